Background: an optimization exercise with open tools, aiming at small area. Do not read the settings as production practice. Function was checked by simulation only, so behaviour that the tests miss may differ from the original. Runs are listed by start time; runs that overlapped did not see each other's results, and the first one shown may already differ from the original design. The series may have gaps, and a smaller design here may also do less where the tests do not look. No activity file was given, so power comes from the tool's default toggle rates.

`flow/design.v`:
```
package regfile_pkg;
    typedef enum logic {CLEAR, RUN} rf_state_t;
    localparam int DEF_DATA_W = 32;
    localparam int DEF_DEPTH  = 32;
    function automatic integer addr_w(input integer depth);
        addr_w = $clog2(depth);
    endfunction
endpackage
module regfile_clear_seq
#(
    parameter  int DEPTH = regfile_pkg::DEF_DEPTH,
    localparam int AW    = regfile_pkg::addr_w(DEPTH)
) (
    input  logic          clk,
    input  logic          rst,
    input  logic          clr_req,
    output logic          clr_we,
    output logic [AW-1:0] clr_addr,
    output logic          ready,
    output logic          clr_next
);
    localparam logic [AW-1:0] LAST = AW'(DEPTH - 1);
    regfile_pkg::rf_state_t state_q, state_d;
    logic [AW-1:0] clr_cnt_q, clr_cnt_d;
    always_comb begin
        state_d   = state_q;
        clr_cnt_d = clr_cnt_q;
        clr_we    = 1'b0;
        case (state_q)
            regfile_pkg::CLEAR: begin
                clr_we = 1'b1;
                if (clr_cnt_q == LAST) state_d = regfile_pkg::RUN;
                else                   clr_cnt_d = clr_cnt_q + AW'(1);
            end
            regfile_pkg::RUN: begin
                if (clr_req) begin
                    state_d   = regfile_pkg::CLEAR;
                    clr_cnt_d = AW'(1);
                end
            end
            default: state_d = regfile_pkg::CLEAR;
        endcase
    end
    always_ff @(posedge clk) begin
        if (rst) begin
            state_q   <= regfile_pkg::CLEAR;
            clr_cnt_q <= AW'(1);
        end else begin
            state_q   <= state_d;
            clr_cnt_q <= clr_cnt_d;
        end
    end
    assign clr_addr = clr_cnt_q;
    assign ready    = (state_q == regfile_pkg::RUN);
    assign clr_next = rst | (state_d == regfile_pkg::CLEAR);
endmodule
module regfile_mp
#(
    parameter  int DATA_W  = regfile_pkg::DEF_DATA_W,
    parameter  int DEPTH   = regfile_pkg::DEF_DEPTH,
    parameter  int NUM_RD  = 2,
    parameter  int DBG_IDX = 8,
    localparam int AW      = regfile_pkg::addr_w(DEPTH)
) (
    input  logic                     clk,
    input  logic                     rst,
    input  logic                     clr_req,
    input  logic                     we0,
    input  logic [AW-1:0]            wa0,
    input  logic [DATA_W-1:0]        wd0,
    input  logic                     we1,
    input  logic [AW-1:0]            wa1,
    input  logic [DATA_W-1:0]        wd1,
    input  logic [NUM_RD*AW-1:0]     ra,
    output logic [NUM_RD*DATA_W-1:0] rd,
    output logic                     ready,
    output logic [DATA_W-1:0]        dbg_data
);
    logic          clr_we, clr_next;
    logic [AW-1:0] clr_addr;
    logic          run;
    logic [DATA_W-1:0] regs_q [DEPTH];
    logic [DATA_W-1:0] regs_d [DEPTH];
    logic [DATA_W-1:0] dbg_q;
    regfile_clear_seq #(.DEPTH(DEPTH)) u_clr (
        .clk      (clk),
        .rst      (rst),
        .clr_req  (clr_req),
        .clr_we   (clr_we),
        .clr_addr (clr_addr),
        .ready    (ready),
        .clr_next (clr_next)
    );
    assign run = ready;
    for (genvar r = 0; r < DEPTH; r++) begin : g_wr
        always_comb begin
            regs_d[r] = regs_q[r];
            if (clr_we && (clr_addr == AW'(r))) regs_d[r] = '0;
            if (run) begin
                if (we0 && (wa0 != '0) && !(we1 && (wa1 == wa0)) && (wa0 == AW'(r))) regs_d[r] = wd0;
                if (we1 && (wa1 != '0) && (wa1 == AW'(r)))                           regs_d[r] = wd1;
            end
        end
        always_ff @(posedge clk) begin
            regs_q[r] <= regs_d[r];
        end
    end
    always_ff @(posedge clk) begin
        if (rst) dbg_q <= '0;
        else     dbg_q <= clr_next ? '0 : regs_d[DBG_IDX];
    end
    assign dbg_data = dbg_q;
    for (genvar i = 0; i < NUM_RD; i++) begin : g_rd
        logic [AW-1:0]     addr;
        logic [DATA_W-1:0] val;
        assign addr = ra[i*AW +: AW];
        always_comb begin
            val = regs_q[addr];
            if (!run || (addr == '0)) val = '0;
        end
        assign rd[i*DATA_W +: DATA_W] = val;
    end
endmodule
```
`flow/run.sh`:
```
#!/bin/bash
# synth_recipe.tcl (not shown) runs the flow's synth.tcl, then flattens the netlist and writes it again
# the make line also repeats each setting of config.mk as NAME=value (left out here)
make -C /OpenROAD-flow-scripts/flow DESIGN_CONFIG=/design/flow/config.mk WORK_HOME=/design/flow/orfs CLKGATE_MAP_FILE= SYNTH_SCRIPT=/design/flow/synth_recipe.tcl finish
```
`flow/config.mk`:
```
export PLATFORM = sky130hd
export DESIGN_NAME = regfile_mp
export DESIGN_NICKNAME = regfile_mp
export VERILOG_FILES = /design/flow/design.v
export SDC_FILE = /design/flow/constraint.sdc
export NUM_CORES = 4
export LEC_CHECK = 0
export CAP_MARGIN = 20
export CELL_PAD_IN_SITES_GLOBAL_PLACEMENT = 2
export CORE_MARGIN = 2
export CORE_UTILIZATION = 25
export PLACE_DENSITY = 0.35
export SLEW_MARGIN = 20
```
`flow/constraint.sdc`:
```
create_clock -name core_clock -period 8.0 [get_ports {clk}]
set_input_delay 1.6000 -clock core_clock [delete_from_list [all_inputs] [get_ports {clk}]]
set_output_delay 1.6000 -clock core_clock [all_outputs]
set_load 0.01 [all_outputs]
```
==> results of run 1 <==
[routing by layer]
metal,global-route usage,up-vias
met5,0,-
met4,0.236,22
met3,0.109,1348
met2,0.627,5144
met1,0.579,36900
li1,-,26700
[cells by family after synthesis]
family	count (synthesis)	synth area share
XOR/XNOR	4	0.000557
adder cells (fa/ha/maj)	6	0.00119
AND/OR/NAND/NOR	2602	0.202
buffers and inverters	901	0.0590
AO/OA/AOI/OAI	856	0.104
multiplexers	1921	0.306
flip-flops	1030	0.328
[synthesized netlist by cell type (57+ instances only)]
library cell	count	area share
a22o_1	106	0.015
a22oi_1	375	0.045
and3_1	182	0.018
buf_2	93	0.0074
buf_4	57	0.0068
clkbuf_1	660	0.039
dfxtp_1	1030	0.33
mux2i_1	1910	0.30
nand2_1	1052	0.063
nand3_1	742	0.059
nand4_1	236	0.023
nor2_1	79	0.0047
[cell usage in the layout (no fill, tap or decap), types with 26 or more instances in the layout]
cell,instances
nor2_1,27
diode_2,27
clkbuf_8,30
nand2_1,1017
a2111oi_0,51
buf_4,396
dfxtp_1,1029
a31oi_1,38
clkbuf_16,151
a22o_1,93
nor4_1,46
buf_12,39
a22oi_1,375
nand2_4,33
and4_1,37
a21o_1,33
and3_1,180
inv_1,47
mux2i_1,1910
o21ai_0,52
nand3_1,735
clkbuf_1,40
o31a_1,26
nor3_1,31
nand2b_1,49
a21oi_1,38
clkdlybuf4s50_1,173
nor2_4,45
nand4_1,236
[state kept, by name (all words and copies together) (netlist names)]
name             flops
regs_q             992
dbg_q               32
u_clr.state_q        1
u_clr.clr_cnt_q      5
[per-stage QoR]
stage,cells,worst slack [ns]
finish,10700,0.566
global placement,10400,0.926
CTS,10700,0.874
global route,10700,0.771
detailed placement,10400,0.862
floorplan,7320,2.94
[power breakdown]
group / switching (mW) / leakage [nW] / total [mW] / internal [mW]
sequential: 1.24 / 8.44 / 7.10 / 5.86
clock: 2.93 / 2.36 / 6.92 / 4.00
combinational: 1.57 / 21.5 / 2.35 / 0.777
[final cells by class]
class | count | area (um^2)
repair buffers | 619 | 5630
well taps | 3348 | 4190
inverters | 48 | 180
flip-flops and latches | 1030 | 20600
multi-input cells | 5389 | 40000
clock buffers | 221 | 4340
diodes | 27 | 67.6
fillers | 26500 | 175000
clock inverters | 37 | 482
[worst register-to-register path, delay by kind of cell, from the launching register on]
kind,cells,cell delay [ns]
buf+inv,3,2.03
compound gates,2,0.88
flops,1,0.63
mux,1,0.30
simple gates,1,0.26
[how the worst max path moves through the flow]
stage,end,slack [ns]
4_1_cts,rd[1],0.87
6_report,rd[1],0.57
3_5_place_dp,rd[1],0.86
3_3_place_gp,rd[8],0.93
5_1_grt,rd[1],0.77
2_1_floorplan,rd[44],2.94
==> results.yml, run 1 <==
clocking:
  cts_made_buffers: 146
  cts_buffer_depth: 3
  tritoncts: "built"
  clock_latency_ns: 0.84
  htreeDepth: 4
  cts_setup_buffers: 0
  clockRootBuffer: "clkbuf_16"
  clkSinkCount: 1030
  cts.repair.resized: 0
  cts_hold_buf: 0
  clk_pin_slew_ns: 0.06
cells_and_area:
  final_core_util: 0.301
  synthToLayoutAreaGrowth_pct: 20.0
  drive_gt1_frac: 0.120
  nets: 7329
  post-route-cell-area_um2: 75500
worst_hold_path:
  hold_depth: 2
  hold_path_class: "flop to flop"
  min_from: "regs_q[2][6]"
  min_delay_worst_endpoint: "regs_q[2][6]"
setup_path:
  path_depth: 8
  cp-start-kind: "input pin"
  cp_slowest_cell: "nor2_4"
  cp.arrival_ns: 5.83
  path_cells: "buf_2, nand2b_1, nor2_4, buf_4, a22oi_1, and4_1, a31oi_1, clkdlybuf4s50_1"
  timing.reg2reg.setup_slack_ns: 3.83
  critPathRequiredTime_ns: 6.40
  r2r-start: "u_clr.state_q"
  max_stage_delay_ns: 1.11
  worstSetupPathType: "input pin to output port"
  crit_start: "ra[1]"
  crit_path_end_kind: "output port"
  critPathTopFamily: "simple AND/OR/NAND/NOR gates"
  r2r_end: "regs_q[11][12]"
  r2r_cells: 7
  crit_buf_inv: 3
  crit_fanout: 19
timing:
  worst_hold_slack_ns: 0.476
  setup_tns_ns: 0
  period_share: 0.929
  fmax_mhz: 135
  fin_skew_ns: 0.0212
  maxSlewHeadroom: 0.145
  worstMarginPinSlew_ns: 1.28
  fin_crit_ns: 7.43
  finalSetupViolCount: 0
  hold_violations: 0
  drv_slew: 0
  rsz0062_at_grt: "false"
logic_synthesis:
  netlist_area_um2: 62900
  syn_area_per_cell_um2: 8.60
  yosysSeqAreaShare: 0.328
  yosys_warnings: 4
  synth_edf_count: 0
  ys.flop_type: "dfxtp_1"
  synth_cell_types: 71
  yosys_register_bits: 1030
  syn_nets: 7415
  async_reset_ff_frac: 0
  netlist_instances: 7320
routing:
  num_vias: 70100
  drt_wl_total_mm: 575
  drcViolationCount: 0
  via_per_inst: 6.54
  route.met2.wl_mm: 239
  routedWlPerCell_um: 53.7
  drt-met1-wl_mm: 245
  ant_nets: 0
  wl_met3_mm: 54.8
  top_layer_used: "met5"
  first_pass_iters: 8
  first_iter_violations: 10800
global_route:
  grt_util_all_layers: 0.431
  grt_start_max_net_pins: 124
  grt-ovfl-total: 0
  grt_pass1_vias: 64100
  grt_pass1_wl_mm: 726
  antenna_found_initial: 71
die:
  initial_core_util: 0.251
  die-area_um2: 256000
  die_y_um: 506
  die_width_um: 506
  core_region_area_um2: 251000
  row_count: 184
  io_pins: 186
run:
  cap_violations: 0
placed_design:
  place_area_um2: 70600
  portBuffers: 185
  gp_congestion: 0.991
  dpl.hpwl_mm: 374
power:
  power.total_mw: 16.4
  peakVddDrop_v: 0.000218
  leakagePower_nw: 32.3
  p_per_area_nw_per_um2: 217
outcome:
  outcome: "finished clean"
==> run 2: changes to the inputs <==
==> flow/design.v (replaced) <==
package regfile_pkg;
    localparam int DEF_DATA_W = 32;
    localparam int DEF_DEPTH  = 32;
    function automatic integer addr_w(input integer depth);
        addr_w = $clog2(depth);
    endfunction
endpackage
module regfile_clear_seq
#(
    parameter  int DEPTH = regfile_pkg::DEF_DEPTH,
    localparam int AW    = regfile_pkg::addr_w(DEPTH)
) (
    input  logic          rst,
    input  logic          clr_req,
    input  logic [AW-1:0] cnt_q,
    output logic [AW-1:0] cnt_d,
    output logic          ready,
    output logic          stay_run
);
    assign ready    = (cnt_q == '0);
    assign stay_run = ready & ~rst & ~clr_req;
    always_comb begin
        if (rst)        cnt_d = AW'(1);
        else if (ready) cnt_d = AW'(clr_req);
        else            cnt_d = cnt_q + AW'(1);
    end
endmodule
module regfile_wbit (
    input  logic s1,
    input  logic w1,
    input  logic s0_n,
    input  logic w0_n,
    input  logic hold_n,
    input  logic q_n,
    output logic d_n
);
    logic keep;   
    assign keep = ~((s0_n | w0_n) & (hold_n | q_n));
    assign d_n  = ~((s1 & w1) | keep);
endmodule
module regfile_rterm3 (
    input  logic a0, b0,
    input  logic a1, b1,
    input  logic a2, b2,
    output logic y_n
);
    assign y_n = ~((a0 & b0) | (a1 & b1) | (a2 & b2));
endmodule
module regfile_rterm1 (
    input  logic a, b,
    output logic y_n
);
    assign y_n = ~(a & b);
endmodule
module regfile_nand4 (
    input  logic [3:0] a,
    output logic       y
);
    assign y = ~&a;
endmodule
module regfile_nor3 (
    input  logic [2:0] a,
    output logic       y
);
    assign y = ~|a;
endmodule
module regfile_mp
#(
    parameter  int DATA_W  = regfile_pkg::DEF_DATA_W,
    parameter  int DEPTH   = regfile_pkg::DEF_DEPTH,
    parameter  int NUM_RD  = 2,
    parameter  int DBG_IDX = 8,
    localparam int AW      = regfile_pkg::addr_w(DEPTH)
) (
    input  logic                     clk,
    input  logic                     rst,
    input  logic                     clr_req,
    input  logic                     we0,
    input  logic [AW-1:0]            wa0,
    input  logic [DATA_W-1:0]        wd0,
    input  logic                     we1,
    input  logic [AW-1:0]            wa1,
    input  logic [DATA_W-1:0]        wd1,
    input  logic [NUM_RD*AW-1:0]     ra,
    output logic [NUM_RD*DATA_W-1:0] rd,
    output logic                     ready,
    output logic [DATA_W-1:0]        dbg_data
);
    logic              stay_run;
    logic [DATA_W-1:0] wd0_n;
    logic [DATA_W-1:0] regs_n [1:DEPTH-1];
    logic [AW-1:0]     cnt_q, cnt_d;
    regfile_clear_seq #(.DEPTH(DEPTH)) u_clr (
        .rst      (rst),
        .clr_req  (clr_req),
        .cnt_q    (cnt_q),
        .cnt_d    (cnt_d),
        .ready    (ready),
        .stay_run (stay_run)
    );
    always_ff @(posedge clk) begin
        cnt_q <= cnt_d;
    end
    assign wd0_n = ~wd0;
    for (genvar r = 1; r < DEPTH; r++) begin : g_wr
        logic dec0, dec1, s1, s0_n, hold_n;
        logic [DATA_W-1:0] d_n;
        assign dec1   = we1 && (wa1 == AW'(r));
        assign dec0   = we0 && (wa0 == AW'(r)) && !dec1;
        assign s1     = stay_run & dec1;
        assign s0_n   = ~(stay_run & dec0);
        assign hold_n = ~(stay_run & ~dec1 & ~dec0);
        for (genvar b = 0; b < DATA_W; b++) begin : g_bit
            regfile_wbit u_wbit (
                .s1(s1), .w1(wd1[b]), .s0_n(s0_n), .w0_n(wd0_n[b]),
                .hold_n(hold_n), .q_n(regs_n[r][b]), .d_n(d_n[b])
            );
        end
        always_ff @(posedge clk) begin
            regs_n[r] <= d_n;
        end
    end
    assign dbg_data = ~regs_n[DBG_IDX];
    for (genvar i = 0; i < NUM_RD; i++) begin : g_rd
        logic [AW-1:0]    addr;
        logic [DEPTH-1:1] sel;
        logic             sel0_n;
        assign addr   = ra[i*AW +: AW];
        assign sel0_n = (addr != '0);
        for (genvar r = 1; r < DEPTH; r++) begin : g_sel
            assign sel[r] = (addr == AW'(r));
        end
        for (genvar b = 0; b < DATA_W; b++) begin : g_bit
            logic [11:0] y_n;
            logic [2:0]  p;
            for (genvar g = 0; g < 10; g++) begin : g_grp
                regfile_rterm3 u_t (
                    .a0(sel[3*g+1]), .b0(regs_n[3*g+1][b]),
                    .a1(sel[3*g+2]), .b1(regs_n[3*g+2][b]),
                    .a2(sel[3*g+3]), .b2(regs_n[3*g+3][b]),
                    .y_n(y_n[g])
                );
            end
            regfile_rterm1 u_t31 (.a(sel[31]), .b(regs_n[31][b]), .y_n(y_n[10]));
            assign y_n[11] = sel0_n;
            for (genvar k = 0; k < 3; k++) begin : g_red
                regfile_nand4 u_n (.a(y_n[4*k +: 4]), .y(p[k]));
            end
            regfile_nor3 u_o (.a(p), .y(rd[i*DATA_W + b]));
        end
    end
endmodule
--- a/flow/config.mk
+++ b/flow/config.mk
@@ -6,8 +6,11 @@
 export NUM_CORES = 4
 export LEC_CHECK = 0
 export CAP_MARGIN = 20
-export CELL_PAD_IN_SITES_GLOBAL_PLACEMENT = 2
+export CELL_PAD_IN_SITES_GLOBAL_PLACEMENT = 1
 export CORE_MARGIN = 2
-export CORE_UTILIZATION = 25
-export PLACE_DENSITY = 0.35
+export CORE_UTILIZATION = 35
+export CTS_BUF_LIST = sky130_fd_sc_hd__clkbuf_8 sky130_fd_sc_hd__clkbuf_16
+export PLACE_DENSITY = 0.45
 export SLEW_MARGIN = 20
+export SYNTH_HIERARCHICAL = 1
+export SYNTH_MINIMUM_KEEP_SIZE = 0
==> run 2 against run 1 <==
  * Clock skew is 0.0040 ns lower
  * Area after synthesis is 34% lower
  * Global-route usage is 1.1 points higher
  * Critical path type unchanged
  * Largest power group is now clock
  * Highest routed layer unchanged
==> results.yml, run 2 <==
outcome:
  outcome: "finished clean"
cells_and_area:
  drive_gt1_frac: 0.133
  final_core_util: 0.442
  layout_commonest_cell: "dfxtp_1"
  final_cell_mix: "dfxtp_1 (997), o22ai_1 (992), a21oi_1 (992), a222oi_1 (640), buf_4 (221)"
  synthToLayoutAreaGrowth_pct: 25.2
  largest_reg_flops: 992
  nets: 4947
  largestRegisters: "regs_n x992, cnt_q x5"
  n_fill_cell: 11500
  top_register: "regs_n"
power:
  pwr-share-clk: 0.452
  pwr-share-comb: 0.143
  power.total_mw: 12.4
  peakVddDrop_v: 0.000202
  p_per_area_nw_per_um2: 237
  leakagePower_nw: 16.7
  p_seq_frac: 0.405
  switching_share: 0.297
  cell_internal_pwr_mw: 8.70
  netSwitchingPower_mw: 3.67
die:
  initial_core_util: 0.353
  row_count: 126
  io_pins: 186
  die_y_um: 349
  core_region_area_um2: 118000
  die-area_um2: 122000
  die_width_um: 349
clocking:
  cts_setup_buffers: 0
  tritoncts: "built"
  clock_latency_ns: 0.73
  clk_pin_slew_ns: 0.06
  cts_hold_buf: 0
  cts_buffer_depth: 3
  htreeDepth: 3
  clkSinkCount: 997
  clockRootBuffer: "clkbuf_16"
  cts.repair.resized: 0
  cts_made_buffers: 112
setup_path:
  cp_slowest_cell: "nand2_1"
  cp.arrival_ns: 5.40
  max_stage_delay_ns: 0.66
  crit_buf_inv: 3
  cp-start-kind: "input pin"
  critPathRequiredTime_ns: 6.40
  critPathTopFamily: "simple AND/OR/NAND/NOR gates"
  crit_fanout: 20
  crit_path_end_kind: "output port"
  path_common_cell: "clkdlybuf4s50_1"
  path_cells: "clkdlybuf4s50_1, nand2_1, nor2_4, buf_4, a222oi_1, nand4_1, nor3_2, clkdlybuf4s50_1"
  worstSetupPathType: "input pin to output port"
placed_design:
  gp_congestion: 0.926
  portBuffers: 185
  place_ws_ns: 1.22
  dpl.hpwl_mm: 157
timing:
  rsz0062_at_grt: "false"
  setup_tns_ns: 0
  drv_slew: 0
  fmax_mhz: 143
  worst_hold_slack_ns: 0.568
  hold_violations: 0
  period_share: 0.875
  worst_slack_ns: 1.00
  fin_skew_ns: 0.0172
  finalSetupViolCount: 0
  worstMarginPinSlew_ns: 1.32
  fin_crit_ns: 7.00
  maxSlewHeadroom: 0.117
worst_hold_path:
  hold_path_class: "flop to flop"
global_route:
  grt-ovfl-total: 0
  grt_start_max_net_pins: 33
  grt_util_all_layers: 0.442
  grt_pass1_wl_mm: 384
  grt_pass1_vias: 48600
  antenna_found_initial: 5
routing:
  routedWlPerCell_um: 43.5
  drt_wl_total_mm: 282
  via_per_inst: 7.97
  first_iter_violations: 10500
  ant_nets: 0
  num_vias: 51700
  first_pass_iters: 22
  drcViolationCount: 0
logic_synthesis:
  yosys_warnings: 10
  syn_nets: 4449
  ys.flop_type: "dfxtp_1"
  yosysSeqAreaShare: 0.479
  synth_top_cell_area_share: 0.479
  synth_top_area_cell: "dfxtp_1"
  async_reset_ff_frac: 0
  synth_most_common_cell: "dfxtp_1"
  synth_edf_count: 0
  syn_area_per_cell_um2: 9.57
  netlist_instances: 4358
  netlist_area_um2: 41700
  synth_cell_types: 41
  synthTopCellsByCount: "dfxtp_1 (997), a21oi_1 (992), o22ai_1 (992)"
  synth.area.top_cells: "dfxtp_1 (48%), a222oi_1 (15%), o22ai_1 (15%)"
  yosys_register_bits: 997
run:
  cap_violations: 0
run 2: cell count changes after synthesis, sizes merged, moves of 54 or more:
cell,before,now
nand3,742,81
a222oi,15,640
mux2i,1910,1
o21ai,54,0
a22o,106,0
clkbuf,660,12
o22ai,11,992
and3,182,3
nand2,1052,122
a22oi,375,0
buf,193,21
a2111oi,54,0
a21oi,41,992
run 2: modules after synthesis, one instance, submodules excluded, a selection:
| module | flip-flops and latches | cell area, um^2 |
|---|---|---|
| regfile_nand4 | 0 | 6.26 |
| regfile_mp | 997 | 21900 |
| regfile_wbit | 0 | 11.3 |
| regfile_rterm1 | 0 | 3.75 |
| regfile_rterm3 | 0 | 10.0 |
| regfile_nor3 | 0 | 10.0 |
run 2: through the flow:
stage          area [um^2]  instances
6_report             52200       6487
5_1_grt              52200       6485
4_1_cts              52100       6480
3_5_place_dp         48200       6273
3_3_place_gp         48000       6267
2_1_floorplan        41700       4358
run 2: cell type report:
cell class	instances	area [um^2]	share of cell area
Multi-Input combinational cell	3262	22400	0.429
Sequential cell	997	20000	0.382
Timing Repair Buffer	417	3790	0.0725
Clock buffer	145	3280	0.0628
Tap cell	1536	1920	0.0368
Clock inverter	62	643	0.0123
Inverter	66	248	0.00474
Antenna cell	2	5.00	0.0000958
run 2: routing by layer:
| layer | part of all wire | GRT usage | up-vias | wire (um) |
|---|---|---|---|---|
| met5 | 0.00017 | 0.00440 | - | 48 |
| met4 | 0.080 | 0.307 | 2 | 22500 |
| met3 | 0.13 | 0.141 | 1176 | 37100 |
| met2 | 0.42 | 0.645 | 4534 | 117000 |
| met1 | 0.37 | 0.552 | 25500 | 105000 |
| li1 | - | - | 20500 | - |
run 2: path summary, 6_finish.rpt:
kind,end,slack (ns),startpoint,cells past startpoint
worst max-delay path,rd[0],1.00,ra[0],8
worst min-delay path,regs_n[23][3],0.57,regs_n[23][3],2
worst max register to register,regs_n[15][23],3.72,cnt_q[0],8
worst min register to register,regs_n[23][3],0.57,regs_n[23][3],2
run 2: power by group through the flow:
| stage | sequential (mW) | combinational [mW] | clock (mW) |
|---|---|---|---|
| finish | 5.01 | 1.77 | 5.59 |
| global route | 5.01 | 1.74 | 5.79 |
| CTS | 5.01 | 1.65 | 5.60 |
| detailed placement | 5.12 | 1.65 | 0 |
| global placement | 5.12 | 1.64 | 0 |
| floorplan | 5.11 | 0.628 | 0 |
run 2: worst min-delay path: cells and delay by family (launching register included):
family             cells  cell delay (ns)
AOI/OAI and AO/OA      2             0.19
DFF                    1             0.34
run 2: logic make-up after synthesis:
logic type	count (synthesis)	synth area share
AO/OA/AOI/OAI	2624	0.421
flip-flops	997	0.479
AND/OR/NAND/NOR	632	0.0885
buffers and inverters	99	0.00993
multiplexers	3	0.000780
adder cells (fa/ha/maj)	2	0.000600
XOR/XNOR	1	0.000210
==> run 3: changes to the inputs <==
==> flow/flow/run.sh (new file) <==
#!/bin/bash
# Own layout flow: the standard ORFS flow, with smaller port buffers
# and a clock tree built without dummy loads. Each make step's full output
# goes to its own log file in this folder.
set -euo pipefail

export BUFFER_PORTS_ARGS="-buffer_cell sky130_fd_sc_hd__buf_1"
export CTS_ARGS="-sink_clustering_enable -repair_clock_nets -dont_use_dummy_load -buf_list {sky130_fd_sc_hd__clkbuf_8 sky130_fd_sc_hd__clkbuf_16}"

for step in synth floorplan place cts route finish; do
    bash standard.sh "$step" > "flow_${step}.log" 2>&1
done
==> flow/standard.sh (new file) <==
#!/bin/bash
# synth_recipe.tcl (not shown) runs the flow's synth.tcl, then flattens the netlist and writes it again
# the make line also repeats each setting of config.mk as NAME=value (left out here)
make -C /OpenROAD-flow-scripts/flow DESIGN_CONFIG=/design/flow/config.mk WORK_HOME=/design/flow/orfs CLKGATE_MAP_FILE= SYNTH_SCRIPT=/design/flow/synth_recipe.tcl "${@:-finish}"
removed: flow/run.sh
==> run 3 against run 2 <==
  * Total power decreased by 8.8%
  * Clock power decreased by 17%
  * Register-to-register slack got worse by 0.26 ns
  * Fmax increased by 6.7%
  * Synthesized cell count unchanged
  * Count of clock-buffer cells in the layout decreased by 29
  * Die area unchanged
  * Area after synthesis unchanged
  * First-iteration DRC count decreased by 9.3%
  * Via count decreased by 1.8%
==> results.yml, run 3 <==
outcome:
  outcome: "finished clean"
setup_path:
  cp.arrival_ns: 4.96
  crit_fanout: 19
  cp-start-kind: "input pin"
  critPathRequiredTime_ns: 6.40
  crit_path_end_kind: "output port"
  worstSetupPathType: "input pin to output port"
global_route:
  antenna_found_initial: 8
  grt_pass1_wl_mm: 381
  grt_pass1_vias: 47600
  grt-ovfl-total: 0
  grt_util_all_layers: 0.440
  grt_start_max_net_pins: 33
die:
  die-area_um2: 122000
  core_region_area_um2: 118000
  io_pins: 186
  die_y_um: 349
  row_count: 126
  die_width_um: 349
  initial_core_util: 0.353
placed_design:
  dpl.hpwl_mm: 155
  placed_cells: 6235
  gp_congestion: 0.898
  portBuffers: 185
timing:
  fin_crit_ns: 6.56
  fin_skew_ns: 0.0571
  drv_slew: 0
  maxSlewHeadroom: 0.179
  setup_tns_ns: 0
  fmax_mhz: 152
  period_share: 0.820
  finalSetupViolCount: 0
  hold_violations: 0
  rsz0062_at_grt: "false"
  worstMarginPinSlew_ns: 1.23
clocking:
  cts_made_buffers: 116
  clk_pin_slew_ns: 0.06
  htreeDepth: 3
  cts_setup_buffers: 0
  clkSinkCount: 997
  cts.repair.resized: 0
  cts_buffer_depth: 3
  cts_hold_buf: 0
  clockRootBuffer: "clkbuf_16"
  clock_latency_ns: 0.74
  tritoncts: "built"
logic_synthesis:
  yosysSeqAreaShare: 0.479
  netlist_instances: 4358
  synthTopCellsByCount: "dfxtp_1 (997), a21oi_1 (992), o22ai_1 (992)"
  ys.flop_type: "dfxtp_1"
  syn_area_per_cell_um2: 9.57
  syn_nets: 4449
  yosys_register_bits: 997
  async_reset_ff_frac: 0
  synth_edf_count: 0
  synth_top_area_cell: "dfxtp_1"
  netlist_area_um2: 41700
  yosys_warnings: 10
  synth.area.top_cells: "dfxtp_1 (48%), a222oi_1 (15%), o22ai_1 (15%)"
  synth_most_common_cell: "dfxtp_1"
  synth_top_cell_area_share: 0.479
  synth_cell_types: 41
routing:
  ant_nets: 0
  num_vias: 50800
  drcViolationCount: 0
  routedWlPerCell_um: 44.2
  via_per_inst: 7.99
  first_iter_violations: 9531
  first_pass_iters: 13
  drt_wl_total_mm: 281
cells_and_area:
  n_fill_cell: 11800
  largest_reg_flops: 992
  layout_commonest_cell: "dfxtp_1"
  final_cell_mix: "dfxtp_1 (997), o22ai_1 (992), a21oi_1 (992), a222oi_1 (640), nand4_1 (201)"
  synthToLayoutAreaGrowth_pct: 19.5
  finalNonFillerCells: 6359
  final_core_util: 0.422
  top_register: "regs_n"
  nets: 4910
  largestRegisters: "regs_n x992, cnt_q x5"
  drive_gt1_frac: 0.119
run:
  cap_violations: 0
power:
  p_per_area_nw_per_um2: 226
  peakVddDrop_v: 0.000195
  leakagePower_nw: 15.5
worst_hold_path:
  hold_path_class: "flop to flop"
-- run 3: critical path, stage by stage --
cell and delay (ns):
buf_1 0.12, nand2b_1 0.75, nor2_4 0.32, buf_4 0.36, a222oi_1 0.40, nand4_1 0.73, nor3_2 0.45, buf_1 0.20
-- run 3: final cells by class --
class	count	area, um^2	area share
clock buffers	116	2900	0.0583
flip-flops and latches	997	20000	0.401
inverters	66	248	0.00497
repair buffers	376	2360	0.0474
multi-input cells	3262	22400	0.450
diodes	6	15.0	0.000301
well taps	1536	1920	0.0386
-- run 3: layer usage --
metal | GRT usage | share of wire | vias to the layer above
met1 | 0.553 | 0.38 | 25100
met3 | 0.138 | 0.13 | 1134
met5 | 0 | 0.00014 | -
met4 | 0.299 | 0.079 | 6
met2 | 0.640 | 0.41 | 4226
li1 | - | - | 20300
-- run 3: worst paths after layout --
path                  from              to  slack (ns)  cells after the start
max                  ra[6]          rd[57]        1.44                      8
min          regs_n[29][4]   regs_n[29][4]        0.57                      2
max reg2reg       cnt_q[0]  regs_n[15][31]        3.46                      9
min reg2reg  regs_n[29][4]   regs_n[29][4]        0.57                      2
-- run 3: logic make-up (layout without fill, tap and decap cells) --
| family | after synthesis | count (layout) | synth area share |
|---|---|---|---|
| other | 0 | 6 | 0 |
| AOI/OAI and AO/OA | 2624 | 2624 | 0.421 |
| buffers and inverters | 99 | 558 | 0.00993 |
| adders and majority gates | 2 | 2 | 0.000600 |
| DFF | 997 | 997 | 0.479 |
| muxes | 3 | 3 | 0.000780 |
| xor gates and xnor gates | 1 | 1 | 0.000210 |
| and+or+nand+nor | 632 | 632 | 0.0885 |
-- run 3: modules after synthesis, one instance, submodules excluded, excerpt --
module | flip-flops and latches | area (um^2)
regfile_rterm1 | 0 | 3.75
regfile_nand4 | 0 | 6.26
regfile_rterm3 | 0 | 10.0
regfile_mp | 997 | 21900
regfile_wbit | 0 | 11.3
regfile_nor3 | 0 | 10.0
-- run 3: where the power goes --
part,switching (mW),internal [mW],leakage [nW]
sequential,0.0215,4.99,8.07
clock,2.12,2.51,1.43
combinational,1.29,0.339,6.02
total,3.44,7.84,15.5
-- run 3: through the flow --
step	power, mW	worst slack [ns]	hold slack (ns)	instance area, um^2
after floorplan	5.74	2.87	0.530	41700
after global placement	6.64	1.73	0.544	46600
after detailed placement	6.65	1.70	0.555	46900
after CTS	11.2	1.69	0.572	49800
after global routing	11.5	1.42	0.585	49800
final	11.3	1.44	0.570	49800
==> run 4: changes to the inputs <==
--- a/flow/design.v
+++ b/flow/design.v
@@ -52,6 +52,12 @@
 );
     assign y_n = ~(a & b);
 endmodule
+module regfile_inv (
+    input  logic a,
+    output logic y
+);
+    assign y = ~a;
+endmodule
 module regfile_nand4 (
     input  logic [3:0] a,
     output logic       y
@@ -101,15 +107,17 @@
     always_ff @(posedge clk) begin
         cnt_q <= cnt_d;
     end
-    assign wd0_n = ~wd0;
+    for (genvar b = 0; b < DATA_W; b++) begin : g_wd0
+        regfile_inv u_inv (.a(wd0[b]), .y(wd0_n[b]));
+    end
     for (genvar r = 1; r < DEPTH; r++) begin : g_wr
         logic dec0, dec1, s1, s0_n, hold_n;
         logic [DATA_W-1:0] d_n;
         assign dec1   = we1 && (wa1 == AW'(r));
         assign dec0   = we0 && (wa0 == AW'(r)) && !dec1;
-        assign s1     = stay_run & dec1;
-        assign s0_n   = ~(stay_run & dec0);
-        assign hold_n = ~(stay_run & ~dec1 & ~dec0);
+        regfile_inv u_s1   (.a(~(stay_run & dec1)),          .y(s1));
+        regfile_inv u_s0   (.a(stay_run & dec0),             .y(s0_n));
+        regfile_inv u_hold (.a(stay_run & ~dec1 & ~dec0),    .y(hold_n));
         for (genvar b = 0; b < DATA_W; b++) begin : g_bit
             regfile_wbit u_wbit (
                 .s1(s1), .w1(wd1[b]), .s0_n(s0_n), .w0_n(wd0_n[b]),
@@ -126,9 +134,9 @@
         logic [DEPTH-1:1] sel;
         logic             sel0_n;
         assign addr   = ra[i*AW +: AW];
-        assign sel0_n = (addr != '0);
+        regfile_inv u_sel0 (.a(addr == '0), .y(sel0_n));
         for (genvar r = 1; r < DEPTH; r++) begin : g_sel
-            assign sel[r] = (addr == AW'(r));
+            regfile_inv u_sel (.a(addr != AW'(r)), .y(sel[r]));
         end
         for (genvar b = 0; b < DATA_W; b++) begin : g_bit
             logic [11:0] y_n;
==> flow/flow/run.sh (replaced) <==
#!/bin/bash
# Own layout flow: the standard ORFS flow (standard synthesis
# unchanged), with three changes to how the layout is made:
#  - after floorplanning, combinational cells are swapped to the smallest
#    drive strength of their family (flow/downsize.tcl); the usual repair
#    steps then size up only what timing, slew or capacitance need;
#  - port buffers use the smallest buffer cell;
#  - the clock tree is built without dummy loads.
# Each make step's full output goes to its own log file in this folder.
set -euo pipefail

here=$(pwd)
export POST_FLOORPLAN_TCL="$here/flow/downsize.tcl"
export BUFFER_PORTS_ARGS="-buffer_cell sky130_fd_sc_hd__buf_1"
export CTS_ARGS="-sink_clustering_enable -repair_clock_nets -dont_use_dummy_load -sink_clustering_size 22 -sink_clustering_max_diameter 80 -buf_list {sky130_fd_sc_hd__clkbuf_16}"

for step in synth floorplan place cts route finish; do
    bash standard.sh "$step" > "flow_${step}.log" 2>&1
done
==> flow/flow/downsize.tcl (new file) <==
# Swap every combinational cell to the smallest-area cell of its family
# (same function, lower drive strength); later repair steps size up what
# timing, slew or capacitance need. Flip-flops, clock cells, tap cells and
# tie cells are left alone.
set db [ord::get_db]
set block [ord::get_db_block]
array set master_area {}
array set master_obj {}
foreach lib [$db getLibs] {
    foreach m [$lib getMasters] {
        set master_area([$m getName]) [expr {[$m getWidth] * [$m getHeight]}]
        set master_obj([$m getName]) $m
    }
}
set swapped 0
set saved 0
foreach inst [$block getInsts] {
    set mname [[$inst getMaster] getName]
    if {![regexp {^(sky130_fd_sc_hd__([a-z0-9]+))_([0-9]+)$} $mname -> fam base sz]} {
        continue
    }
    if {[regexp {^(df|ed|sd|se|dl|tap|clk|conb|fill|decap|diode|probe|lpflow)} $base]} {
        continue
    }
    set best $mname
    set best_area $master_area($mname)
    foreach s {0 1 2} {
        set cand ${fam}_$s
        if {[info exists master_area($cand)] && $master_area($cand) < $best_area} {
            set best $cand
            set best_area $master_area($cand)
        }
    }
    if {$best ne $mname} {
        set saved [expr {$saved + $master_area($mname) - $best_area}]
        $inst swapMaster $master_obj($best)
        incr swapped
    }
}
puts "downsize: swapped $swapped cells, saved [expr {$saved / 1e6}] um2"
==> run 4 against run 3 <==
  * Clock power down 31%
  * Still clean
  * Cell area is 4.5% lower
  * Cell count up 1.8%
  * Critical endpoint is now rd[4]
  * Synthesized cell count grew 2.3%
  * Wire length barely moved
  * Register-to-register slack improved by 0.36 ns
  * Flip-flop and latch count is the same
  * Total power fell by 13%
  * Largest cell class unchanged
  * Via count rose by 0.90%
  * Critical path type unchanged
==> results.yml, run 4 <==
setup_path:
  path_common_cell: "buf_1"
  crit_buf_inv: 4
  crit_path_end_kind: "output port"
  critPathRequiredTime_ns: 6.40
  cp_slowest_cell: "clkinv_1"
  worstSetupPathType: "input pin to output port"
  r2r-start: "cnt_q[0]"
  cp-start-kind: "input pin"
  r2r_end: "regs_n[23][5]"
  timing.reg2reg.setup_slack_ns: 3.82
  cp.arrival_ns: 5.56
  r2r_cells: 9
  path_cells: "buf_1, and3b_1, nand2_1, clkinv_1, buf_4, a222oi_1, nand4_1, nor3_1, buf_1"
  crit_fanout: 17
  critPathTopFamily: "buffers and inverters"
  max_stage_delay_ns: 0.95
global_route:
  grt_pass1_wl_mm: 381
  antenna_found_initial: 10
  grt_pass1_vias: 47500
  grt_util_all_layers: 0.426
  grt_start_max_net_pins: 33
  grt-ovfl-total: 0
logic_synthesis:
  synthTopCellsByCount: "dfxtp_1 (997), a21oi_1 (992), o22ai_1 (992)"
  syn_area_per_cell_um2: 9.53
  ys.flop_type: "dfxtp_1"
  synth_edf_count: 0
  synth.area.top_cells: "dfxtp_1 (47%), a222oi_1 (15%), o22ai_1 (15%)"
  async_reset_ff_frac: 0
  yosys_warnings: 10
  yosys_register_bits: 997
  synth_top_cell_area_share: 0.469
  netlist_instances: 4459
  netlist_area_um2: 42500
  syn_nets: 4550
  yosysSeqAreaShare: 0.469
  synth_top_area_cell: "dfxtp_1"
  synth_most_common_cell: "dfxtp_1"
  synth_cell_types: 45
power:
  p_per_area_nw_per_um2: 206
  leakagePower_nw: 15.4
  power.total_mw: 9.79
  peakVddDrop_v: 0.000207
cells_and_area:
  nets: 4954
  largest_reg_flops: 992
  largestRegisters: "regs_n x992, cnt_q x5"
  final_cell_mix: "dfxtp_1 (997), o22ai_1 (992), a21oi_1 (992), a222oi_1 (640), buf_4 (200)"
  final_core_util: 0.395
  drive_gt1_frac: 0.0734
  top_register: "regs_n"
  layout_commonest_cell: "dfxtp_1"
  synthToLayoutAreaGrowth_pct: 11.9
  n_fill_cell: 12300
clocking:
  cts_made_buffers: 61
  tritoncts: "built"
  clk_pin_slew_ns: 0.07
  clockRootBuffer: "clkbuf_16"
  cts_hold_buf: 0
  cts_setup_buffers: 0
  htreeDepth: 2
  clock_latency_ns: 0.75
  cts.repair.resized: 0
  cts_buffer_depth: 3
  clkSinkCount: 997
die:
  die_width_um: 353
  initial_core_util: 0.353
  io_pins: 186
  row_count: 127
  die_y_um: 353
  die-area_um2: 124000
  core_region_area_um2: 120000
worst_hold_path:
  hold_path_class: "flop to flop"
  min_delay_worst_endpoint: "cnt_q[4]"
  hold_depth: 2
  min_from: "cnt_q[4]"
timing:
  period_share: 0.894
  rsz0062_at_grt: "false"
  drv_slew: 0
  fin_skew_ns: 0.0875
  hold_violations: 0
  setup_tns_ns: 0
  fin_crit_ns: 7.16
  worst_slack_ns: 0.844
  worst_hold_slack_ns: 0.567
  worstMarginPinSlew_ns: 1.32
  fmax_mhz: 140
  maxSlewHeadroom: 0.119
  finalSetupViolCount: 0
routing:
  drt-met1-wl_mm: 107
  first_iter_violations: 10500
  routedWlPerCell_um: 43.4
  first_pass_iters: 12
  ant_nets: 0
  wl_met3_mm: 37.9
  drt_wl_total_mm: 281
  top_layer_used: "met5"
  via_per_inst: 7.91
  num_vias: 51300
  drcViolationCount: 0
  route.met2.wl_mm: 115
placed_design:
  dpl.hpwl_mm: 155
  place_ws_ns: 1.33
  gp_congestion: 0.912
  portBuffers: 185
run:
  cap_violations: 0
outcome:
  outcome: "finished clean"
run 4: how the worst max path moves through the flow:
| stage | cells after the start | endpoint | from | slack (ns) |
|---|---|---|---|---|
| 6_report | 9 | rd[4] | ra[2] | 0.84 |
| 5_1_grt | 9 | rd[4] | ra[4] | 0.95 |
| 4_1_cts | 9 | rd[0] | ra[2] | 1.34 |
| 3_5_place_dp | 9 | rd[0] | ra[2] | 1.33 |
| 3_3_place_gp | 9 | rd[19] | ra[2] | 1.30 |
| 2_1_floorplan | 7 | rd[32] | ra[8] | 3.38 |
run 4: metrics by stage:
| step | instance area [um^2] | instances |
|---|---|---|
| floorplan | 42500 | 4459 |
| global placement | 46000 | 6411 |
| detailed placement | 46000 | 6412 |
| CTS | 47500 | 6473 |
| global route | 47600 | 6473 |
| finish | 47600 | 6476 |
run 4: kinds of logic after synthesis:
family / share of synthesized area
buf+inv: 0.0253
simple gates: 0.0741
xor+xnor: 0.000206
compound gates: 0.430
fa+ha+maj: 0.000589
mux: 0.000765
flops: 0.469
run 4: layer usage:
| layer | global-route usage | up-vias |
|---|---|---|
| met5 | 0 | - |
| met4 | 0.264 | 18 |
| met3 | 0.138 | 985 |
| met2 | 0.612 | 4311 |
| met1 | 0.550 | 25500 |
| li1 | - | 20400 |
run 4: per-module statistics from Yosys (local to each module, per instance), a selection:
module,flip-flops and latches,cell area (um^2),cells inside,copies in the design
regfile_nand4,0,6.26,1,192
regfile_inv,0,3.75,1,189
regfile_nor3,0,10.0,1,64
regfile_wbit,0,11.3,2,992
regfile_mp,997,22000,1306,1
regfile_rterm1,0,3.75,1,64
regfile_rterm3,0,10.0,1,640
run 4: power breakdown:
group	total [mW]	switching, mW	internal, mW
combinational	1.58	1.27	0.312
sequential	5.00	0.0199	4.98
clock	3.20	1.86	1.34
total	9.79	3.15	6.64
run 4: area by class of cell:
class	count	area, um^2	area share
multi-input combinational	3193	21000	0.441
sequential	997	20000	0.420
timing repair buffer	386	2240	0.0472
tap	1612	2020	0.0424
clock buffer	61	1530	0.0321
inverter	224	842	0.0177
antenna	3	7.51	0.000158
run 4: worst register-to-register path, delay by kind of cell, from the launching register on:
kind,cells,cell delay [ns]
AND/OR/NAND/NOR,3,1.31
adder cells (fa/ha/maj),1,0.13
flip-flops,1,0.34
AO/OA/AOI/OAI,3,1.17
buffers and inverters,2,1.06
==> run 5: changes to the inputs <==
==> flow/config.mk (replaced) <==
export PLATFORM = sky130hd
export DESIGN_NAME = regfile_mp
export DESIGN_NICKNAME = regfile_mp
export VERILOG_FILES = /design/flow/design.v
export SDC_FILE = /design/flow/constraint.sdc
export NUM_CORES = 4
export LEC_CHECK = 0
export CAP_MARGIN = 5
export CELL_PAD_IN_SITES_GLOBAL_PLACEMENT = 1
export CORE_MARGIN = 2
export CORE_UTILIZATION = 35
export PLACE_DENSITY = 0.45
export SLEW_MARGIN = 5
export SYNTH_HIERARCHICAL = 1
export SYNTH_MINIMUM_KEEP_SIZE = 0
==> run 5 against run 4 <==
  * Combinational power is essentially flat
  * Critical path depth is the same
  * Global-route usage is essentially flat
  * Utilization is essentially flat
  * Clock power shrank 1%
  * Register-to-register slack gained 0.41 ns
  * Cell count is the same
  * Non-clock buffer count shrank 1
  * Largest power group unchanged
  * Highest routed layer unchanged
==> results.yml, run 5 <==
run:
  cap_violations: 0
die:
  row_count: 127
  die_width_um: 353
  die-area_um2: 124000
  io_pins: 186
  core_region_area_um2: 120000
  die_y_um: 353
  initial_core_util: 0.353
cells_and_area:
  layout_commonest_cell: "dfxtp_1"
  drive_gt1_frac: 0.0726
  post-route-cell-area_um2: 47500
  synthToLayoutAreaGrowth_pct: 11.8
  final_cell_mix: "dfxtp_1 (997), o22ai_1 (992), a21oi_1 (992), a222oi_1 (640), buf_4 (200)"
  multi_input_area_um2: 21000
  final_core_util: 0.395
  largestRegisters: "regs_n x992, cnt_q x5"
  top_register: "regs_n"
  n_fill_cell: 12400
  seqCellArea_um2: 20000
  largest_reg_flops: 992
  nets: 4952
logic_synthesis:
  synth-compound-area-share: 0.430
  synth_top_area_cell: "dfxtp_1"
  synthMuxAreaShare: 0.000765
  yosysSeqAreaShare: 0.469
  syn_nets: 4550
  netlist_instances: 4459
  yosys_register_bits: 997
  netlist_area_um2: 42500
  synth_top_cell_area_share: 0.469
  synth_edf_count: 0
  async_reset_ff_frac: 0
  synthTopCellsByCount: "dfxtp_1 (997), a21oi_1 (992), o22ai_1 (992)"
  syn_area_per_cell_um2: 9.53
  synth_comb_area_leader: "compound AO/OA/AOI/OAI gates"
  ys.flop_type: "dfxtp_1"
  yosys_warnings: 10
  synth.area.top_cells: "dfxtp_1 (47%), a222oi_1 (15%), o22ai_1 (15%)"
  synth_fa_ha_area_frac: 0.000589
  synth_most_common_cell: "dfxtp_1"
  synthSimpleGateAreaFrac: 0.0741
  synth_cell_types: 45
  synthXorXnorAreaFrac: 0.000206
clocking:
  htreeDepth: 2
  cts_made_buffers: 60
  clock_latency_ns: 0.73
  tritoncts: "built"
  cts_setup_buffers: 0
  cts_hold_buf: 0
  clk_pin_slew_ns: 0.08
  clkSinkCount: 997
  cts_buffer_depth: 3
  cts.repair.resized: 0
  clockRootBuffer: "clkbuf_16"
global_route:
  grt_pass1_wl_mm: 381
  grt_start_max_net_pins: 33
  grt_pass1_vias: 47500
  grt-ovfl-total: 0
  grt_util_all_layers: 0.426
  antenna_found_initial: 8
power:
  pwr-share-comb: 0.162
  power.total_mw: 9.75
  p_seq_frac: 0.513
  pwr-share-clk: 0.325
  netSwitchingPower_mw: 3.13
  cell_internal_pwr_mw: 6.62
  peakVddDrop_v: 0.000182
  switching_share: 0.321
  leakagePower_nw: 15.4
  p_per_area_nw_per_um2: 205
routing:
  num_vias: 51300
  first_iter_violations: 10600
  first_pass_iters: 14
  ant_nets: 0
  drt_wl_total_mm: 281
  via_per_inst: 7.93
  routedWlPerCell_um: 43.4
  drcViolationCount: 0
timing:
  rsz0062_at_grt: "false"
  period_share: 0.903
  setup_tns_ns: 0
  finalSetupViolCount: 0
  drv_slew: 0
  fin_crit_ns: 7.22
  worst_slack_ns: 0.777
  fmax_mhz: 138
  fin_skew_ns: 0.0545
  maxSlewHeadroom: 0.129
  hold_violations: 0
  worstMarginPinSlew_ns: 1.31
placed_design:
  place_area_um2: 46000
  place_ws_ns: 1.29
  portBuffers: 185
  dpl.hpwl_mm: 154
  gp_congestion: 0.912
worst_hold_path:
  hold_depth: 2
  hold_path_class: "flop to flop"
  min_delay_worst_endpoint: "cnt_q[4]"
  min_from: "cnt_q[4]"
outcome:
  outcome: "finished clean"
setup_path:
  cp.arrival_ns: 5.62
  r2r-start: "cnt_q[0]"
  r2r_end: "regs_n[22][5]"
  r2r_cells: 10
  crit_fanout: 17
  timing.reg2reg.setup_slack_ns: 4.23
  critPathRequiredTime_ns: 6.40
  worstSetupPathType: "input pin to output port"
  cp-start-kind: "input pin"
  crit_path_end_kind: "output port"
[run 5: cell count changes in the layout (fill, tap and decap cells not counted), sizes merged]
cell	delta
buf	-1
clkbuf	-1
clkinv	-2
diode	+2
inv	+2
[run 5: modules after synthesis (local to each module, per instance), a selection]
module	area, um^2	copies in the design	flops+latches
regfile_mp	22000	1	997
regfile_wbit	11.3	992	0
regfile_nor3	10.0	64	0
regfile_rterm3	10.0	640	0
regfile_nand4	6.26	192	0
regfile_inv	3.75	189	0
regfile_rterm1	3.75	64	0
[run 5: layout make-up]
class	instances	share of cell area
Sequential cell	997	0.420
Antenna cell	5	0.000263
Clock buffer	60	0.0316
Timing Repair Buffer	385	0.0468
Tap cell	1612	0.0424
Inverter	224	0.0177
Multi-Input combinational cell	3193	0.441
[run 5: worst max path at each step]
stage,startpoint,endpoint,slack (ns),cells after the start
3_3_place_gp,ra[2],rd[19],1.30,9
2_1_floorplan,ra[8],rd[32],3.38,7
4_1_cts,ra[2],rd[19],1.29,9
5_1_grt,ra[4],rd[4],0.84,9
3_5_place_dp,ra[2],rd[19],1.29,9
6_report,ra[2],rd[4],0.78,9
[run 5: power groups by stage]
stage | Combinational [mW] | Sequential (mW) | Clock, mW
after global placement | 1.48 | 5.12 | 0
after global routing | 1.56 | 5.01 | 3.36
after detailed placement | 1.48 | 5.12 | 0
final | 1.58 | 5.00 | 3.16
after floorplan | 0.650 | 5.11 | 0
after CTS | 1.48 | 5.00 | 3.19
[run 5: critical path, stage by stage]
cell	delay, ns
buf_1	0.44
and3b_1	0.29
nand2_1	0.09
clkinv_1	0.91
buf_4	0.65
a222oi_1	0.37
nand4_1	0.14
nor3_1	0.82
buf_1	0.24
[run 5: cell families (layout without fill, tap and decap cells)]
| kind of cell | Yosys count | in the layout |
|---|---|---|
| AO/OA/AOI/OAI | 2686 | 2686 |
| XOR/XNOR | 1 | 1 |
| adder cells (fa/ha/maj) | 2 | 2 |
| buffers and inverters | 269 | 669 |
| flip-flops | 997 | 997 |
| multiplexers | 3 | 3 |
| other | 0 | 5 |
| AND/OR/NAND/NOR | 501 | 501 |
[run 5: metal layers]
metal  up-vias  global-route usage  wire, um
met1     25600               0.552    108000
met3       876               0.139     38200
met2      4387               0.610    116000
met4        10               0.258     18900
met5         -                   0        63
li1      20400                   -         -
[run 5: through the flow]
step | hold slack, ns | instances
4_1_cts | 0.574 | 6471
5_1_grt | 0.588 | 6471
2_1_floorplan | 0.530 | 4459
3_5_place_dp | 0.554 | 6411
6_report | 0.569 | 6476
3_3_place_gp | 0.542 | 6411
==> run 6: changes to the inputs <==
==> flow/flow/run.sh (replaced) <==
#!/bin/bash
# Own layout flow: the standard ORFS flow (standard synthesis
# unchanged), with these changes to how the layout is made:
#  - after floorplanning, combinational cells are swapped to the smallest
#    drive strength of their family and the inverters that drive
#    high-fanout lines are set to inv_2 (flow/downsize.tcl,
#    flow/drivers.tcl); the usual repair steps then size up only what
#    timing, slew or capacitance need;
#  - before repair_design on the final global placement, the buffers that
#    timing-driven global placement inserted are removed again and the
#    line drivers reset to inv_2 (flow/rebuffer.tcl);
#  - port buffers use the smallest buffer cell;
#  - the clock tree is built without dummy loads.
# Each make step's full output goes to its own log file in this folder.
set -euo pipefail

here=$(pwd)
export POST_FLOORPLAN_TCL="$here/flow/downsize.tcl"
export PRE_RESIZE_TCL="$here/flow/rebuffer.tcl"
export BUFFER_PORTS_ARGS="-buffer_cell sky130_fd_sc_hd__buf_1"
export CTS_ARGS="-sink_clustering_enable -repair_clock_nets -dont_use_dummy_load -sink_clustering_size 22 -sink_clustering_max_diameter 80 -buf_list {sky130_fd_sc_hd__clkbuf_16}"

for step in synth floorplan place cts route finish; do
    bash standard.sh "$step" > "flow_${step}.log" 2>&1
done
--- a/flow/flow/downsize.tcl
+++ b/flow/flow/downsize.tcl
@@ -38,3 +38,6 @@
     }
 }
 puts "downsize: swapped $swapped cells, saved [expr {$saved / 1e6}] um2"
+
+source [file join [file dirname [info script]] drivers.tcl]
+my_size_line_drivers
==> flow/flow/drivers.tcl (new file) <==
# Inverters that drive a high-fanout row, select or data line are set to
# inv_2 (the same area as inv_1, twice the drive), so that these lines
# meet the slew limit without an added buffer.
proc my_size_line_drivers {} {
    set inv2 [[ord::get_db] findMaster sky130_fd_sc_hd__inv_2]
    set n 0
    foreach inst [[ord::get_db_block] getInsts] {
        set m [[$inst getMaster] getName]
        if {![regexp {^sky130_fd_sc_hd__(clk)?inv_[0-9]+$} $m]} {
            continue
        }
        set fanout 0
        foreach it [$inst getITerms] {
            if {[$it isOutputSignal] && [$it getNet] ne "NULL"} {
                foreach lt [[$it getNet] getITerms] {
                    if {[$lt isInputSignal]} { incr fanout }
                }
            }
        }
        if {$fanout >= 16 && $m ne "sky130_fd_sc_hd__inv_2"} {
            $inst swapMaster $inv2
            incr n
        }
    }
    puts "line drivers: set $n inverters to inv_2"
}
==> flow/flow/rebuffer.tcl (new file) <==
# Before repair_design on the final global placement: remove the buffers
# that timing-driven global placement inserted on its early, spread-out
# placements (port buffers are kept), set the line-driving inverters to
# inv_2 again, and let repair_design buffer only what still needs it.
set bufs {}
foreach inst [[ord::get_db_block] getInsts] {
    if {![regexp {^sky130_fd_sc_hd__buf_[0-9]+$} [[$inst getMaster] getName]]} {
        continue
    }
    set on_port 0
    foreach it [$inst getITerms] {
        set net [$it getNet]
        if {$net ne "NULL" && [llength [$net getBTerms]] > 0} {
            set on_port 1
        }
    }
    if {!$on_port} {
        lappend bufs [$inst getName]
    }
}
puts "rebuffer: removing [llength $bufs] placement buffers"
if {[llength $bufs] > 0} {
    remove_buffers {*}$bufs
}

source [file join [file dirname [info script]] drivers.tcl]
my_size_line_drivers
--- a/flow/config.mk
+++ b/flow/config.mk
@@ -5,11 +5,11 @@
 export SDC_FILE = /design/flow/constraint.sdc
 export NUM_CORES = 4
 export LEC_CHECK = 0
-export CAP_MARGIN = 5
+export CAP_MARGIN = 10
 export CELL_PAD_IN_SITES_GLOBAL_PLACEMENT = 1
 export CORE_MARGIN = 2
 export CORE_UTILIZATION = 35
 export PLACE_DENSITY = 0.45
-export SLEW_MARGIN = 5
+export SLEW_MARGIN = 10
 export SYNTH_HIERARCHICAL = 1
 export SYNTH_MINIMUM_KEEP_SIZE = 0
==> run 6 against run 5 <==
  * Clock power grew 6%
  * Flip-flop and latch count is the same
  * Combinational power shrank 5%
  * Area after synthesis is the same
  * First-iteration DRC count grew 2.7%
  * Via count shrank 2.3%
  * Setup slack gained 1.0 ns
  * Total power grew 1.1%
  * Sequential share of layout area grew 1.2 points
  * Synthesized cell count is the same
  * Critical path type unchanged
  * Largest cell class unchanged
==> results.yml, run 6 <==
outcome:
  outcome: "finished clean"
logic_synthesis:
  syn_nets: 4550
  synth_top_area_cell: "dfxtp_1"
  synth.area.top_cells: "dfxtp_1 (47%), a222oi_1 (15%), o22ai_1 (15%)"
  synth_top_cell_area_share: 0.469
  syn_area_per_cell_um2: 9.53
  yosys_warnings: 10
  ys.flop_type: "dfxtp_1"
  synth_most_common_cell: "dfxtp_1"
  synthTopCellsByCount: "dfxtp_1 (997), a21oi_1 (992), o22ai_1 (992)"
  yosys_register_bits: 997
  netlist_instances: 4459
  synth_edf_count: 0
  netlist_area_um2: 42500
  synth_cell_types: 45
  yosysSeqAreaShare: 0.469
  async_reset_ff_frac: 0
routing:
  num_vias: 50100
  ant_nets: 0
  drcViolationCount: 0
  first_pass_iters: 15
  first_iter_violations: 10900
  routedWlPerCell_um: 43.0
  drt_wl_total_mm: 270
  via_per_inst: 7.99
power:
  leakagePower_nw: 14.5
  peakVddDrop_v: 0.000164
  p_seq_frac: 0.508
  pwr-share-comb: 0.152
  cell_internal_pwr_mw: 6.72
  switching_share: 0.318
  netSwitchingPower_mw: 3.13
  p_per_area_nw_per_um2: 213
  pwr-share-clk: 0.340
  power.total_mw: 9.85
cells_and_area:
  top_register: "regs_n"
  largest_reg_flops: 992
  layout_commonest_cell: "dfxtp_1"
  synthToLayoutAreaGrowth_pct: 8.63
  final_core_util: 0.384
  drive_gt1_frac: 0.0637
  nets: 4759
  finalNonFillerCells: 6280
  final_cell_mix: "dfxtp_1 (997), o22ai_1 (992), a21oi_1 (992), a222oi_1 (640), nand4_1 (193)"
  largestRegisters: "regs_n x992, cnt_q x5"
  post-route-cell-area_um2: 46200
clocking:
  clock_latency_ns: 0.66
  clkSinkCount: 997
  cts_setup_buffers: 0
  cts.repair.resized: 0
  clk_pin_slew_ns: 0.08
  cts_buffer_depth: 3
  cts_hold_buf: 0
  cts_made_buffers: 66
  tritoncts: "built"
  clockRootBuffer: "clkbuf_16"
  htreeDepth: 3
timing:
  worst_hold_slack_ns: 0.566
  drv_slew: 0
  period_share: 0.778
  fin_skew_ns: 0.0656
  worstMarginPinSlew_ns: 1.43
  setup_tns_ns: 0
  maxSlewHeadroom: 0.0484
  worst_slack_ns: 1.77
  rsz0062_at_grt: "false"
  hold_violations: 0
  fmax_mhz: 161
  fin_crit_ns: 6.23
  finalSetupViolCount: 0
placed_design:
  gp_congestion: 0.928
  placed_cells: 6212
  portBuffers: 185
  place_area_um2: 44500
  place_ws_ns: 2.00
  dpl.hpwl_mm: 144
setup_path:
  worstSetupPathType: "input pin to output port"
  timing.reg2reg.setup_slack_ns: 3.31
  cp-start-kind: "input pin"
  r2r_cells: 9
  critPathRequiredTime_ns: 6.40
  crit_path_end_kind: "output port"
  r2r-start: "cnt_q[0]"
  r2r_end: "regs_n[28][27]"
  cp.arrival_ns: 4.63
  crit_fanout: 32
die:
  die_width_um: 353
  core_region_area_um2: 120000
  die_y_um: 353
  row_count: 127
  die-area_um2: 124000
  io_pins: 186
  initial_core_util: 0.353
worst_hold_path:
  hold_depth: 2
  min_from: "cnt_q[4]"
  min_delay_worst_endpoint: "cnt_q[4]"
  hold_path_class: "flop to flop"
run:
  cap_violations: 0
global_route:
  grt_pass1_wl_mm: 365
  grt_start_max_net_pins: 33
  grt_util_all_layers: 0.408
  grt-ovfl-total: 0
  grt_pass1_vias: 45700
  antenna_found_initial: 15
[run 6: worst max-delay path, stage by stage]
cell and delay (ns):
buf_1 0.25, and3b_1 0.27, nand2_1 0.10, inv_2 0.36
a222oi_1 0.49, nand4_1 0.30, nor3_1 1.00, buf_1 0.22
[run 6: kinds of logic (layout without fill, tap and decap cells)]
family	Yosys count	in the layout	synth area share
AO/OA/AOI/OAI	2686	2686	0.430
flip-flops	997	997	0.469
AND/OR/NAND/NOR	501	501	0.0741
buffers and inverters	269	476	0.0253
multiplexers	3	3	0.000765
adder cells (fa/ha/maj)	2	2	0.000589
XOR/XNOR	1	1	0.000206
other	0	2	0
[run 6: area by class of cell]
class	instances	area, um^2
Antenna cell	2	5.00
Multi-Input combinational cell	3193	21000
Sequential cell	997	20000
Tap cell	1612	2020
Timing Repair Buffer	186	749
Inverter	224	841
Clock buffer	66	1650
Fill cell	12300	74100
[run 6: Yosys stat by module, one instance, submodules excluded, a selection]
module,flip-flops and latches,copies in the design,cell area (um^2),cells inside
regfile_inv,0,189,3.75,1
regfile_mp,997,1,22000,1306
regfile_nand4,0,192,6.26,1
regfile_nor3,0,64,10.0,1
regfile_rterm1,0,64,3.75,1
regfile_rterm3,0,640,10.0,1
regfile_wbit,0,992,11.3,2
[run 6: worst max path at each step]
stage | cells past startpoint | slack (ns) | startpoint | endpoint
CTS | 8 | 2.00 | ra[4] | rd[11]
floorplan | 7 | 3.38 | ra[8] | rd[32]
finish | 8 | 1.77 | ra[4] | rd[11]
global route | 8 | 1.81 | ra[4] | rd[11]
global placement | 8 | 2.04 | ra[9] | rd[43]
detailed placement | 8 | 2.00 | ra[4] | rd[11]
[run 6: power by group through the flow]
stage	combinational [mW]	sequential [mW]	clock (mW)
after floorplan	0.650	5.11	0
after global placement	1.42	5.12	0
after detailed placement	1.40	5.12	0
after CTS	1.41	5.00	3.37
after global routing	1.48	5.01	3.53
final	1.50	5.00	3.35
[run 6: layer usage]
layer  routed length (um)  GRT usage
met1               105000      0.537
met2               111000      0.590
met4                17800      0.225
met5                  184    0.00308
met3                35900      0.129
==> run 7: changes to the inputs <==
--- a/flow/flow/run.sh
+++ b/flow/flow/run.sh
@@ -18,7 +18,7 @@
 export POST_FLOORPLAN_TCL="$here/flow/downsize.tcl"
 export PRE_RESIZE_TCL="$here/flow/rebuffer.tcl"
 export BUFFER_PORTS_ARGS="-buffer_cell sky130_fd_sc_hd__buf_1"
-export CTS_ARGS="-sink_clustering_enable -repair_clock_nets -dont_use_dummy_load -sink_clustering_size 22 -sink_clustering_max_diameter 80 -buf_list {sky130_fd_sc_hd__clkbuf_16}"
+export CTS_ARGS="-sink_clustering_enable -repair_clock_nets -dont_use_dummy_load -sink_clustering_size 26 -sink_clustering_max_diameter 90 -buf_list {sky130_fd_sc_hd__clkbuf_16}"
 
 for step in synth floorplan place cts route finish; do
     bash standard.sh "$step" > "flow_${step}.log" 2>&1
==> run 7 against run 6 <==
  * Still clean on timing, DRC and antenna
  * Flip-flop and latch count did not move
  * Cell count down 0.21%
  * Sequential power is essentially flat
  * Via count fell by 0.68%
  * Count of clock-buffer cells in the layout is 15 lower
  * Die area stayed put
  * Setup slack improved by 0.018 ns
==> results.yml, run 7 <==
setup_path:
  path_depth: 8
  critPathTopFamily: "simple AND/OR/NAND/NOR gates"
  r2r_cells: 9
  crit_fanout: 32
  crit_buf_inv: 3
  r2r_end: "regs_n[26][15]"
  max_stage_delay_ns: 0.80
  path_common_cell: "buf_1"
  cp-start-kind: "input pin"
  r2r-start: "cnt_q[0]"
  worstSetupPathType: "input pin to output port"
  crit_path_end_kind: "output port"
  critPathRequiredTime_ns: 6.40
  path_cells: "buf_1, and3b_1, nand2_1, inv_2, a222oi_1, nand4_1, nor3_1, buf_1"
  timing.reg2reg.setup_slack_ns: 3.44
  cp_slowest_cell: "nor3_1"
  cp.arrival_ns: 4.61
die:
  core_region_area_um2: 120000
  row_count: 127
  die_y_um: 353
  die-area_um2: 124000
  io_pins: 186
  die_width_um: 353
  initial_core_util: 0.353
logic_synthesis:
  synth_top_area_cell: "dfxtp_1"
  async_reset_ff_frac: 0
  synth_top_cell_area_share: 0.469
  synth.area.top_cells: "dfxtp_1 (47%), a222oi_1 (15%), o22ai_1 (15%)"
  yosys_register_bits: 997
  syn_nets: 4550
  netlist_instances: 4459
  synth_cell_types: 45
  synth_edf_count: 0
  netlist_area_um2: 42500
  yosysSeqAreaShare: 0.469
  synthTopCellsByCount: "dfxtp_1 (997), a21oi_1 (992), o22ai_1 (992)"
  synth_most_common_cell: "dfxtp_1"
  syn_area_per_cell_um2: 9.53
  yosys_warnings: 10
  ys.flop_type: "dfxtp_1"
clocking:
  cts_buffer_depth: 3
  clockRootBuffer: "clkbuf_16"
  clk_pin_slew_ns: 0.04
  clkSinkCount: 997
  tritoncts: "built"
  clock_latency_ns: 0.68
  cts.repair.resized: 0
  cts_made_buffers: 51
  cts_hold_buf: 0
  htreeDepth: 2
  cts_setup_buffers: 0
timing:
  worst_hold_slack_ns: 0.569
  fin_crit_ns: 6.21
  maxSlewHeadroom: 0.0657
  finalSetupViolCount: 0
  period_share: 0.776
  setup_tns_ns: 0
  worstMarginPinSlew_ns: 1.40
  rsz0062_at_grt: "false"
  worst_slack_ns: 1.79
  hold_violations: 0
  fin_skew_ns: 0.0439
  fmax_mhz: 161
  drv_slew: 0
cells_and_area:
  finalNonFillerCells: 6267
  seqCellArea_um2: 20000
  nets: 4744
  drive_gt1_frac: 0.0606
  synthToLayoutAreaGrowth_pct: 7.76
  largestRegisters: "regs_n x992, cnt_q x5"
  final_cell_mix: "dfxtp_1 (997), o22ai_1 (992), a21oi_1 (992), a222oi_1 (640), nand4_1 (193)"
  top_register: "regs_n"
  multi_input_area_um2: 21000
  layout_commonest_cell: "dfxtp_1"
  n_fill_cell: 12400
  largest_reg_flops: 992
power:
  p_per_area_nw_per_um2: 206
  pwr-share-clk: 0.311
  p_seq_frac: 0.531
  peakVddDrop_v: 0.000173
  netSwitchingPower_mw: 3.04
  leakagePower_nw: 14.3
  cell_internal_pwr_mw: 6.39
  pwr-share-comb: 0.159
  switching_share: 0.322
worst_hold_path:
  hold_path_class: "flop to flop"
  min_delay_worst_endpoint: "regs_n[5][25]"
  min_from: "regs_n[5][25]"
  hold_depth: 2
routing:
  first_pass_iters: 14
  via_per_inst: 7.95
  ant_nets: 0
  drcViolationCount: 0
  first_iter_violations: 10700
  drt_wl_total_mm: 269
  num_vias: 49800
  routedWlPerCell_um: 43.0
global_route:
  grt_pass1_wl_mm: 364
  grt_start_max_net_pins: 33
  grt-ovfl-total: 0
  grt_util_all_layers: 0.407
  antenna_found_initial: 13
  grt_pass1_vias: 45700
placed_design:
  placed_cells: 6212
  place_ws_ns: 2.00
  portBuffers: 185
  dpl.hpwl_mm: 144
  gp_congestion: 0.928
outcome:
  outcome: "finished clean"
run:
  cap_violations: 0
==> run 7: cell counts after synthesis <==
No cell type changed its count.
==> run 7: cell families after synthesis <==
group | share of synthesized area
flops | 0.469
fa+ha+maj | 0.000589
compound gates | 0.430
xor+xnor | 0.000206
buf+inv | 0.0253
mux | 0.000765
simple gates | 0.0741
==> run 7: layout make-up <==
type / count / share of cell area
flip-flops and latches: 997 / 0.436
diodes: 4 / 0.000218
multi-input cells: 3193 / 0.458
well taps: 1612 / 0.0440
inverters: 224 / 0.0184
repair buffers: 186 / 0.0164
clock buffers: 51 / 0.0279
==> run 7: how the worst max path moves through the flow <==
stage,start,end,slack [ns]
after floorplan,ra[8],rd[32],3.38
after global routing,ra[4],rd[11],1.76
after detailed placement,ra[4],rd[11],2.00
after CTS,ra[4],rd[11],2.00
after global placement,ra[9],rd[43],2.04
final,ra[4],rd[28],1.79
==> run 7: through the flow <==
stage                     power, mW  utilization  cell area, um^2
after floorplan                5.76            -            42500
after global placement         6.54        0.372            44800
after detailed placement       6.52        0.370            44500
after CTS                      9.37        0.381            45800
after global routing           9.59        0.381            45800
final                          9.43        0.381            45800
==> run 7: worst min-delay path, stage by stage (launching register included) <==
cell     delay, ns
dfxtp_1       0.34
o22ai_1       0.09
a21oi_1       0.10
==> run 7: per-module statistics from Yosys, one instance, submodules excluded, excerpt <==
module	area (um^2)	cells inside	flip-flops and latches
regfile_rterm1	3.75	1	0
regfile_wbit	11.3	2	0
regfile_mp	22000	1306	997
regfile_rterm3	10.0	1	0
regfile_nand4	6.26	1	0
regfile_inv	3.75	1	0
==> run 7: routing by layer <==
metal / up-vias / share of wire / routed length (um) / GRT usage
met5: - / 0.00033 / 89 / 0.00231
li1: 20000 / - / - / -
met3: 867 / 0.13 / 36100 / 0.127
met4: 14 / 0.067 / 18100 / 0.234
met1: 24700 / 0.39 / 104000 / 0.534
met2: 4209 / 0.41 / 110000 / 0.585
==> run 7: power groups by stage <==
stage                     Combinational [mW]  Clock [mW]  Sequential (mW)
final                                   1.49        2.93             5.00
after detailed placement                1.40           0             5.12
after global placement                  1.42           0             5.12
after CTS                               1.41        2.96             5.00
after floorplan                        0.650           0             5.11
after global routing                    1.48        3.11             5.01
==> run 8: changes to the inputs <==
--- a/flow/design.v
+++ b/flow/design.v
@@ -110,13 +110,23 @@
     for (genvar b = 0; b < DATA_W; b++) begin : g_wd0
         regfile_inv u_inv (.a(wd0[b]), .y(wd0_n[b]));
     end
+    logic [3:0] wlo0, wlo1;
+    logic [7:0] whi0, whi1;
+    for (genvar j = 0; j < 4; j++) begin : g_wlo
+        assign wlo0[j] = (wa0[1:0] == 2'(j));
+        assign wlo1[j] = (wa1[1:0] == 2'(j));
+    end
+    for (genvar k = 0; k < 8; k++) begin : g_whi
+        assign whi0[k] = stay_run & we0 & (wa0[4:2] == 3'(k));
+        assign whi1[k] = stay_run & we1 & (wa1[4:2] == 3'(k));
+    end
     for (genvar r = 1; r < DEPTH; r++) begin : g_wr
         logic dec0, dec1, s1, s0_n, hold_n;
         logic [DATA_W-1:0] d_n;
-        assign dec1   = we1 && (wa1 == AW'(r));
-        assign dec0   = we0 && (wa0 == AW'(r)) && !dec1;
-        regfile_inv u_s1   (.a(~(stay_run & dec1)),          .y(s1));
-        regfile_inv u_s0   (.a(stay_run & dec0),             .y(s0_n));
+        assign dec1   = whi1[r/4] & wlo1[r%4];
+        assign dec0   = whi0[r/4] & wlo0[r%4];
+        regfile_inv u_s1   (.a(~dec1),                       .y(s1));
+        regfile_inv u_s0   (.a(dec0 & ~dec1),                .y(s0_n));
         regfile_inv u_hold (.a(stay_run & ~dec1 & ~dec0),    .y(hold_n));
         for (genvar b = 0; b < DATA_W; b++) begin : g_bit
             regfile_wbit u_wbit (
@@ -134,9 +144,17 @@
         logic [DEPTH-1:1] sel;
         logic             sel0_n;
         assign addr   = ra[i*AW +: AW];
-        regfile_inv u_sel0 (.a(addr == '0), .y(sel0_n));
+        logic [3:0] lo;
+        logic [7:0] hi;
+        for (genvar j = 0; j < 4; j++) begin : g_lo
+            assign lo[j] = (addr[1:0] == 2'(j));
+        end
+        for (genvar k = 0; k < 8; k++) begin : g_hi
+            assign hi[k] = (addr[4:2] == 3'(k));
+        end
+        regfile_inv u_sel0 (.a(hi[0] & lo[0]), .y(sel0_n));
         for (genvar r = 1; r < DEPTH; r++) begin : g_sel
-            regfile_inv u_sel (.a(addr != AW'(r)), .y(sel[r]));
+            regfile_inv u_sel (.a(~(hi[r/4] & lo[r%4])), .y(sel[r]));
         end
         for (genvar b = 0; b < DATA_W; b++) begin : g_bit
             logic [11:0] y_n;
--- a/flow/flow/run.sh
+++ b/flow/flow/run.sh
@@ -18,7 +18,7 @@
 export POST_FLOORPLAN_TCL="$here/flow/downsize.tcl"
 export PRE_RESIZE_TCL="$here/flow/rebuffer.tcl"
 export BUFFER_PORTS_ARGS="-buffer_cell sky130_fd_sc_hd__buf_1"
-export CTS_ARGS="-sink_clustering_enable -repair_clock_nets -dont_use_dummy_load -sink_clustering_size 26 -sink_clustering_max_diameter 90 -buf_list {sky130_fd_sc_hd__clkbuf_16}"
+export CTS_ARGS="-sink_clustering_enable -repair_clock_nets -dont_use_dummy_load -sink_clustering_size 24 -sink_clustering_max_diameter 100 -buf_list {sky130_fd_sc_hd__clkbuf_16}"
 
 for step in synth floorplan place cts route finish; do
     bash standard.sh "$step" > "flow_${step}.log" 2>&1
==> run 8 against run 7 <==
  * Still clean
  * Fmax fell by 0.29%
  * Setup slack got worse by 0.018 ns
  * Flip-flop and latch count did not move
  * Total power barely moved
  * Hold slack got worse by 0.014 ns
  * Sequential power barely moved
  * Register-to-register slack got worse by 0.43 ns
  * Utilization barely moved
  * Count of clock-buffer cells in the layout did not move
  * Cell count rose by 0.14%
  * Non-clock buffer count fell by 1
  * Synthesized cell count fell by 0.27%
==> results.yml, run 8 <==
setup_path:
  cp.arrival_ns: 4.63
  crit_fanout: 32
  crit_path_end_kind: "output port"
  r2r_cells: 10
  r2r_end: "regs_n[15][15]"
  timing.reg2reg.setup_slack_ns: 3.01
  critPathRequiredTime_ns: 6.40
  worstSetupPathType: "input pin to output port"
  r2r-start: "cnt_q[0]"
  cp-start-kind: "input pin"
timing:
  fmax_mhz: 161
  setup_tns_ns: 0
  fin_crit_ns: 6.23
  fin_skew_ns: 0.0462
  hold_violations: 0
  maxSlewHeadroom: 0.0915
  rsz0062_at_grt: "false"
  finalSetupViolCount: 0
  worst_hold_slack_ns: 0.555
  worstMarginPinSlew_ns: 1.36
  drv_slew: 0
  period_share: 0.778
clocking:
  cts_buffer_depth: 3
  cts_setup_buffers: 0
  cts_hold_buf: 0
  clockRootBuffer: "clkbuf_16"
  tritoncts: "built"
  clock_latency_ns: 0.71
  cts.repair.resized: 0
  htreeDepth: 2
  clk_pin_slew_ns: 0.05
  clkSinkCount: 997
  cts_made_buffers: 51
die:
  row_count: 127
  io_pins: 186
  die_y_um: 351
  die_width_um: 351
  initial_core_util: 0.352
  die-area_um2: 123000
  core_region_area_um2: 120000
logic_synthesis:
  ys.flop_type: "dfxtp_1"
  synth_top_area_cell: "dfxtp_1"
  syn_nets: 4538
  netlist_instances: 4447
  synth.area.top_cells: "dfxtp_1 (47%), a222oi_1 (15%), o22ai_1 (15%)"
  synth_top_cell_area_share: 0.474
  synth_edf_count: 0
  synth_cell_types: 38
  syn_area_per_cell_um2: 9.46
  synthTopCellsByCount: "a21oi_1 (1,002), dfxtp_1 (997), o22ai_1 (992)"
  yosys_warnings: 10
  synth_most_common_cell: "a21oi_1"
  netlist_area_um2: 42100
  async_reset_ff_frac: 0
  yosysSeqAreaShare: 0.474
  yosys_register_bits: 997
power:
  switching_share: 0.322
  cell_internal_pwr_mw: 6.38
  pwr-share-comb: 0.158
  netSwitchingPower_mw: 3.04
  leakagePower_nw: 14.4
  p_per_area_nw_per_um2: 207
  peakVddDrop_v: 0.000210
  pwr-share-clk: 0.311
  p_seq_frac: 0.531
cells_and_area:
  top_register: "regs_n"
  nets: 4748
  drive_gt1_frac: 0.0595
  final_cell_mix: "a21oi_1 (1,002), dfxtp_1 (997), o22ai_1 (992), a222oi_1 (640), nand4_1 (212)"
  synthToLayoutAreaGrowth_pct: 8.32
  layout_commonest_cell: "a21oi_1"
  post-route-cell-area_um2: 45600
  largestRegisters: "regs_n x992, cnt_q x5"
  largest_reg_flops: 992
routing:
  num_vias: 49600
  via_per_inst: 7.91
  first_pass_iters: 13
  drcViolationCount: 0
  routedWlPerCell_um: 42.8
  drt_wl_total_mm: 269
  first_iter_violations: 9835
  ant_nets: 0
global_route:
  antenna_found_initial: 13
  grt_pass1_wl_mm: 364
  grt_start_max_net_pins: 36
  grt-ovfl-total: 0
  grt_pass1_vias: 45700
  grt_util_all_layers: 0.416
placed_design:
  gp_congestion: 0.909
  dpl.hpwl_mm: 142
  place_area_um2: 44300
  portBuffers: 185
worst_hold_path:
  hold_path_class: "flop to flop"
  min_delay_worst_endpoint: "cnt_q[4]"
  hold_depth: 2
  min_from: "cnt_q[4]"
run:
  cap_violations: 0
outcome:
  outcome: "finished clean"
## run 8: final cells by class
type | count | area [um^2]
antenna | 9 | 22.5
multi-input combinational | 3199 | 20700
inverter | 223 | 837
fill | 12300 | 74100
timing repair buffer | 185 | 734
sequential | 997 | 20000
clock buffer | 51 | 1280
tap | 1612 | 2020
## run 8: cell families after synthesis
group                    count (synthesis)  synth area share
flip-flops                             997             0.474
buffers and inverters                  251            0.0244
multiplexers                             3          0.000773
AND/OR/NAND/NOR                        559            0.0809
AO/OA/AOI/OAI                         2634             0.419
adder cells (fa/ha/maj)                  2          0.000595
XOR/XNOR                                 1          0.000208
## run 8: how the worst max path moves through the flow
stage | start | to | depth (start not counted)
after global routing | ra[3] | rd[25] | 8
after floorplan | ra[0] | rd[0] | 7
after global placement | ra[4] | rd[27] | 9
after detailed placement | ra[3] | rd[12] | 8
after CTS | ra[3] | rd[12] | 8
final | ra[1] | rd[25] | 8
## run 8: per-module statistics from Yosys, one instance, submodules excluded, excerpt
module | times used | flip-flops and latches | cells inside | cell area (um^2)
regfile_wbit | 992 | 0 | 2 | 11.3
regfile_nor3 | 64 | 0 | 1 | 10.0
regfile_rterm1 | 64 | 0 | 1 | 3.75
regfile_nand4 | 192 | 0 | 1 | 6.26
regfile_mp | 1 | 997 | 1294 | 21600
regfile_inv | 189 | 0 | 1 | 3.75
regfile_rterm3 | 640 | 0 | 1 | 10.0
## run 8: power by group through the flow
stage	Sequential [mW]	Clock (mW)	Combinational [mW]
CTS	5.00	2.97	1.39
global placement	5.12	0	1.40
floorplan	5.11	0	0.632
finish	5.00	2.93	1.49
global route	5.01	3.10	1.47
detailed placement	5.12	0	1.39
## run 8: per-layer routing
layer | wire length (um) | track usage | part of all wire | up-vias
li1 | - | - | - | 19900
met1 | 105000 | 0.540 | 0.39 | 25000
met2 | 112000 | 0.601 | 0.42 | 3967
met3 | 34400 | 0.135 | 0.13 | 769
met4 | 17200 | 0.239 | 0.064 | 19
met5 | 330 | 0.0169 | 0.0012 | -
## run 8: worst max-delay path, cell delays in order
cell and delay (ns):
buf_1 0.11, nor2b_1 0.28, nand2_1 0.13, inv_2 0.36, a222oi_1 0.49, nand4_1 0.42, nor3_1 1.00, buf_1 0.22
## run 8: metrics by stage
step,std cells,utilization,setup slack [ns],power (mW)
floorplan,4447,-,3.38,5.75
global placement,6238,0.371,2.11,6.52
detailed placement,6216,0.370,2.09,6.51
CTS,6267,0.381,2.08,9.36
global route,6269,0.381,1.87,9.58
finish,6276,0.381,1.77,9.42

-- port drivers added, routing unchanged --
No port has a modelled driver above. Below, the same layouts with a new extraction and two added sets of constraints. Step 1 assumes that a clkbuf_16 drives the clock port and a buf_2 every other input. Step 2 also shifts input and output timing later by t, the mid clock arrival at the registers, as if the neighbouring blocks saw the same clock. Slacks: ideal / step 1 / step 2; pairs: ideal / step 1.
run | shift t [ns] | setup slack, ns | worst register clock-pin slew, ns
run 1 | 0.938 | 0.566 / 0.540 / 0.540 | 0.07 / 0.07
run 2 | 0.813 | 1.002 / 0.972 / 0.972 | 0.07 / 0.07
run 3 | 0.779 | 1.441 / 1.412 / 1.412 | 0.07 / 0.07
run 4 | 0.800 | 0.844 / 0.818 / 0.818 | 0.10 / 0.10
run 5 | 0.785 | 0.777 / 0.751 / 0.751 | 0.10 / 0.10
run 6 | 0.718 | 1.774 / 1.667 / 1.667 | 0.10 / 0.10
run 7 | 0.760 | 1.792 / 1.692 / 1.692 | 0.12 / 0.12
run 8 | 0.758 | 1.774 / 1.695 / 1.695 | 0.11 / 0.11
After both steps every run listed still meets setup and hold. For run 6, which loses most, drivers alone change the setup slack by -0.107 ns; drivers and shift together by -0.107 ns.
